This design comes from an exercise in tuning for small area and few clock cycles on the open sky130 flow, not from production work.
Where RTL was checked, it was by simulation tests only, not by an equivalence proof against the original.
The runs stand in the order in which they began. Some may have run side by side, so a run need not build on the results above it, and the first need not be the original design.
Not every run is shown, and edits may drop behaviour that the tests do not exercise.
Only the layout flow was run in runs 1 to 5; the RTL was not checked for function there.
The flow treats the clock pin as an ideal source, which a real chip does not have.
Power and IR drop assume default switching activity.

==> flow/design.v <==
`timescale 1ns / 1ps
`default_nettype none
package tpap_pkg;
    localparam int OFFSET_BITS_DEF = 16;
    localparam int CFG_IDX_W = 3;
    localparam logic [CFG_IDX_W-1:0] CFG_SESSION = 3'd0;
    localparam logic [CFG_IDX_W-1:0] CFG_STATUS  = 3'd1;
    localparam logic [CFG_IDX_W-1:0] CFG_PAYLOAD = 3'd2;
    localparam logic [CFG_IDX_W-1:0] CFG_SIZE    = 3'd3;
    localparam logic [CFG_IDX_W-1:0] CFG_NAME    = 3'd4;
    localparam logic [7:0] RST_SESSION = 8'd1;
    localparam logic [7:0] RST_STATUS  = 8'd2;
    localparam logic [7:0] RST_PAYLOAD = 8'd3;
    localparam logic [7:0] RST_SIZE    = 8'd4;
    localparam logic [7:0] RST_NAME    = 8'd5;
    localparam logic [15:0] CODE_LEN_MIN = 16'd1;
    localparam logic [15:0] SIZE_LEN_MIN = 16'd4;
    localparam logic [2:0] SIZE_BYTES = 3'd4;
    localparam int RES_TDATA_W = 120;
    typedef struct packed {
        logic [7:0] session_code;
        logic [7:0] status_code;
        logic [7:0] payload_code;
        logic [7:0] size_code;
        logic [7:0] name_code;
    } t_codes;
    typedef struct packed {
        logic        truncated;
        logic [31:0] size_value;
        logic [7:0]  status_value;
        logic [15:0] payload_length;
        logic [15:0] payload_offset;
        logic [15:0] name_offset;
        logic [15:0] session_offset;
        logic [7:0]  packet_type;
        logic [7:0]  version;
    } t_result;
endpackage
`default_nettype wire
`timescale 1ns / 1ps
`default_nettype none
module tlv_packet_attribute_parser #(
    parameter int OFFSET_BITS = tpap_pkg::OFFSET_BITS_DEF
) (
    input  wire                                i_clk,
    input  wire                                i_rst_n,
    input  wire                                i_s_tvalid,
    output logic                               o_s_tready,
    input  wire  [7:0]                         i_s_tdata,   
    input  wire                                i_s_tlast,   
    output logic                               o_m_tvalid,
    input  wire                                i_m_tready,
    output logic [tpap_pkg::RES_TDATA_W-1:0]   o_m_tdata,
    output logic [0:0]                         o_m_tuser,   
    input  wire                                i_cfg_we,
    input  wire  [tpap_pkg::CFG_IDX_W-1:0]     i_cfg_idx,
    input  wire  [7:0]                         i_cfg_wdata
);
    localparam logic [1:0] PH_ATYPE = 2'd0;
    localparam logic [1:0] PH_LENHI = 2'd1;
    localparam logic [1:0] PH_LENLO = 2'd2;
    localparam logic [1:0] PH_VALUE = 2'd3;
    tpap_pkg::t_codes  r_codes;
    tpap_pkg::t_result r_sum;        
    logic              r_vld;        
    logic [1:0]        r_phase;
    logic [15:0]       r_pos;        
    logic [15:0]       r_len;        
    logic [15:0]       r_rem;        
    logic [2:0]        r_vi;         
    logic [31:0]       r_sa;         
    logic [4:0]        r_hit;        
    logic        w_xfer;
    logic        w_last;
    logic        w_first;
    logic        w_hdr;
    logic        w_pos_max;
    logic [15:0] w_pos_inc;
    logic [15:0] w_len;
    logic        w_done;
    logic        w_take;
    logic        w_stop;
    logic        w_val;
    logic [15:0] w_start;
    logic [31:0] w_sa;
    always_ff @(posedge i_clk) begin
        if (!i_rst_n) begin
            r_codes.session_code <= tpap_pkg::RST_SESSION;
            r_codes.status_code  <= tpap_pkg::RST_STATUS;
            r_codes.payload_code <= tpap_pkg::RST_PAYLOAD;
            r_codes.size_code    <= tpap_pkg::RST_SIZE;
            r_codes.name_code    <= tpap_pkg::RST_NAME;
        end else if (i_cfg_we) begin
            case (i_cfg_idx)
                tpap_pkg::CFG_SESSION: r_codes.session_code <= i_cfg_wdata;
                tpap_pkg::CFG_STATUS:  r_codes.status_code  <= i_cfg_wdata;
                tpap_pkg::CFG_PAYLOAD: r_codes.payload_code <= i_cfg_wdata;
                tpap_pkg::CFG_SIZE:    r_codes.size_code    <= i_cfg_wdata;
                tpap_pkg::CFG_NAME:    r_codes.name_code    <= i_cfg_wdata;
                default: ;
            endcase
        end
    end
    assign o_s_tready = !r_vld || i_m_tready;
    assign w_xfer     = i_s_tvalid && o_s_tready;
    assign w_last     = w_xfer && i_s_tlast;
    assign w_first   = (r_pos == 16'd0);
    assign w_hdr     = (r_pos[15:1] == 15'd0);
    assign w_pos_max = &r_pos;
    assign w_pos_inc = r_pos + 16'd1;
    assign w_len     = {r_len[15:8], i_s_tdata};
    assign w_done = (r_phase == PH_LENLO) ? (w_len == 16'd0) :
                    (r_phase == PH_VALUE) ? (r_rem == 16'd1) : 1'b0;
    assign w_stop = !w_hdr && !r_sum.truncated &&
                    (w_pos_max || (i_s_tlast && !w_done));
    assign w_take = !w_hdr && !r_sum.truncated && !w_pos_max && w_done;
    assign w_val  = (r_phase == PH_VALUE);
    always_comb begin
        w_sa = r_sa;
        case (r_vi)
            3'd0: w_sa[31:24] = i_s_tdata;
            3'd1: w_sa[23:16] = i_s_tdata;
            3'd2: w_sa[15:8]  = i_s_tdata;
            3'd3: w_sa[7:0]   = i_s_tdata;
            default: ;
        endcase
    end
    assign w_start = w_pos_inc - r_len;
    always_ff @(posedge i_clk) begin
        if (!i_rst_n || w_last) begin
            r_phase <= PH_ATYPE;
            r_pos   <= 16'd0;
        end else if (w_xfer) begin
            if (!w_pos_max) begin
                r_pos <= w_pos_inc;
            end
            if (!w_hdr) begin
                case (r_phase)
                    PH_ATYPE: r_phase <= PH_LENHI;
                    PH_LENHI: r_phase <= PH_LENLO;
                    PH_LENLO: r_phase <= w_done ? PH_ATYPE : PH_VALUE;
                    default:  r_phase <= w_done ? PH_ATYPE : PH_VALUE;
                endcase
            end
        end
    end
    always_ff @(posedge i_clk) begin
        if (w_xfer) begin
            case (r_phase)
                PH_ATYPE: begin
                    r_hit <= {i_s_tdata == r_codes.session_code,
                              i_s_tdata == r_codes.status_code,
                              i_s_tdata == r_codes.payload_code,
                              i_s_tdata == r_codes.size_code,
                              i_s_tdata == r_codes.name_code};
                end
                PH_LENHI: begin
                    r_len <= {i_s_tdata, 8'h00};
                end
                PH_LENLO: begin
                    r_len <= w_len;
                    r_rem <= w_len;
                    r_vi  <= 3'd0;
                end
                default: begin
                    r_rem <= r_rem - 16'd1;
                    if (!r_vi[2]) begin
                        r_vi <= r_vi + 3'd1;
                        r_sa <= w_sa;
                    end
                end
            endcase
        end
    end
    always_ff @(posedge i_clk) begin
        if (w_xfer) begin
            if (w_first) begin
                r_sum         <= '0;
                r_sum.version <= i_s_tdata;
            end else begin
                if (w_hdr) begin
                    r_sum.packet_type <= i_s_tdata;
                end
                if (w_stop) begin
                    r_sum.truncated <= 1'b1;
                end
                if (w_take) begin
                    if (r_hit[4]) begin
                        r_sum.session_offset <= w_start;
                    end
                    if (r_hit[0]) begin
                        r_sum.name_offset <= w_start;
                    end
                    if (r_hit[2]) begin
                        r_sum.payload_offset <= w_start;
                        r_sum.payload_length <= r_len;
                    end
                    if (r_hit[3] && w_val) begin
                        r_sum.status_value <= w_sa[31:24];
                    end
                    if (r_hit[1] && w_val && (r_vi[2] || r_vi == 3'd3)) begin
                        r_sum.size_value <= w_sa;
                    end
                end
            end
        end
    end
    always_ff @(posedge i_clk) begin
        if (!i_rst_n) begin
            r_vld <= 1'b0;
        end else if (w_last) begin
            r_vld <= 1'b1;
        end else if (i_m_tready) begin
            r_vld <= 1'b0;
        end
    end
    assign o_m_tvalid = r_vld;
    assign o_m_tdata  = {r_sum.size_value, r_sum.status_value, r_sum.payload_length,
                         r_sum.payload_offset, r_sum.name_offset, r_sum.session_offset,
                         r_sum.packet_type, r_sum.version};
    assign o_m_tuser  = r_sum.truncated;
endmodule
`default_nettype wire
==> flow/run.sh <==
#!/bin/bash
# synth_recipe.tcl (not shown) runs the flow's synth.tcl, then flattens the netlist and writes it again
# the make line also repeats each setting of config.mk as NAME=value (left out here)
make -C /OpenROAD-flow-scripts/flow DESIGN_CONFIG=/design/flow/config.mk WORK_HOME=/design/flow/orfs CLKGATE_MAP_FILE= SYNTH_SCRIPT=/design/flow/synth_recipe.tcl finish
==> flow/config.mk <==
export PLATFORM = sky130hd
export DESIGN_NAME = tlv_packet_attribute_parser
export DESIGN_NICKNAME = tlv_packet_attribute_parser
export VERILOG_FILES = /design/flow/design.v
export SDC_FILE = /design/flow/constraint.sdc
export NUM_CORES = 4
export LEC_CHECK = 0
export CAP_MARGIN = 20
export CORE_MARGIN = 2
export CORE_UTILIZATION = 40
export SLEW_MARGIN = 20
==> flow/constraint.sdc <==
create_clock -name core_clock -period 5.0 [get_ports {i_clk}]
set_input_delay 1.0000 -clock core_clock [delete_from_list [all_inputs] [get_ports {i_clk}]]
set_output_delay 1.0000 -clock core_clock [all_outputs]
set_load 0.01 [all_outputs]
==> results.json, run 1 <==
{
  "synth_top_area_share_pct": 51.2,
  "die_y_um": 172,
  "numCtsBuffers": 28,
  "worst_hold_path_type": "reg -> reg",
  "min_delay_path_depth": 2,
  "p_per_area_nw_per_um2": 342,
  "antenna_found_initial": 0,
  "place_ws_ps": 867,
  "slowest_stage": "dfxtp_1",
  "clock-sinks": 252,
  "hpwl_mm": 17.5,
  "drv_slew": 0,
  "drtPass1Iterations": 4,
  "worstHoldStart": "r_codes[24]",
  "cp_num_buf_inv": 0,
  "pin_count": 148,
  "max_stage_delay_ps": 420,
  "tns_ps": 0,
  "fin_ws_ps": 1400,
  "rsz0062_at_grt": "no",
  "yosysWarnings": 1,
  "track_usage_pct": 17.0,
  "crit_required_ps": 5330,
  "synthesis.area_um2": 11300,
  "irDropWorstVdd_v": 0.000228,
  "tightest_slew_ps": 907,
  "cp.depth": 12,
  "reg2reg_from": "r_pos[1]",
  "placed_cell_area_um2": 13200,
  "cts_buffer_depth": 3,
  "core_area_um2": 27800,
  "crit_start": "r_pos[1]",
  "first_global_vias": 7026,
  "drtAntennaViolNets": 0,
  "crit_fanout": 6,
  "postCtsSetupBuffers": 0,
  "final.min_clock_period_ps": 3600,
  "cap_violations": 0,
  "synth_area_per_cell_um2": 12.0,
  "relSlewSlack_pct": 39.3,
  "synth_area_leaders": "edfxtp_1 51%, dfxtp_1 10%, xnor2_1 5.1%, nand2_1 4.2%, ha_1 3.1%",
  "ys_types": 66,
  "synth_edf_count": 193,
  "r2r-end": "r_sum[47]",
  "die_area_um2": 29600,
  "cts_tree": "done",
  "clockRootBuffer": "clkbuf_16",
  "layout.cells.non_filler": 1490,
  "initial_core_util_pct": 40.7,
  "ctsResizeCount": 0,
  "yosysMostFrequentCell": "edfxtp_1",
  "numPortBuffers": 147,
  "start_kind": "flop",
  "layout.nets": 1144,
  "drt-initial-drc-count": 543,
  "n_fill_cell": 2431,
  "criticalPathCategory": "reg -> reg",
  "clock.fmax_ghz": 0.278,
  "crit_path_end_kind": "flop",
  "drive_above_1_share_pct": 8.99,
  "num_vias": 7279,
  "ff2ff_path_depth": 12,
  "cp.arrival_ps": 3930,
  "area_growth_pct": 25.0,
  "seq_area_frac_synth_pct": 61.7,
  "wl_per_cell_um": 17.0,
  "hold_path_end": "r_codes[24]",
  "gp_congestion": 0.830,
  "whs_ps": 474,
  "grt_start_max_net_pins": 48,
  "yosysTopAreaCell": "edfxtp_1",
  "synth_ff_type": "edfxtp_1",
  "finalSetupViolations": 0,
  "dp.cells": 1437,
  "wirelength_mm": 25.3,
  "cts-htree-levels": 1,
  "worst_clock_skew_ps": 16.4,
  "power.leakage_uw": 0.00506,
  "viasPerCell": 4.89,
  "synth_cells": 944,
  "path_cells": "ha_1 -> and3_2 -> and2_1 -> nand4_1 -> xnor2_1 -> ha_1 -> and2_1 -> a221o_1 -> a31oi_1 -> a21boi_0 -> o21ai_0 -> mux2i_1",
  "grt_overflow_total": 0,
  "synthArstFlopShare_pct": 0,
  "status": "complete, no violations",
  "clk_pin_slew_ps": 60,
  "clkLatencyLatePin_ps": 540,
  "diodes": 0,
  "core.rowCount": 61,
  "die_w_um": 172,
  "synth_fp_nets": 998,
  "drc": 0,
  "cp_top_family": "compound AO/OA/AOI/OAI gates",
  "ys_top_cells_by_count": "193 x edfxtp_1, 126 x nand2_1, 72 x nor2_1",
  "rrSetupSlack_ps": 1400,
  "finalInstanceArea_um2": 14100,
  "hold_viol": 0,
  "period_share_pct": 72.1,
  "postCtsHoldBufs": 0,
  "synth_seq_cells": 252,
  "grt_pass1_wl_mm": 39.1
}
-- flip-flops by register name (all words and copies together), names as in the netlist --
name / flops
r_rem: 16
r_len: 16
r_vld: 1
r_codes: 40
r_sa: 32
r_phase: 2
r_sum: 121
r_vi: 3
r_pos: 16
r_hit: 5
-- final cells by class --
| class | instances | area, um2 | share of cell area [%] |
|---|---|---|---|
| clock buffers | 42 | 860 | 6.08 |
| inverters | 31 | 116 | 0.823 |
| well taps | 378 | 473 | 3.34 |
| multi-input cells | 616 | 4050 | 28.7 |
| repair buffers | 161 | 1600 | 11.3 |
| clock inverters | 10 | 65.1 | 0.460 |
| flip-flops and latches | 252 | 6980 | 49.3 |
-- worst min-delay path: stages (launching register included) --
cell      delay, ps
dfxtp_1         310
nand2_1          50
a21boi_0         60
-- how the worst max path moves through the flow --
stage,end,slack [ps]
finish,r_sum[47],1400
global route,r_sum[47],1050
CTS,r_sum[17],1320
detailed placement,r_sum[17],870
global placement,r_sum[17],940
floorplan,r_sa[0],560
-- cells by family after synthesis --
kind of cell             share of synthesized area (%)
XOR/XNOR                                          6.89
AO/OA/AOI/OAI                                     6.89
flip-flops                                        61.7
multiplexers                                      2.96
buffers and inverters                             2.69
AND/OR/NAND/NOR                                   15.6
adder cells (fa/ha/maj)                           3.27
-- stage by stage --
step	power [uW]	utilization (%)
2_1_floorplan	2630	-
5_1_grt	5020	50.9
4_1_cts	4890	50.8
3_3_place_gp	2880	47.5
3_5_place_dp	2880	47.5
6_report	4840	50.9
-- placed cells by master (no fill, tap or decap), drive strengths merged, types with 33 or more instances in the layout --
master	count
dfxtp	59
nor2	74
nand2	126
xnor2	66
clkbuf	42
clkdlybuf4s50	147
edfxtp	193
inv	33
a21boi	36
and2	54
-- layer usage --
layer	GRT usage (%)	up-vias	part of all wire, %
li1	-	3607	-
met1	24.4	3492	47
met2	27.6	153	47
met3	2.36	27	4.3
met4	4.09	0	1.6
met5	0	-	0
-- power breakdown --
group / switching, uW / total, uW / internal (uW) / leakage [uW]
Sequential: 35.2 / 2390 / 2360 / 0.00235
Clock: 812 / 2000 / 1190 / 0.000459
Combinational: 229 / 439 / 210 / 0.00225
==> run 2: changes to the inputs <==
--- a/flow/design.v
+++ b/flow/design.v
@@ -64,10 +64,9 @@
     tpap_pkg::t_result r_sum;        
     logic              r_vld;        
     logic [1:0]        r_phase;
-    logic [15:0]       r_pos;        
+    logic [15:0]       r_cnt;        
+    logic [15:0]       r_start;      
     logic [15:0]       r_len;        
-    logic [15:0]       r_rem;        
-    logic [2:0]        r_vi;         
     logic [31:0]       r_sa;         
     logic [4:0]        r_hit;        
     logic        w_xfer;
@@ -75,14 +74,15 @@
     logic        w_first;
     logic        w_hdr;
     logic        w_pos_max;
-    logic [15:0] w_pos_inc;
-    logic [15:0] w_len;
+    logic [15:0] w_cnt_inc;
+    logic [15:0] w_nval;
     logic        w_done;
     logic        w_take;
     logic        w_stop;
     logic        w_val;
-    logic [15:0] w_start;
     logic [31:0] w_sa;
+    logic [2:0]  w_lane;
+    logic [15:0] w_off;
     always_ff @(posedge i_clk) begin
         if (!i_rst_n) begin
             r_codes.session_code <= tpap_pkg::RST_SESSION;
@@ -104,41 +104,33 @@
     assign o_s_tready = !r_vld || i_m_tready;
     assign w_xfer     = i_s_tvalid && o_s_tready;
     assign w_last     = w_xfer && i_s_tlast;
-    assign w_first   = (r_pos == 16'd0);
-    assign w_hdr     = (r_pos[15:1] == 15'd0);
-    assign w_pos_max = &r_pos;
-    assign w_pos_inc = r_pos + 16'd1;
-    assign w_len     = {r_len[15:8], i_s_tdata};
-    assign w_done = (r_phase == PH_LENLO) ? (w_len == 16'd0) :
-                    (r_phase == PH_VALUE) ? (r_rem == 16'd1) : 1'b0;
+    assign w_first   = (r_cnt == 16'd1);
+    assign w_hdr     = (r_cnt[15:2] == 14'd0) && (r_cnt[1] ^ r_cnt[0]);
+    assign w_pos_max = (r_cnt == 16'd0);
+    assign w_cnt_inc = r_cnt + 16'd1;
+    assign w_nval    = r_cnt - r_start;
+    assign w_val     = (r_phase == PH_VALUE);
+    assign w_done = (r_phase == PH_LENLO) ? ({r_len[15:8], i_s_tdata} == 16'd0) :
+                    w_val && (w_nval == r_len);
     assign w_stop = !w_hdr && !r_sum.truncated &&
                     (w_pos_max || (i_s_tlast && !w_done));
     assign w_take = !w_hdr && !r_sum.truncated && !w_pos_max && w_done;
-    assign w_val  = (r_phase == PH_VALUE);
-    always_comb begin
-        w_sa = r_sa;
-        case (r_vi)
-            3'd0: w_sa[31:24] = i_s_tdata;
-            3'd1: w_sa[23:16] = i_s_tdata;
-            3'd2: w_sa[15:8]  = i_s_tdata;
-            3'd3: w_sa[7:0]   = i_s_tdata;
-            default: ;
-        endcase
-    end
-    assign w_start = w_pos_inc - r_len;
+    assign w_lane = (w_nval[15:3] == 13'd0) ? w_nval[2:0] : 3'd0;
+    assign w_sa   = {(w_lane == 3'd1) ? i_s_tdata : r_sa[31:24], r_sa[23:8],
+                     (w_lane == 3'd4) ? i_s_tdata : r_sa[7:0]};
+    assign w_off = w_first ? 16'd0 : r_start;
     always_ff @(posedge i_clk) begin
         if (!i_rst_n || w_last) begin
             r_phase <= PH_ATYPE;
-            r_pos   <= 16'd0;
+            r_cnt   <= 16'd1;
         end else if (w_xfer) begin
             if (!w_pos_max) begin
-                r_pos <= w_pos_inc;
+                r_cnt <= w_cnt_inc;
             end
             if (!w_hdr) begin
                 case (r_phase)
                     PH_ATYPE: r_phase <= PH_LENHI;
                     PH_LENHI: r_phase <= PH_LENLO;
-                    PH_LENLO: r_phase <= w_done ? PH_ATYPE : PH_VALUE;
                     default:  r_phase <= w_done ? PH_ATYPE : PH_VALUE;
                 endcase
             end
@@ -155,19 +147,20 @@
                               i_s_tdata == r_codes.name_code};
                 end
                 PH_LENHI: begin
-                    r_len <= {i_s_tdata, 8'h00};
+                    r_start <= w_cnt_inc;
+                    r_len   <= {i_s_tdata, 8'h00};
                 end
                 PH_LENLO: begin
-                    r_len <= w_len;
-                    r_rem <= w_len;
-                    r_vi  <= 3'd0;
+                    r_len[7:0] <= i_s_tdata;
                 end
                 default: begin
-                    r_rem <= r_rem - 16'd1;
-                    if (!r_vi[2]) begin
-                        r_vi <= r_vi + 3'd1;
-                        r_sa <= w_sa;
-                    end
+                    case (w_lane)
+                        3'd1: r_sa[31:24] <= i_s_tdata;
+                        3'd2: r_sa[23:16] <= i_s_tdata;
+                        3'd3: r_sa[15:8]  <= i_s_tdata;
+                        3'd4: r_sa[7:0]   <= i_s_tdata;
+                        default: ;
+                    endcase
                 end
             endcase
         end
@@ -175,33 +168,29 @@
     always_ff @(posedge i_clk) begin
         if (w_xfer) begin
             if (w_first) begin
-                r_sum         <= '0;
                 r_sum.version <= i_s_tdata;
-            end else begin
-                if (w_hdr) begin
-                    r_sum.packet_type <= i_s_tdata;
-                end
-                if (w_stop) begin
-                    r_sum.truncated <= 1'b1;
-                end
-                if (w_take) begin
-                    if (r_hit[4]) begin
-                        r_sum.session_offset <= w_start;
-                    end
-                    if (r_hit[0]) begin
-                        r_sum.name_offset <= w_start;
-                    end
-                    if (r_hit[2]) begin
-                        r_sum.payload_offset <= w_start;
-                        r_sum.payload_length <= r_len;
-                    end
-                    if (r_hit[3] && w_val) begin
-                        r_sum.status_value <= w_sa[31:24];
-                    end
-                    if (r_hit[1] && w_val && (r_vi[2] || r_vi == 3'd3)) begin
-                        r_sum.size_value <= w_sa;
-                    end
-                end
+            end
+            if (w_hdr) begin
+                r_sum.packet_type <= w_first ? 8'd0 : i_s_tdata;
+            end
+            if (w_first || w_stop) begin
+                r_sum.truncated <= !w_first;
+            end
+            if (w_first || (w_take && r_hit[4])) begin
+                r_sum.session_offset <= w_off;
+            end
+            if (w_first || (w_take && r_hit[0])) begin
+                r_sum.name_offset <= w_off;
+            end
+            if (w_first || (w_take && r_hit[2])) begin
+                r_sum.payload_offset <= w_off;
+                r_sum.payload_length <= w_first ? 16'd0 : r_len;
+            end
+            if (w_first || (w_take && r_hit[3] && w_val)) begin
+                r_sum.status_value <= w_first ? 8'd0 : w_sa[31:24];
+            end
+            if (w_first || (w_take && r_hit[1] && w_val && (w_nval[15:2] != 14'd0))) begin
+                r_sum.size_value <= w_first ? 32'd0 : w_sa;
             end
         end
     end
==> results.json, run 2 <==
{
  "status": "complete, no violations",
  "synth_area_per_cell_um2": 12.0,
  "synth_area_leaders": "edfxtp_1 51%, dfxtp_1 10%, xnor2_1 5.4%, nand2_1 4.1%, and2_1 3.5%",
  "criticalPathCategory": "reg -> reg",
  "swShare_pct": 23.6,
  "synthArstFlopShare_pct": 0,
  "period_share_pct": 81.6,
  "die_w_um": 172,
  "layout.cells.non_filler": 1486,
  "final_util_pct": 50.8,
  "power_frac_comb_pct": 12.8,
  "finalSetupViolations": 0,
  "relSlewSlack_pct": 41.4,
  "gp_congestion": 0.893,
  "yosysTopAreaCell": "edfxtp_1",
  "synth_ff_type": "edfxtp_1",
  "clkLatencyLatePin_ps": 550,
  "layout_commonest_cell": "edfxtp_1",
  "crit_required_ps": 5180,
  "wirelength_mm": 27.2,
  "cts-htree-levels": 1,
  "crit_path_end_kind": "flop",
  "synth_seq_cells": 249,
  "drv_slew": 0,
  "final.min_clock_period_ps": 4080,
  "final_cell_mix": "190 x edfxtp_1, 147 x clkdlybuf4s50_1, 123 x nand2_1, 69 x xnor2_1, 63 x and2_1",
  "track_usage_pct": 18.3,
  "worst_hold_path_type": "reg -> reg",
  "die_y_um": 172,
  "numCtsBuffers": 28,
  "cts_buffer_depth": 3,
  "synth_top_area_share_pct": 50.7,
  "clock-sinks": 249,
  "intPower_uw": 3950,
  "ys_top_cells_by_count": "190 x edfxtp_1, 123 x nand2_1, 69 x xnor2_1",
  "cts_tree": "done",
  "core_area_um2": 27800,
  "start_kind": "flop",
  "grt_pass1_wl_mm": 41.6,
  "drt-initial-drc-count": 422,
  "tns_ps": 0,
  "cp.arrival_ps": 4260,
  "dp.cells": 1434,
  "viasPerCell": 5.03,
  "p_sw_uw": 1220,
  "seq_power_share_pct": 47.5,
  "multi_input_area_um2": 4120,
  "rsz0062_at_grt": "no",
  "p_per_area_nw_per_um2": 366,
  "ctsResizeCount": 0,
  "clk_pin_slew_ps": 60,
  "layout.nets": 1136,
  "seq_area_frac_synth_pct": 61.2,
  "area_growth_pct": 25.3,
  "fin_ws_ps": 920,
  "core.rowCount": 61,
  "worst_clock_skew_ps": 18.5,
  "clockRootBuffer": "clkbuf_16",
  "grt_overflow_total": 0,
  "synth_fp_nets": 985,
  "diodes": 0,
  "cap_violations": 0,
  "synth_cells": 935,
  "pin_count": 148,
  "first_global_vias": 7380,
  "n_fill_cell": 2461,
  "drtPass1Iterations": 4,
  "hold_viol": 0,
  "drc": 0,
  "top_regs": "r_sum x121, r_codes x40, r_sa x32",
  "postCtsSetupBuffers": 0,
  "postCtsHoldBufs": 0,
  "synthesis.area_um2": 11300,
  "p_clk_share_pct": 39.7,
  "initial_core_util_pct": 40.5,
  "drive_above_1_share_pct": 6.95,
  "yosysMostFrequentCell": "edfxtp_1",
  "place_ws_ps": 838,
  "synth_edf_count": 190,
  "antenna_found_initial": 0,
  "drtAntennaViolNets": 0,
  "yosysWarnings": 1,
  "irDropWorstVdd_v": 0.000221,
  "top_register": "r_sum",
  "seq_area_um2": 6890,
  "largest_register_ffs": 121,
  "hpwl_mm": 18.8,
  "tightest_slew_ps": 876,
  "ys_types": 63,
  "num_vias": 7474,
  "clock.fmax_ghz": 0.245,
  "crit_fanout": 32,
  "power.leakage_uw": 0.00505,
  "wl_per_cell_um": 18.3,
  "numPortBuffers": 147,
  "die_area_um2": 29500,
  "grt_start_max_net_pins": 61
}
-- run 2: cell count changes in the layout (fill, tap and decap cells not counted), sizes merged, moves of 6 or more --
cell / previous run / this run
nor2b: 8 / 15
a21o: 13 / 7
and2: 54 / 64
a31o: 1 / 10
buf: 14 / 20
inv: 33 / 23
o211ai: 1 / 7
nor2: 74 / 36
a21oi: 16 / 42
nand2b: 11 / 4
mux2: 28 / 16
-- run 2: per-stage QoR --
step / area (um2) / hold WS [ps] / total power, uW
2_1_floorplan: 11300 / 456 / 2790
3_3_place_gp: 13200 / 464 / 3160
3_5_place_dp: 13200 / 471 / 3170
4_1_cts: 14100 / 479 / 5220
5_1_grt: 14100 / 494 / 5370
6_report: 14100 / 476 / 5170
-- run 2: area by class of cell --
cell class	count	area share [%]
sequential	249	48.8
multi-input combinational	617	29.2
timing repair buffer	167	11.5
clock buffer	37	5.20
tap	378	3.35
clock inverter	15	1.39
inverter	23	0.612
-- run 2: critical path, cell delays in order, from the launching register on --
cell,delay (ps)
dfxtp_1,450
ha_1,410
a211o_1,400
nand2b_1,210
o2111a_1,240
a211oi_1,460
xnor2_1,180
nand2_1,90
o31ai_1,450
and3_1,280
a21o_1,130
buf_4,410
-- run 2: per-layer routing --
metal,share of wire [%],global-route usage (%),vias up
met3,5.8,2.97,30
met1,47,25.3,3606
li1,-,-,3634
met5,0,0,-
met4,1.4,3.95,0
met2,46,30.5,204
-- run 2: power groups by stage --
| stage | Clock (uW) | Sequential [uW] | Combinational, uW |
|---|---|---|---|
| 6_report | 2050 | 2460 | 660 |
| 3_3_place_gp | 0 | 2500 | 658 |
| 5_1_grt | 2190 | 2470 | 716 |
| 2_1_floorplan | 0 | 2550 | 245 |
| 4_1_cts | 2090 | 2460 | 667 |
| 3_5_place_dp | 0 | 2500 | 663 |
-- run 2: path summary, 6_finish.rpt --
check	startpoint	end	slack, ps	cells after the start
min reg2reg	r_codes[20]	r_codes[20]	480	2
max	r_cnt[6]	r_sum[63]	920	11
min	r_codes[20]	r_codes[20]	480	2
max reg2reg	r_cnt[6]	r_sum[63]	920	11
-- run 2: cell families (layout without fill, tap and decap cells) --
| kind of cell | count (synthesis) | in the layout | share of synthesized area [%] |
|---|---|---|---|
| and+or+nand+nor | 335 | 335 | 15.2 |
| xor gates and xnor gates | 98 | 98 | 7.74 |
| AOI/OAI and AO/OA | 142 | 142 | 8.78 |
| muxes | 17 | 17 | 1.79 |
| adders and majority gates | 25 | 25 | 2.84 |
| DFF | 249 | 249 | 61.2 |
| buffers and inverters | 69 | 242 | 2.47 |
==> run 3: changes to the inputs <==
--- a/flow/config.mk
+++ b/flow/config.mk
@@ -5,7 +5,9 @@
 export SDC_FILE = /design/flow/constraint.sdc
 export NUM_CORES = 4
 export LEC_CHECK = 0
+export ABC_AREA = 1
 export CAP_MARGIN = 20
 export CORE_MARGIN = 2
-export CORE_UTILIZATION = 40
+export CORE_UTILIZATION = 60
+export CTS_BUF_LIST = sky130_fd_sc_hd__clkbuf_2 sky130_fd_sc_hd__clkbuf_4
 export SLEW_MARGIN = 20
==> results.json, run 3 <==
{
  "synth_cells": 1161,
  "drive_above_1_share_pct": 11.2,
  "crit_end": "r_sum[43]",
  "worst_clock_skew_ps": 34.2,
  "cp_num_buf_inv": 2,
  "slowest_stage": "nand2_1",
  "rrSetupSlack_ps": 1310,
  "cts_tree": "done",
  "finalSetupViolations": 0,
  "clock-sinks": 249,
  "final_cell_mix": "196 x nand2_1, 194 x nor2_1, 190 x edfxtp_1, 165 x inv_1, 147 x clkdlybuf4s50_1",
  "rsz0062_at_grt": "no",
  "path_cells": "inv_1 -> ha_1 -> fa_1 -> inv_1 -> nand3_1 -> nand2_1 -> nand3_1 -> nand3_1 -> nand2_1 -> nand2_1 -> nor2_1 -> nor2_1 -> nand2_1 -> nor2_1 -> nand3_1 -> nand2_1 -> nand4_1 -> nand2_1",
  "ff2ff_path_depth": 18,
  "drc": 0,
  "die_area_um2": 20000,
  "p_per_area_nw_per_um2": 338,
  "cts_buffer_depth": 3,
  "drtPass1Iterations": 5,
  "layout_commonest_cell": "nand2_1",
  "drt-initial-drc-count": 661,
  "numCtsBuffers": 60,
  "grt_overflow_total": 0,
  "synth_area_per_cell_um2": 9.78,
  "tns_ps": 0,
  "die_w_um": 142,
  "worst_hold_path_type": "reg -> reg",
  "final.min_clock_period_ps": 3690,
  "tightest_slew_ps": 1070,
  "relSlewSlack_pct": 28.6,
  "p_total_uw": 4720,
  "antenna_found_initial": 1,
  "power.leakage_uw": 0.00594,
  "irDropWorstVdd_v": 0.000246,
  "synth_edf_count": 190,
  "cap_violations": 0,
  "viasPerCell": 5.31,
  "hpwl_mm": 19.4,
  "top_register": "r_sum",
  "ctsResizeCount": 0,
  "postCtsHoldBufs": 0,
  "largest_register_ffs": 121,
  "clockRootBuffer": "clkbuf_4",
  "reg2reg_from": "r_cnt[0]",
  "r2r-end": "r_sum[43]",
  "place_ws_ps": 1320,
  "synth_top_area_share_pct": 50.2,
  "synthArstFlopShare_pct": 0,
  "synth_area_leaders": "edfxtp_1 50%, dfxtp_1 10%, nand2_1 6.5%, nor2_1 6.5%, inv_1 5.5%",
  "yosysTopAreaCell": "edfxtp_1",
  "core.rowCount": 50,
  "n_fill_cell": 1381,
  "synth_fp_nets": 1211,
  "seq_area_frac_synth_pct": 60.7,
  "path_common_cell": "nand2_1",
  "clock.fmax_ghz": 0.271,
  "synth_seq_cells": 249,
  "synthesis.area_um2": 11400,
  "grt_pass1_wl_mm": 42.5,
  "first_global_vias": 8194,
  "drtAntennaViolNets": 0,
  "top_regs": "r_sum x121, r_codes x40, r_sa x32",
  "cp.arrival_ps": 3970,
  "layout.nets": 1409,
  "grt_start_max_net_pins": 57,
  "ys_types": 41,
  "gp_congestion": 0.928,
  "core_area_um2": 18600,
  "cts-htree-levels": 2,
  "worstHoldStart": "r_codes[2]",
  "synth_ff_type": "edfxtp_1",
  "cp_top_family": "simple AND/OR/NAND/NOR gates",
  "crit_required_ps": 5280,
  "hold_viol": 0,
  "die_y_um": 142,
  "initial_core_util_pct": 60.9,
  "cp.depth": 18,
  "yosysWarnings": 1,
  "wirelength_mm": 27.2,
  "pin_count": 148,
  "crit_fanout": 16,
  "num_vias": 8728,
  "clk_pin_slew_ps": 70,
  "min_delay_path_depth": 2,
  "crit_path_end_kind": "flop",
  "crit_start": "r_cnt[0]",
  "track_usage_pct": 27.4,
  "clkLatencyLatePin_ps": 680,
  "status": "complete, no violations",
  "ys_top_cells_by_count": "196 x nand2_1, 196 x nor2_1, 190 x edfxtp_1",
  "postCtsSetupBuffers": 0,
  "numPortBuffers": 147,
  "criticalPathCategory": "reg -> reg",
  "start_kind": "flop",
  "max_stage_delay_ps": 700,
  "wl_per_cell_um": 16.5,
  "period_share_pct": 73.8,
  "drv_slew": 0,
  "area_growth_pct": 22.9,
  "fin_ws_ps": 1310
}
## run 3: cell count changes after synthesis, moves of 15 or more
| cell | previous run | this run |
|---|---|---|
| o21ai_0 | 11 | 45 |
| nand4_1 | 15 | 43 |
| a21boi_0 | 34 | 0 |
| nor2_1 | 36 | 196 |
| and2_1 | 63 | 2 |
| inv_1 | 23 | 165 |
| a21oi_1 | 42 | 23 |
| xnor2_1 | 69 | 36 |
| clkbuf_1 | 39 | 17 |
| nand3_1 | 19 | 73 |
| nand2_1 | 123 | 196 |
| nor2b_1 | 15 | 0 |
## run 3: worst min-delay path by stage
stage	slack, ps	to
floorplan	450	r_codes[10]
global placement	460	r_codes[16]
detailed placement	470	r_codes[16]
CTS	490	r_codes[10]
global route	510	r_codes[10]
finish	490	r_codes[2]
## run 3: kinds of logic after synthesis
logic type	Yosys count	synth area share [%]
buf+inv	200	6.75
fa+ha+maj	25	2.82
simple gates	552	21.7
xor+xnor	54	4.17
compound gates	81	3.88
flops	249	60.7
## run 3: where the power goes
| group | internal (uW) | switching (uW) | total (uW) |
|---|---|---|---|
| Combinational | 227 | 415 | 643 |
| Clock | 917 | 783 | 1700 |
| Sequential | 2330 | 43.9 | 2380 |
| Total | 3480 | 1240 | 4720 |
## run 3: through the flow
stage                     area, um2  hold slack, ps  util [%]  instances
after CTS                     14000             491      74.8       1644
after detailed placement      13100             473      70.5       1531
after global routing          14000             513      74.8       1645
after global placement        13100             460      70.5       1531
final                         14000             493      74.8       1645
after floorplan               11400             450         -       1161
## run 3: layout make-up
cell class	count	area [um2]	area share (%)
clock inverters	18	101	0.726
well taps	234	293	2.10
flip-flops and latches	249	6890	49.4
inverters	173	649	4.65
diodes	1	2.50	0.0179
repair buffers	163	1590	11.4
clock buffers	95	713	5.11
multi-input cells	712	3720	26.6
## run 3: worst reg2reg max path: stages (launching register included)
cell and delay [ps]:
dfxtp_1 400, inv_1 120, ha_1 230, fa_1 400, inv_1 110, nand3_1 110, nand2_1 130, nand3_1 100
nand3_1 80, nand2_1 60, nand2_1 110, nor2_1 60, nor2_1 100, nand2_1 50, nor2_1 80, nand3_1 140
nand2_1 210, nand4_1 110, nand2_1 700
## run 3: routing by layer
metal / vias up / global-route usage, % / share of wire [%]
met1: 4046 / 39.2 / 45
li1: 4264 / - / -
met5: - / 0 / 0
met4: 0 / 8.63 / 2.3
met3: 54 / 5.80 / 8.1
met2: 364 / 42.5 / 44
==> run 4: changes to the inputs <==
==> flow/flow/run.sh (new file) <==
#!/bin/bash
# Standard layout, with plain buf_1 cells as the port buffers and no dummy
# loads in the clock tree. make's full output goes to make_finish.log here.
set -euo pipefail
export BUFFER_PORTS_ARGS="-buffer_cell sky130_fd_sc_hd__buf_1"
export CTS_ARGS="-sink_clustering_enable -repair_clock_nets -dont_use_dummy_load"
bash standard.sh finish > make_finish.log 2>&1
==> flow/standard.sh (new file) <==
#!/bin/bash
# synth_recipe.tcl (not shown) runs the flow's synth.tcl, then flattens the netlist and writes it again
# the make line also repeats each setting of config.mk as NAME=value (left out here)
make -C /OpenROAD-flow-scripts/flow DESIGN_CONFIG=/design/flow/config.mk WORK_HOME=/design/flow/orfs CLKGATE_MAP_FILE= SYNTH_SCRIPT=/design/flow/synth_recipe.tcl "${@:-finish}"
==> flow/config.mk (replaced) <==
export PLATFORM = sky130hd
export DESIGN_NAME = tlv_packet_attribute_parser
export DESIGN_NICKNAME = tlv_packet_attribute_parser
export VERILOG_FILES = /design/flow/design.v
export SDC_FILE = /design/flow/constraint.sdc
export NUM_CORES = 4
export LEC_CHECK = 0
export CAP_MARGIN = 20
export CORE_MARGIN = 2
export CORE_UTILIZATION = 40
export SLEW_MARGIN = 20
removed: flow/run.sh
==> results.json, run 4 <==
{
  "die_area_um2": 29500,
  "yosysMostFrequentCell": "edfxtp_1",
  "layout_commonest_cell": "edfxtp_1",
  "synth.area.mux_share_pct": 1.79,
  "worst_hold_path_type": "reg -> reg",
  "irDropWorstVdd_v": 0.000233,
  "p_total_uw": 4570,
  "power.leakage_uw": 0.00452,
  "diodes": 0,
  "ys_types": 63,
  "clk_pin_slew_ps": 60,
  "grt_overflow_total": 0,
  "status": "complete, no violations",
  "crit_path_end_kind": "flop",
  "cp.arrival_ps": 4360,
  "start_kind": "flop",
  "crit_fanout": 16,
  "rsz0062_at_grt": "no",
  "final_cell_mix": "190 x edfxtp_1, 147 x buf_1, 123 x nand2_1, 69 x xnor2_1, 63 x and2_1",
  "cap_violations": 0,
  "clock.fmax_ghz": 0.237,
  "synth_ff_type": "edfxtp_1",
  "synth-simple-area-share_pct": 15.2,
  "numPortBuffers": 147,
  "hold_viol": 0,
  "worst_clock_skew_ps": 55.6,
  "yosysTopAreaCell": "edfxtp_1",
  "drtAntennaViolNets": 0,
  "gp_congestion": 0.897,
  "rrSetupSlack_ps": 770,
  "criticalPathCategory": "reg -> reg",
  "relSlewSlack_pct": 28.8,
  "ys_top_cells_by_count": "190 x edfxtp_1, 123 x nand2_1, 69 x xnor2_1",
  "r2r-end": "r_sum[32]",
  "wirelength_mm": 25.9,
  "clkLatencyLatePin_ps": 540,
  "drtPass1Iterations": 5,
  "synthArstFlopShare_pct": 0,
  "cts_tree": "done",
  "layout.nets": 1131,
  "synth_top_area_share_pct": 50.7,
  "die_w_um": 172,
  "die_y_um": 172,
  "tightest_slew_ps": 1060,
  "synth_fp_nets": 985,
  "core.rowCount": 61,
  "numCtsBuffers": 26,
  "clock-sinks": 249,
  "postCtsSetupBuffers": 0,
  "synth_compound_area_share_pct": 8.78,
  "drc": 0,
  "synthAdderAreaFrac_pct": 2.84,
  "wl_per_cell_um": 17.8,
  "ff2ff_path_depth": 10,
  "hpwl_mm": 17.8,
  "synth_comb_area_leader": "simple AND/OR/NAND/NOR gates",
  "synth_seq_cells": 249,
  "pin_count": 148,
  "synth_cells": 935,
  "core_area_um2": 27800,
  "largest_register_ffs": 121,
  "synth_xor_area_share_pct": 7.74,
  "final.min_clock_period_ps": 4230,
  "synth_area_leaders": "edfxtp_1 51%, dfxtp_1 10%, xnor2_1 5.4%, nand2_1 4.1%, and2_1 3.5%",
  "p_per_area_nw_per_um2": 355,
  "cp_top_family": "compound AO/OA/AOI/OAI gates",
  "cts_buffer_depth": 3,
  "drt-initial-drc-count": 469,
  "grt_pass1_wl_mm": 40.1,
  "viasPerCell": 5.07,
  "max_stage_delay_ps": 670,
  "postCtsHoldBufs": 0,
  "path_cells": "ha_1 -> a211o_1 -> nand2b_1 -> o2111a_1 -> a211oi_1 -> xnor2_1 -> nand2_1 -> o31ai_1 -> and3_1 -> a21o_1",
  "slowest_stage": "a21o_1",
  "grt_start_max_net_pins": 61,
  "clockRootBuffer": "clkbuf_16",
  "hold_path_end": "r_codes[35]",
  "crit_required_ps": 5130,
  "num_vias": 7394,
  "finalSetupViolations": 0,
  "cts-htree-levels": 1,
  "reg2reg_from": "r_cnt[6]",
  "worstHoldStart": "r_codes[35]",
  "first_global_vias": 7053,
  "cp_num_buf_inv": 0,
  "area_growth_pct": 14.5,
  "top_register": "r_sum",
  "synthesis.area_um2": 11300,
  "yosysWarnings": 1,
  "antenna_found_initial": 0,
  "initial_core_util_pct": 40.5,
  "period_share_pct": 84.6,
  "synth_area_per_cell_um2": 12.0,
  "seq_area_frac_synth_pct": 61.2,
  "synth_edf_count": 190,
  "min_delay_path_depth": 2,
  "top_regs": "r_sum x121, r_codes x40, r_sa x32",
  "tns_ps": 0,
  "track_usage_pct": 17.6,
  "drv_slew": 0,
  "ctsResizeCount": 0,
  "drive_above_1_share_pct": 5.84
}
[run 4: cell types whose count changed in the layout (fill, tap and decap cells not counted), moves of 54 or more]
| cell | previous run | this run |
|---|---|---|
| and2_1 | 2 | 63 |
| nand2_1 | 196 | 123 |
| clkbuf_4 | 95 | 0 |
| clkdlybuf4s50_1 | 147 | 0 |
| nor2_1 | 194 | 36 |
| buf_1 | 0 | 147 |
| nand3_1 | 73 | 19 |
| inv_1 | 165 | 23 |
[run 4: cell families (layout without fill, tap and decap cells)]
family,Yosys count,count (layout)
adder cells (fa/ha/maj),25,25
buffers and inverters,69,213
flip-flops,249,249
AO/OA/AOI/OAI,142,142
multiplexers,17,17
AND/OR/NAND/NOR,335,335
XOR/XNOR,98,98
[run 4: where the power goes]
part | switching [uW] | total, uW | internal (uW) | leakage [uW]
clock | 703 | 1610 | 905 | 0.000320
combinational | 348 | 506 | 157 | 0.00188
sequential | 54.8 | 2460 | 2400 | 0.00232
total | 1110 | 4570 | 3460 | 0.00452
[run 4: worst min-delay path: cells and delay by family (launching register included)]
kind,cells,cell delay [ps]
flops,1,310
compound gates,1,60
simple gates,1,50
[run 4: worst max-delay path by stage]
stage	to	start	cells after the start	slack, ps
floorplan	r_sum[100]	r_cnt[0]	11	1130
global placement	r_sum[32]	r_cnt[0]	11	820
detailed placement	r_sum[32]	r_cnt[0]	12	780
CTS	r_sum[38]	r_cnt[6]	10	800
global route	r_sum[47]	r_cnt[0]	12	400
finish	r_sum[32]	r_cnt[6]	10	770
[run 4: through the flow]
| step | util, % | hold WS, ps | cell area, um2 | setup WS, ps | std cells |
|---|---|---|---|---|---|
| 6_report | 46.4 | 475 | 12900 | 772 | 1457 |
| 5_1_grt | 46.4 | 490 | 12900 | 397 | 1457 |
| 4_1_cts | 46.4 | 477 | 12900 | 796 | 1457 |
| 3_5_place_dp | 44.1 | 469 | 12200 | 781 | 1431 |
| 3_3_place_gp | 44.1 | 464 | 12200 | 824 | 1431 |
| 2_1_floorplan | - | 456 | 11300 | 1130 | 935 |
[run 4: cell type report]
type                       instances  area, um2
sequential                       249       6890
clock buffer                      26        651
tap                              378        473
timing repair buffer             164        679
inverter                          23       86.3
multi-input combinational        617       4120
fill                            2585      14900
[run 4: layer usage]
metal  wire [um]  vias to the layer above  global-route usage [%]
met2       11600                      222                    28.0
li1            -                     3586                       -
met3        1450                       41                    2.55
met5           0                        -                       0
met4         504                        0                    4.02
met1       12400                     3545                    25.5
==> run 5: changes to the inputs <==
--- a/flow/design.v
+++ b/flow/design.v
@@ -82,6 +82,8 @@
     logic        w_val;
     logic [31:0] w_sa;
     logic [2:0]  w_lane;
+    logic        w_clr;
+    logic [7:0]  w_bz;
     logic [15:0] w_off;
     always_ff @(posedge i_clk) begin
         if (!i_rst_n) begin
@@ -107,18 +109,50 @@
     assign w_first   = (r_cnt == 16'd1);
     assign w_hdr     = (r_cnt[15:2] == 14'd0) && (r_cnt[1] ^ r_cnt[0]);
     assign w_pos_max = (r_cnt == 16'd0);
-    assign w_cnt_inc = r_cnt + 16'd1;
-    assign w_nval    = r_cnt - r_start;
+    always_comb begin
+        logic c;
+        logic b;
+        c = 1'b1;
+        b = 1'b0;
+        for (int i = 0; i < 16; i++) begin
+            w_cnt_inc[i] = r_cnt[i] ^ c;
+            c            = r_cnt[i] & c;
+            w_nval[i]    = r_cnt[i] ^ r_start[i] ^ b;
+            b            = (!r_cnt[i] && r_start[i]) || (!(r_cnt[i] ^ r_start[i]) && b);
+        end
+    end
     assign w_val     = (r_phase == PH_VALUE);
     assign w_done = (r_phase == PH_LENLO) ? ({r_len[15:8], i_s_tdata} == 16'd0) :
                     w_val && (w_nval == r_len);
     assign w_stop = !w_hdr && !r_sum.truncated &&
                     (w_pos_max || (i_s_tlast && !w_done));
     assign w_take = !w_hdr && !r_sum.truncated && !w_pos_max && w_done;
-    assign w_lane = (w_nval[15:3] == 13'd0) ? w_nval[2:0] : 3'd0;
+    assign w_lane = (w_val && w_nval[15:3] == 13'd0) ? w_nval[2:0] : 3'd0;
     assign w_sa   = {(w_lane == 3'd1) ? i_s_tdata : r_sa[31:24], r_sa[23:8],
                      (w_lane == 3'd4) ? i_s_tdata : r_sa[7:0]};
     assign w_off = w_first ? 16'd0 : r_start;
+    assign w_clr = !i_rst_n || w_last;
+    assign w_bz  = w_clr ? 8'd0 : i_s_tdata;
+    always_ff @(posedge i_clk) begin
+        if (w_clr || (w_xfer && r_phase == PH_LENHI)) begin
+            r_len[15:8] <= w_bz;
+        end
+        if (w_clr || (w_xfer && r_phase == PH_LENLO)) begin
+            r_len[7:0] <= w_bz;
+        end
+        if (w_clr || (w_xfer && w_lane == 3'd1)) begin
+            r_sa[31:24] <= w_bz;
+        end
+        if (w_clr || (w_xfer && w_lane == 3'd2)) begin
+            r_sa[23:16] <= w_bz;
+        end
+        if (w_clr || (w_xfer && w_lane == 3'd3)) begin
+            r_sa[15:8] <= w_bz;
+        end
+        if (w_clr || (w_xfer && w_lane == 3'd4)) begin
+            r_sa[7:0] <= w_bz;
+        end
+    end
     always_ff @(posedge i_clk) begin
         if (!i_rst_n || w_last) begin
             r_phase <= PH_ATYPE;
@@ -148,20 +182,8 @@
                 end
                 PH_LENHI: begin
                     r_start <= w_cnt_inc;
-                    r_len   <= {i_s_tdata, 8'h00};
                 end
-                PH_LENLO: begin
-                    r_len[7:0] <= i_s_tdata;
-                end
-                default: begin
-                    case (w_lane)
-                        3'd1: r_sa[31:24] <= i_s_tdata;
-                        3'd2: r_sa[23:16] <= i_s_tdata;
-                        3'd3: r_sa[15:8]  <= i_s_tdata;
-                        3'd4: r_sa[7:0]   <= i_s_tdata;
-                        default: ;
-                    endcase
-                end
+                default: ;
             endcase
         end
     end
@@ -184,13 +206,14 @@
             end
             if (w_first || (w_take && r_hit[2])) begin
                 r_sum.payload_offset <= w_off;
-                r_sum.payload_length <= w_first ? 16'd0 : r_len;
+                r_sum.payload_length <= {r_len[15:8],
+                                         (r_phase == PH_LENLO) ? 8'd0 : r_len[7:0]};
             end
             if (w_first || (w_take && r_hit[3] && w_val)) begin
-                r_sum.status_value <= w_first ? 8'd0 : w_sa[31:24];
+                r_sum.status_value <= w_sa[31:24];
             end
             if (w_first || (w_take && r_hit[1] && w_val && (w_nval[15:2] != 14'd0))) begin
-                r_sum.size_value <= w_first ? 32'd0 : w_sa;
+                r_sum.size_value <= w_sa;
             end
         end
     end
==> flow/flow/run.sh (replaced) <==
#!/bin/bash
# Standard layout, with plain buf_1 cells as the port buffers and a clock
# tree of small buffers without dummy loads. make's full output goes to
# make_finish.log here.
set -euo pipefail
export BUFFER_PORTS_ARGS="-buffer_cell sky130_fd_sc_hd__buf_1"
export CTS_ARGS="-sink_clustering_enable -repair_clock_nets -dont_use_dummy_load -buf_list {sky130_fd_sc_hd__clkbuf_4 sky130_fd_sc_hd__clkbuf_8} -sink_clustering_size 12 -sink_clustering_max_diameter 60"
bash standard.sh finish > make_finish.log 2>&1
==> results.json, run 5 <==
{
  "synth_area_per_cell_um2": 13.9,
  "synth_ff_type": "edfxtp_1",
  "slowest_stage": "fa_2",
  "top_regs": "r_sum x121, r_codes x40, r_sa x32",
  "hpwl_mm": 15.8,
  "num_vias": 6093,
  "criticalPathCategory": "reg -> reg",
  "cts-htree-levels": 1,
  "yosysTopAreaCell": "edfxtp_1",
  "relSlewSlack_pct": 42.2,
  "area_growth_pct": 20.3,
  "drive_above_1_share_pct": 15.3,
  "gp_congestion": 0.822,
  "n_fill_cell": 2224,
  "path_common_cell": "fa_2",
  "wl_per_cell_um": 18.7,
  "clkLatencyLatePin_ps": 550,
  "synthArstFlopShare_pct": 0,
  "layout_commonest_cell": "edfxtp_1",
  "irDropWorstVdd_v": 0.000166,
  "clockRootBuffer": "clkbuf_8",
  "initial_core_util_pct": 40.8,
  "worst_clock_skew_ps": 43.1,
  "viasPerCell": 4.91,
  "drtAntennaViolNets": 0,
  "antenna_found_initial": 0,
  "grt_use_met2_pct": 28.9,
  "drtPass1Iterations": 5,
  "die_w_um": 162,
  "crit_path_end_kind": "flop",
  "synthesis.area_um2": 9950,
  "min_delay_path_depth": 0,
  "grt_pass1_wl_mm": 35.2,
  "core_area_um2": 24400,
  "ys_top_cells_by_count": "190 x edfxtp_1, 124 x nand2_1, 59 x dfxtp_1",
  "finalSetupViolations": 163,
  "ys_types": 44,
  "final.min_clock_period_ps": 7110,
  "use_met1_pct": 25.1,
  "rrSetupSlack_ps": -2110,
  "synth_fp_nets": 772,
  "top_register": "r_sum",
  "first_global_vias": 6070,
  "cts_tree": "done",
  "clock-sinks": 249,
  "worst_hold_path_type": "reg -> reg",
  "grtUsageMet3_pct": 3.29,
  "synth_cells": 716,
  "worstHoldStart": "r_sa[11]",
  "cap_violations": 0,
  "failed_checks": "negative setup slack",
  "clock.fmax_ghz": 0.141,
  "die_y_um": 162,
  "hold_viol": 0,
  "die_area_um2": 26100,
  "postCtsHoldBufs": 0,
  "clk_pin_slew_ps": 80,
  "power.leakage_uw": 0.00424,
  "numCtsBuffers": 25,
  "reg2reg_from": "r_cnt[0]",
  "crit_required_ps": 5280,
  "drc": 0,
  "layout.nets": 975,
  "grt_overflow_total": 0,
  "cp.arrival_ps": 7390,
  "fin_ws_ps": -2110,
  "seq_area_frac_synth_pct": 69.2,
  "yosysWarnings": 1,
  "synth_edf_count": 190,
  "tns_ps": -323600,
  "synth_top_area_share_pct": 57.4,
  "status": "failed layout checks",
  "yosysMostFrequentCell": "edfxtp_1",
  "rsz0062_at_grt": "yes",
  "start_kind": "flop",
  "tightest_slew_ps": 865,
  "p_per_area_nw_per_um2": 349,
  "cts_buffer_depth": 3,
  "track_usage_pct": 17.8,
  "largest_register_ffs": 121,
  "final_util_pct": 49.1,
  "core.rowCount": 57,
  "hold_path_end": "r_sum[99]",
  "pin_count": 148,
  "grt_start_max_net_pins": 52,
  "crit_fanout": 8,
  "numPortBuffers": 147,
  "final_cell_mix": "190 x edfxtp_1, 147 x buf_1, 124 x nand2_1, 58 x dfxtp_1, 54 x xnor2_1",
  "diodes": 0,
  "synth_seq_cells": 249,
  "period_share_pct": 142,
  "max_stage_delay_ps": 550,
  "r2r-end": "r_sum[75]",
  "drt-initial-drc-count": 375,
  "seq_area_um2": 6890,
  "drv_slew": 0,
  "busiest_layer": "met2",
  "whs_ps": 419,
  "multi_input_area_um2": 3100,
  "wirelength_mm": 23.2,
  "ff2ff_path_depth": 26,
  "synth_area_leaders": "edfxtp_1 57%, dfxtp_1 12%, xnor2_1 4.9%, nand2_1 4.7%, fa_1 2.8%"
}
## run 5: cell types whose count changed after synthesis, moves of 13 or more
cell      before  now
xor2_1        28    4
clkbuf_1      39   18
xnor2_1       69   56
fa_1           1   14
and2_1        63   23
nor2_1        36   17
nor2b_1       15    1
## run 5: worst max-delay path, delay by kind of cell (launching register included)
kind	cells	cell delay [ps]
buf+inv	5	650
compound gates	2	260
simple gates	3	450
flops	1	330
xor+xnor	1	120
fa+ha+maj	15	4990
## run 5: kinds of logic after synthesis
| group | Yosys count | share of synthesized area, % |
|---|---|---|
| DFF | 249 | 69.2 |
| and+or+nand+nor | 230 | 11.1 |
| AOI/OAI and AO/OA | 80 | 5.18 |
| xor gates and xnor gates | 61 | 5.45 |
| buffers and inverters | 47 | 2.05 |
| adders and majority gates | 31 | 4.96 |
| muxes | 18 | 2.01 |
## run 5: how the worst max path moves through the flow
stage	startpoint	endpoint	slack, ps	depth (start not counted)
5_1_grt	r_cnt[0]	r_sum[75]	-2300	26
2_1_floorplan	r_cnt[0]	r_sum[100]	-2290	23
6_report	r_cnt[0]	r_sum[75]	-2110	26
4_1_cts	r_start[0]	r_sum[113]	-2130	23
3_5_place_dp	r_cnt[0]	r_sum[106]	-2130	24
3_3_place_gp	r_cnt[0]	r_sum[101]	-2050	24
## run 5: final cells by class
class                   instances  share of cell area (%)
flip-flops and latches        249                    57.6
well taps                     324                    3.39
repair buffers                204                    9.65
inverters                      18                   0.565
multi-input cells             421                    25.9
clock buffers                  25                    2.88
## run 5: where the power goes
group          switching [uW]  total, uW  internal [uW]
registers                68.5       2510           2440
logic                     364        589            225
clock network             624       1070            445
total                    1060       4170           3110
## run 5: layer usage
layer  up-vias  wire, um
met5         -         0
met4         0       508
met3        37      1420
met2       177     10900
met1      2958     10300
li1       2921         -
## run 5: repair_timing
item | 4_1_cts | 5_1_grt
resized for setup | 8 | 18
endpoints found under the hold margin | 0 | 0
pin swaps | 3 | 5
setup endpoints to repair | 163 | 163
gates cloned | 5 | 0
setup buffers | 15 | 5
## run 5: stage by stage
stage                     worst slack (ps)  instance area, um2  cells  power (uW)
final                                -2110               12000   1241        4170
after global routing                 -2300               12000   1241        4350
after CTS                            -2130               12000   1242        4230
after detailed placement             -2130               11300   1197        3100
after global placement               -2050               11300   1197        3090
after floorplan                      -2290               10100    716        2850
==> run 6: changes to the inputs <==
--- a/flow/design.v
+++ b/flow/design.v
@@ -68,14 +68,17 @@
     logic [15:0]       r_start;      
     logic [15:0]       r_len;        
     logic [31:0]       r_sa;         
-    logic [4:0]        r_hit;        
+    logic [4:0]        r_hit;
+    logic              r_past;       
     logic        w_xfer;
     logic        w_last;
     logic        w_first;
     logic        w_hdr;
     logic        w_pos_max;
     logic [15:0] w_cnt_inc;
-    logic [15:0] w_nval;
+    logic [15:0] w_end_x;
+    logic        w_end;
+    logic [2:0]  w_nv;
     logic        w_done;
     logic        w_take;
     logic        w_stop;
@@ -83,24 +86,29 @@
     logic [31:0] w_sa;
     logic [2:0]  w_lane;
     logic        w_clr;
+    logic [7:0]  w_cfg_d0;
+    logic [7:0]  w_cfg_d1;
+    logic        w_cfg_we;
     logic [7:0]  w_bz;
     logic [15:0] w_off;
-    always_ff @(posedge i_clk) begin
-        if (!i_rst_n) begin
-            r_codes.session_code <= tpap_pkg::RST_SESSION;
-            r_codes.status_code  <= tpap_pkg::RST_STATUS;
-            r_codes.payload_code <= tpap_pkg::RST_PAYLOAD;
-            r_codes.size_code    <= tpap_pkg::RST_SIZE;
-            r_codes.name_code    <= tpap_pkg::RST_NAME;
-        end else if (i_cfg_we) begin
-            case (i_cfg_idx)
-                tpap_pkg::CFG_SESSION: r_codes.session_code <= i_cfg_wdata;
-                tpap_pkg::CFG_STATUS:  r_codes.status_code  <= i_cfg_wdata;
-                tpap_pkg::CFG_PAYLOAD: r_codes.payload_code <= i_cfg_wdata;
-                tpap_pkg::CFG_SIZE:    r_codes.size_code    <= i_cfg_wdata;
-                tpap_pkg::CFG_NAME:    r_codes.name_code    <= i_cfg_wdata;
-                default: ;
-            endcase
+    assign w_cfg_d0 = i_rst_n ? i_cfg_wdata : 8'd0;
+    assign w_cfg_d1 = i_rst_n ? i_cfg_wdata : 8'hFF;
+    assign w_cfg_we = !i_rst_n || i_cfg_we;
+    always_ff @(posedge i_clk) begin
+        if (w_cfg_we && (!i_rst_n || i_cfg_idx == tpap_pkg::CFG_SESSION)) begin
+            r_codes.session_code <= (w_cfg_d0 & ~tpap_pkg::RST_SESSION) | (w_cfg_d1 & tpap_pkg::RST_SESSION);
+        end
+        if (w_cfg_we && (!i_rst_n || i_cfg_idx == tpap_pkg::CFG_STATUS)) begin
+            r_codes.status_code <= (w_cfg_d0 & ~tpap_pkg::RST_STATUS) | (w_cfg_d1 & tpap_pkg::RST_STATUS);
+        end
+        if (w_cfg_we && (!i_rst_n || i_cfg_idx == tpap_pkg::CFG_PAYLOAD)) begin
+            r_codes.payload_code <= (w_cfg_d0 & ~tpap_pkg::RST_PAYLOAD) | (w_cfg_d1 & tpap_pkg::RST_PAYLOAD);
+        end
+        if (w_cfg_we && (!i_rst_n || i_cfg_idx == tpap_pkg::CFG_SIZE)) begin
+            r_codes.size_code <= (w_cfg_d0 & ~tpap_pkg::RST_SIZE) | (w_cfg_d1 & tpap_pkg::RST_SIZE);
+        end
+        if (w_cfg_we && (!i_rst_n || i_cfg_idx == tpap_pkg::CFG_NAME)) begin
+            r_codes.name_code <= (w_cfg_d0 & ~tpap_pkg::RST_NAME) | (w_cfg_d1 & tpap_pkg::RST_NAME);
         end
     end
     assign o_s_tready = !r_vld || i_m_tready;
@@ -111,23 +119,29 @@
     assign w_pos_max = (r_cnt == 16'd0);
     always_comb begin
         logic c;
-        logic b;
         c = 1'b1;
-        b = 1'b0;
         for (int i = 0; i < 16; i++) begin
             w_cnt_inc[i] = r_cnt[i] ^ c;
             c            = r_cnt[i] & c;
-            w_nval[i]    = r_cnt[i] ^ r_start[i] ^ b;
-            b            = (!r_cnt[i] && r_start[i]) || (!(r_cnt[i] ^ r_start[i]) && b);
-        end
-    end
+        end
+    end
+    always_comb begin
+        logic c;
+        c = 1'b0;
+        for (int i = 0; i < 16; i++) begin
+            w_end_x[i] = r_start[i] ^ r_len[i] ^ r_cnt[i] ^ c;
+            c          = (r_start[i] & r_len[i]) | ((r_start[i] | r_len[i]) & !r_cnt[i]);
+        end
+    end
+    assign w_end = (w_end_x == 16'd0);
+    assign w_nv = r_cnt[2:0] - r_start[2:0];
     assign w_val     = (r_phase == PH_VALUE);
     assign w_done = (r_phase == PH_LENLO) ? ({r_len[15:8], i_s_tdata} == 16'd0) :
-                    w_val && (w_nval == r_len);
+                    w_val && w_end;
     assign w_stop = !w_hdr && !r_sum.truncated &&
                     (w_pos_max || (i_s_tlast && !w_done));
     assign w_take = !w_hdr && !r_sum.truncated && !w_pos_max && w_done;
-    assign w_lane = (w_val && w_nval[15:3] == 13'd0) ? w_nval[2:0] : 3'd0;
+    assign w_lane = (w_val && !r_past) ? w_nv : 3'd0;
     assign w_sa   = {(w_lane == 3'd1) ? i_s_tdata : r_sa[31:24], r_sa[23:8],
                      (w_lane == 3'd4) ? i_s_tdata : r_sa[7:0]};
     assign w_off = w_first ? 16'd0 : r_start;
@@ -182,6 +196,12 @@
                 end
                 PH_LENHI: begin
                     r_start <= w_cnt_inc;
+                    r_past  <= 1'b0;
+                end
+                PH_VALUE: begin
+                    if (w_lane == 3'd4) begin
+                        r_past <= 1'b1;
+                    end
                 end
                 default: ;
             endcase
@@ -212,7 +232,7 @@
             if (w_first || (w_take && r_hit[3] && w_val)) begin
                 r_sum.status_value <= w_sa[31:24];
             end
-            if (w_first || (w_take && r_hit[1] && w_val && (w_nval[15:2] != 14'd0))) begin
+            if (w_first || (w_take && r_hit[1] && w_val && (r_past || w_nv == 3'd4))) begin
                 r_sum.size_value <= w_sa;
             end
         end
==> flow/flow/run.sh (replaced) <==
#!/bin/bash
# Standard layout, with plain buf_1 cells as the port buffers and a clock
# tree of small buffers without dummy loads. make's full output goes to
# make_finish.log here.
set -euo pipefail
export BUFFER_PORTS_ARGS="-buffer_cell sky130_fd_sc_hd__buf_1"
export CTS_ARGS="-sink_clustering_enable -repair_clock_nets -dont_use_dummy_load -buf_list sky130_fd_sc_hd__clkbuf_4 -sink_clustering_size 10 -sink_clustering_max_diameter 40"
bash standard.sh finish > make_finish.log 2>&1
==> results.json, run 6 <==
{
  "fin_ws_ps": 1440,
  "r2r-end": "r_cnt[15]",
  "clockRootBuffer": "clkbuf_4",
  "worst_hold_path_type": "reg -> reg",
  "wl_met3_mm": 1.35,
  "grt_start_max_net_pins": 33,
  "area_growth_pct": 13.2,
  "ff2ff_path_depth": 18,
  "ctsResizeCount": 0,
  "seq_area_frac_synth_pct": 73.8,
  "grt_overflow_total": 0,
  "synth_edf_count": 231,
  "tightest_slew_ps": 1050,
  "ys_top_cells_by_count": "231 x edfxtp_1, 44 x xnor2_1, 42 x and2_1",
  "yosysMostFrequentCell": "edfxtp_1",
  "crit_required_ps": 5440,
  "synth_fp_nets": 654,
  "synth_ff_type": "edfxtp_1",
  "antenna_found_initial": 0,
  "num_vias": 5367,
  "wl_per_cell_um": 18.9,
  "period_share_pct": 71.1,
  "final.min_clock_period_ps": 3560,
  "clk_pin_slew_ps": 100,
  "postCtsHoldBufs": 0,
  "core.rowCount": 57,
  "numPortBuffers": 147,
  "min_delay_path_depth": 0,
  "final_util_pct": 46.1,
  "layout.nets": 834,
  "die_y_um": 161,
  "final_cell_mix": "231 x edfxtp_1, 147 x buf_1, 44 x xnor2_1, 42 x and2_1, 35 x clkbuf_4",
  "rsz0062_at_grt": "no",
  "status": "complete, no violations",
  "yosysTopAreaCell": "edfxtp_1",
  "pin_count": 148,
  "highest_layer": "met4",
  "top_regs": "r_sum x121, r_codes x40, r_sa x32",
  "irDropWorstVdd_v": 0.000181,
  "relSlewSlack_pct": 29.4,
  "p_per_area_nw_per_um2": 358,
  "gp_congestion": 0.817,
  "postCtsSetupBuffers": 0,
  "worstHoldStart": "r_sa[8]",
  "route.met2.wl_mm": 10.0,
  "cts_tree": "done",
  "crit_path_end_kind": "flop",
  "rrSetupSlack_ps": 1440,
  "numCtsBuffers": 35,
  "tns_ps": 0,
  "core_area_um2": 24300,
  "criticalPathCategory": "reg -> reg",
  "hold_path_end": "r_sum[96]",
  "clkLatencyLatePin_ps": 640,
  "hold_viol": 0,
  "synthesis.area_um2": 9910,
  "drtPass1Iterations": 4,
  "finalSetupViolations": 0,
  "place_ws_ps": 1290,
  "top_register": "r_sum",
  "synth_area_leaders": "edfxtp_1 70%, xnor2_1 3.9%, dfxtp_1 3.8%, fa_1 3.2%, and2_1 2.7%",
  "die_w_um": 161,
  "p_total_uw": 4020,
  "ys_types": 42,
  "diodes": 0,
  "grt_pass1_wl_mm": 31.6,
  "track_usage_pct": 16.0,
  "reg2reg_from": "r_cnt[0]",
  "m1WireLength_mm": 8.73,
  "start_kind": "flop",
  "synth_seq_cells": 250,
  "drt-initial-drc-count": 232,
  "viasPerCell": 4.89,
  "initial_core_util_pct": 40.7,
  "synth_cells": 596,
  "cap_violations": 0,
  "cts_buffer_depth": 3,
  "synth_area_per_cell_um2": 16.6,
  "synth_top_area_share_pct": 70.0,
  "hpwl_mm": 14.8,
  "cp.arrival_ps": 4000,
  "yosysWarnings": 1,
  "wirelength_mm": 20.8,
  "drive_above_1_share_pct": 9.43,
  "die_area_um2": 26000,
  "clock-sinks": 250,
  "layout_commonest_cell": "edfxtp_1",
  "drv_slew": 0,
  "synthArstFlopShare_pct": 0,
  "crit_fanout": 4,
  "power.leakage_uw": 0.00391,
  "cts-htree-levels": 2,
  "worst_clock_skew_ps": 54.3,
  "drtAntennaViolNets": 0,
  "clock.fmax_ghz": 0.281,
  "drc": 0,
  "first_global_vias": 5598,
  "largest_register_ffs": 121
}
## run 6: cell types whose count changed in the layout (fill, tap and decap cells not counted), sizes merged, moves of 12 or more
cell,previous run,this run
xnor2,56,44
dfxtp,59,19
and2,23,42
buf,202,162
a21boi,34,1
nand2,124,31
a21oi,33,9
edfxtp,190,231
## run 6: report_power, final
part           internal, uW  switching [uW]  leakage, uW  total, uW
logic                   166             338      0.00129        504
registers              2510            70.0      0.00246       2580
clock network           324             613     0.000161        936
## run 6: worst max-delay path by stage
stage                     cells past startpoint  slack (ps)    endpoint          from
after detailed placement                      7        1290   r_sum[18]  i_s_tdata[3]
final                                        18        1440   r_cnt[15]      r_cnt[0]
after floorplan                               6        -110  r_sum[100]  i_s_tdata[3]
after global placement                        7        1440   r_sum[33]  i_s_tdata[3]
after global routing                         18        1220   r_cnt[15]      r_cnt[0]
after CTS                                     7        1360   r_sum[22]      r_cnt[6]
## run 6: cells by family (layout without fill, tap and decap cells)
logic type                 after synthesis  after routing  share of synthesized area, %
DFF                                    250            250                          73.8
and+or+nand+nor                        150            150                          8.23
adders and majority gates               33             33                          5.38
muxes                                   28             28                          3.33
buffers and inverters                   46            224                          1.83
xor gates and xnor gates                61             61                          5.53
AOI/OAI and AO/OA                       28             28                          1.86
## run 6: worst max-delay path: stages, from the launching register on
cell      delay [ps]
dfxtp_1          380
ha_1             220
ha_1             190
ha_1             180
ha_1             180
ha_1             180
ha_1             180
ha_1             180
ha_1             190
ha_1             180
ha_1             200
ha_1             190
ha_1             190
ha_1             180
ha_1             200
inv_1             60
a211oi_1          50
xnor2_1          160
nor2_1            60
## run 6: layout make-up
cell class,instances,area (um2)
fillers,2139,13100
flip-flops and latches,250,7320
multi-input cells,300,2470
repair buffers,162,664
well taps,324,405
clock buffers,35,263
inverters,27,101
## run 6: per-layer routing
layer  track usage (%)  vias to the layer above
li1                  -                     2515
met1              20.2                     2608
met2              26.6                      193
met3              3.83                       51
met4              6.37                        0
met5                 0                        -
## run 6: through the flow
| stage | instance area [um2] | instances | hold WS, ps |
|---|---|---|---|
| global route | 11200 | 1098 | 434 |
| floorplan | 9910 | 596 | 400 |
| detailed placement | 11000 | 1063 | 405 |
| finish | 11200 | 1098 | 415 |
| global placement | 11000 | 1063 | 407 |
| CTS | 11200 | 1098 | 422 |
Testbench counts for the RTL of run 6, summed over its fixed seeds: cycles 204,696.
==> run 7: changes to the inputs <==
==> flow/flow/run.sh (replaced) <==
#!/bin/bash
# Standard layout, with plain buf_1 cells as the port buffers and a clock
# tree of small buffers without dummy loads. make's full output goes to
# make_finish.log here.
set -euo pipefail
export BUFFER_PORTS_ARGS="-buffer_cell sky130_fd_sc_hd__buf_1"
export CTS_ARGS="-sink_clustering_enable -repair_clock_nets -dont_use_dummy_load -buf_list {sky130_fd_sc_hd__clkbuf_4 sky130_fd_sc_hd__clkbuf_8} -sink_clustering_size 12 -sink_clustering_max_diameter 60"
bash standard.sh finish > make_finish.log 2>&1
==> results.json, run 7 <==
{
  "worst_clock_skew_ps": 48.3,
  "placed_cell_area_um2": 11000,
  "pin_count": 148,
  "initial_core_util_pct": 40.7,
  "grt_overflow_total": 0,
  "ctsResizeCount": 0,
  "grt_start_max_net_pins": 33,
  "tns_ps": 0,
  "drtAntennaViolNets": 0,
  "p_per_area_nw_per_um2": 368,
  "reg2reg_from": "r_cnt[6]",
  "worst_hold_path_type": "reg -> reg",
  "final_cell_mix": "231 x edfxtp_1, 147 x buf_1, 44 x xnor2_1, 42 x and2_1, 31 x nand2_1",
  "rrSetupSlack_ps": 1440,
  "period_share_pct": 71.1,
  "drive_above_1_share_pct": 8.37,
  "antenna_found_initial": 0,
  "crit_start": "r_cnt[6]",
  "cts_buffer_depth": 3,
  "synth_ff_type": "edfxtp_1",
  "synth_fp_nets": 654,
  "yosysMostFrequentCell": "edfxtp_1",
  "finalSetupViolations": 0,
  "cts_tree": "done",
  "drv_slew": 0,
  "postCtsHoldBufs": 0,
  "irDropWorstVdd_v": 0.000182,
  "yosysWarnings": 1,
  "grt_pass1_wl_mm": 31.4,
  "synth_xor_area_share_pct": 5.53,
  "power.leakage_uw": 0.00394,
  "ys_types": 42,
  "layout_commonest_cell": "edfxtp_1",
  "largest_register_ffs": 121,
  "synth_seq_cells": 250,
  "wirelength_mm": 20.7,
  "r2r-end": "r_sum[29]",
  "synthAdderAreaFrac_pct": 5.38,
  "synth_area_per_cell_um2": 16.6,
  "tightest_slew_ps": 1070,
  "synthesis.area_um2": 9910,
  "area_growth_pct": 14.2,
  "criticalPathCategory": "reg -> reg",
  "route.met2.wl_mm": 10.1,
  "die_area_um2": 26000,
  "numPortBuffers": 147,
  "hpwl_mm": 14.8,
  "layout.cells.non_filler": 1089,
  "layout.nets": 825,
  "core_area_um2": 24300,
  "synth.area.mux_share_pct": 3.33,
  "relSlewSlack_pct": 28.2,
  "synth_cells": 596,
  "first_global_vias": 5517,
  "clk_pin_slew_ps": 70,
  "top_register": "r_sum",
  "viasPerCell": 4.88,
  "clock.fmax_ghz": 0.281,
  "start_kind": "flop",
  "min_delay_path_depth": 0,
  "crit_required_ps": 5130,
  "wl_met3_mm": 1.18,
  "numCtsBuffers": 26,
  "clock-sinks": 250,
  "rsz0062_at_grt": "no",
  "cap_violations": 0,
  "drt-initial-drc-count": 271,
  "hold_viol": 0,
  "highest_layer": "met4",
  "m1WireLength_mm": 8.86,
  "num_vias": 5312,
  "synth_compound_area_share_pct": 1.86,
  "wl_per_cell_um": 19.0,
  "final.min_clock_period_ps": 3560,
  "synth_comb_area_leader": "simple AND/OR/NAND/NOR gates",
  "top_regs": "r_sum x121, r_codes x40, r_sa x32",
  "cp.arrival_ps": 3680,
  "ys_top_cells_by_count": "231 x edfxtp_1, 44 x xnor2_1, 42 x and2_1",
  "gp_congestion": 0.817,
  "synthArstFlopShare_pct": 0,
  "synth_top_area_share_pct": 70.0,
  "drc": 0,
  "crit_path_end_kind": "flop",
  "clockRootBuffer": "clkbuf_8",
  "cts-htree-levels": 1,
  "postCtsSetupBuffers": 0,
  "synth-simple-area-share_pct": 8.23,
  "yosysTopAreaCell": "edfxtp_1",
  "track_usage_pct": 15.7,
  "crit_fanout": 16,
  "ff2ff_path_depth": 7,
  "die_y_um": 161,
  "synth_edf_count": 231,
  "crit_end": "r_sum[29]",
  "whs_ps": 409,
  "clkLatencyLatePin_ps": 550,
  "die_w_um": 161,
  "worstHoldStart": "r_sa[19]",
  "finalInstanceArea_um2": 11300,
  "dp.cells": 1063,
  "core.rowCount": 57,
  "drtPass1Iterations": 5,
  "synth_area_leaders": "edfxtp_1 70%, xnor2_1 3.9%, dfxtp_1 3.8%, fa_1 3.2%, and2_1 2.7%",
  "status": "complete, no violations",
  "diodes": 0,
  "seq_area_frac_synth_pct": 73.8
}
[run 7: metal layers]
metal | up-vias | GRT usage, %
met5 | - | 0
li1 | 2484 | -
met3 | 36 | 2.90
met4 | 0 | 5.40
met1 | 2609 | 20.4
met2 | 183 | 26.6
[run 7: critical path, stage by stage, from the launching register on]
cell and delay, ps:
dfxtp_1 380, inv_1 80, fa_1 550, xor2_1 240, nand3_1 100, or4_1 580
o21a_1 360, o31ai_4 830
[run 7: cell families (layout without fill, tap and decap cells)]
group                      Yosys count  in the layout
DFF                                250            250
muxes                               28             28
buffers and inverters               46            215
AOI/OAI and AO/OA                   28             28
and+or+nand+nor                    150            150
adders and majority gates           33             33
xor gates and xnor gates            61             61
[run 7: metrics by stage]
step	power [uW]	util, %	worst slack [ps]
final	4160	46.5	1440
after CTS	4220	46.5	1320
after detailed placement	3140	45.0	1290
after floorplan	2920	-	-115
after global routing	4340	46.5	1280
after global placement	3130	45.0	1440
[run 7: worst min path at each step]
stage | to | slack (ps)
3_3_place_gp | r_sum[105] | 410
2_1_floorplan | r_sum[100] | 400
6_report | r_sum[107] | 410
4_1_cts | r_sum[107] | 410
3_5_place_dp | r_sum[107] | 410
5_1_grt | r_sum[107] | 410
[run 7: cell type report]
cell class | instances | area [um2]
Fill cell | 2122 | 13000
Sequential cell | 250 | 7320
Multi-Input combinational cell | 300 | 2470
Timing Repair Buffer | 162 | 664
Tap cell | 324 | 405
Clock buffer | 26 | 358
Inverter | 27 | 101
[run 7: report_power, final]
part / switching [uW] / leakage (uW) / internal [uW]
logic: 340 / 0.00129 / 166
clock network: 610 / 0.000187 / 461
registers: 70.5 / 0.00246 / 2510
==> run 8: changes to the inputs <==
==> flow/flow/run.sh (replaced) <==
#!/bin/bash
# Standard layout, with plain buf_1 cells as the port buffers and a clock
# tree of small buffers without dummy loads, and non-critical gates downsized
# after global routing. make's full output goes to
# make_finish.log here.
set -euo pipefail
export BUFFER_PORTS_ARGS="-buffer_cell sky130_fd_sc_hd__buf_1"
export RECOVER_POWER=100
export CTS_ARGS="-sink_clustering_enable -repair_clock_nets -dont_use_dummy_load -buf_list sky130_fd_sc_hd__clkbuf_4 -sink_clustering_size 10 -sink_clustering_max_diameter 40"
bash standard.sh finish > make_finish.log 2>&1
==> results.json, run 8 <==
{
  "status": "failed layout checks",
  "failed_checks": "max-capacitance violations, max-slew violations",
  "layout_commonest_cell": "edfxtp_1",
  "synthArstFlopShare_pct": 0,
  "drtAntennaViolNets": 0,
  "crit_path_end_kind": "flop",
  "numCtsBuffers": 35,
  "rsz0062_at_grt": "no",
  "initial_core_util_pct": 40.7,
  "cts_tree": "done",
  "hold_viol": 0,
  "grt_pass1_wl_mm": 31.6,
  "synthesis.area_um2": 9910,
  "whs_ps": 414,
  "placed_cell_area_um2": 11000,
  "finalInstanceArea_um2": 11100,
  "period_share_pct": 80.4,
  "power.leakage_uw": 0.00380,
  "postCtsSetupBuffers": 0,
  "finalSetupViolations": 0,
  "first_global_vias": 5598,
  "pin_count": 148,
  "synth_seq_cells": 250,
  "ff2ff_path_depth": 7,
  "core_area_um2": 24300,
  "seq_area_frac_synth_pct": 73.8,
  "rrSetupSlack_ps": 980,
  "irDropWorstVdd_v": 0.000179,
  "core.rowCount": 57,
  "criticalPathCategory": "reg -> reg",
  "die_area_um2": 26000,
  "synth_edf_count": 231,
  "antenna_found_initial": 0,
  "gp_congestion": 0.817,
  "yosysTopAreaCell": "edfxtp_1",
  "drt-initial-drc-count": 244,
  "top_regs": "r_sum x121, r_codes x40, r_sa x32",
  "top_register": "r_sum",
  "crit_end": "r_sum[29]",
  "wirelength_mm": 20.8,
  "grt_start_max_net_pins": 33,
  "final_util_pct": 45.7,
  "yosysWarnings": 1,
  "cap_violations": 2,
  "grt_overflow_total": 0,
  "layout.nets": 834,
  "numPortBuffers": 147,
  "final_cell_mix": "231 x edfxtp_1, 147 x buf_1, 44 x xnor2_1, 38 x and2_0, 35 x clkbuf_4",
  "viasPerCell": 4.92,
  "relSlewSlack_pct": -6.95,
  "synth_top_area_share_pct": 70.0,
  "die_w_um": 161,
  "fin_ws_ps": 981,
  "drtPass1Iterations": 5,
  "largest_register_ffs": 121,
  "num_vias": 5397,
  "synth_area_leaders": "edfxtp_1 70%, xnor2_1 3.9%, dfxtp_1 3.8%, fa_1 3.2%, and2_1 2.7%",
  "die_y_um": 161,
  "cp.arrival_ps": 4210,
  "place_ws_ps": 1290,
  "clkLatencyLatePin_ps": 650,
  "crit_fanout": 16,
  "layout.cells.non_filler": 1098,
  "wl_per_cell_um": 19.0,
  "clockRootBuffer": "clkbuf_4",
  "synth_fp_nets": 654,
  "drv_slew": 34,
  "crit_start": "r_cnt[6]",
  "clk_pin_slew_ps": 90,
  "r2r-end": "r_sum[29]",
  "worst_hold_path_type": "reg -> reg",
  "area_growth_pct": 12.1,
  "p_per_area_nw_per_um2": 360,
  "crit_required_ps": 5190,
  "cts_buffer_depth": 3,
  "final.min_clock_period_ps": 4020,
  "ctsResizeCount": 0,
  "clock-sinks": 250,
  "worst_clock_skew_ps": 64.5,
  "synth_area_per_cell_um2": 16.6,
  "diodes": 0,
  "postCtsHoldBufs": 0,
  "reg2reg_from": "r_cnt[6]",
  "drive_above_1_share_pct": 5.81,
  "start_kind": "flop",
  "ys_types": 42,
  "track_usage_pct": 16.0,
  "dp.cells": 1063,
  "drc": 0,
  "yosysMostFrequentCell": "edfxtp_1",
  "clock.fmax_ghz": 0.249,
  "tightest_slew_ps": 1590,
  "cts-htree-levels": 2,
  "hpwl_mm": 14.8,
  "synth_cells": 596,
  "ys_top_cells_by_count": "231 x edfxtp_1, 44 x xnor2_1, 42 x and2_1",
  "synth_ff_type": "edfxtp_1"
}
[run 8: cell count changes in the layout (fill, tap and decap cells not counted), moves of 4 or more]
cell and change:
buf_4 -13, and2_0 +38, clkbuf_8 -26, mux2_4 -8
mux2_1 +12, clkbuf_4 +35, mux2_2 -4, clkbuf_1 +13
and2_1 -38
[run 8: kinds of logic (layout without fill, tap and decap cells)]
kind of cell / count (synthesis) / in the layout / share of synthesized area [%]
muxes: 28 / 28 / 3.33
and+or+nand+nor: 150 / 150 / 8.23
xor gates and xnor gates: 61 / 61 / 5.53
buffers and inverters: 46 / 224 / 1.83
AOI/OAI and AO/OA: 28 / 28 / 1.86
adders and majority gates: 33 / 33 / 5.38
DFF: 250 / 250 / 73.8
[run 8: layout make-up]
class	count	area (um2)
Sequential cell	250	7320
Clock buffer	35	263
Inverter	27	101
Timing Repair Buffer	162	616
Fill cell	2167	13200
Multi-Input combinational cell	300	2410
Tap cell	324	405
[run 8: worst min path at each step]
stage,to,start,depth (start not counted),slack (ps)
5_1_grt,r_sum[107],r_sa[19],0,430
3_5_place_dp,r_sum[107],r_sa[19],0,410
2_1_floorplan,r_sum[100],r_sa[12],0,400
4_1_cts,r_sum[96],r_sa[8],0,420
6_report,r_sum[96],r_sa[8],0,410
3_3_place_gp,r_sum[105],r_sa[17],0,410
[run 8: power breakdown]
group,internal [uW],switching (uW)
registers,2510,69.7
logic,152,337
clock network,324,613
[run 8: critical path, cell delays in order, from the launching register on]
cell and delay, ps:
dfxtp_1 380, inv_1 80, fa_1 550, xor2_1 260, nand3_1 110, or4_1 580, o21a_1 330, o31ai_2 1300
[run 8: routing by layer]
layer	up-vias	GRT usage, %	share of wire [%]
met5	-	0	0
li1	2518	-	-
met3	57	3.83	7.1
met1	2609	20.2	42
met2	213	26.6	48
met4	0	6.37	3.5
[run 8: per-stage QoR]
step | power, uW | TNS, ps
2_1_floorplan | 2920 | -6990
3_3_place_gp | 3130 | 0
5_1_grt | 4200 | 0
3_5_place_dp | 3140 | 0
6_report | 4010 | 0
4_1_cts | 4080 | 0
==> run 9: changes to the inputs <==
==> flow/flow/run.sh (replaced) <==
#!/bin/bash
# Standard layout with three changes: plain buf_1 cells as the port buffers,
# a clock tree of clkbuf_4 cells without dummy loads, and, after CTS, gates
# off the critical paths are downsized (then slew and capacitance are
# repaired again). make's full output goes to make_finish.log here.
set -euo pipefail
export BUFFER_PORTS_ARGS="-buffer_cell sky130_fd_sc_hd__buf_1"
export CTS_ARGS="-sink_clustering_enable -repair_clock_nets -dont_use_dummy_load -buf_list sky130_fd_sc_hd__clkbuf_4 -sink_clustering_size 10 -sink_clustering_max_diameter 40"
export POST_CTS_TCL="$PWD/flow/post_cts.tcl"
bash standard.sh finish > make_finish.log 2>&1
==> flow/flow/post_cts.tcl (new file) <==
# Downsize gates that have timing slack, then repair slew and capacitance
# and legalize the placement again.
estimate_parasitics -placement
repair_timing -recover_power 100 -verbose
repair_design -slew_margin 20 -cap_margin 20 -verbose
detailed_placement
check_placement -verbose
estimate_parasitics -placement
report_worst_slack -max
report_worst_slack -min
==> results.json, run 9 <==
{
  "drtPass1Iterations": 4,
  "clk_pin_slew_ps": 110,
  "swShare_pct": 25.5,
  "status": "complete, no violations",
  "die_area_um2": 26000,
  "gp_congestion": 0.817,
  "synth_top_area_share_pct": 70.0,
  "cp.depth": 18,
  "n_fill_cell": 2162,
  "grt_start_max_net_pins": 33,
  "period_share_pct": 71.4,
  "hold_viol": 0,
  "ys_top_cells_by_count": "231 x edfxtp_1, 44 x xnor2_1, 42 x and2_1",
  "fin_ws_ps": 1430,
  "worst_clock_skew_ps": 66.4,
  "yosysTopAreaCell": "edfxtp_1",
  "slowest_stage": "dfxtp_1",
  "tightest_slew_ps": 1090,
  "min_delay_path_depth": 0,
  "yosysWarnings": 1,
  "cp.arrival_ps": 4010,
  "irDropWorstVdd_v": 0.000183,
  "core.rowCount": 57,
  "ff2ff_path_depth": 18,
  "final.min_clock_period_ps": 3570,
  "grt_pass1_wl_mm": 31.8,
  "rsz0062_at_grt": "no",
  "cp_num_buf_inv": 1,
  "grt_overflow_total": 0,
  "layout.cells.non_filler": 1100,
  "die_y_um": 161,
  "synthesis.area_um2": 9910,
  "cts_tree": "done",
  "pin_count": 148,
  "place_ws_ps": 1290,
  "power_frac_comb_pct": 12.5,
  "drtAntennaViolNets": 0,
  "seq_power_share_pct": 64.2,
  "finalSetupViolations": 0,
  "crit_path_end_kind": "flop",
  "die_w_um": 161,
  "final_cell_mix": "231 x edfxtp_1, 147 x buf_1, 44 x xnor2_1, 35 x clkbuf_4",
  "core_area_um2": 24300,
  "clkLatencyLatePin_ps": 650,
  "dp.cells": 1063,
  "antenna_found_initial": 0,
  "synthArstFlopShare_pct": 0,
  "tns_ps": 0,
  "synth_area_per_cell_um2": 16.6,
  "start_kind": "flop",
  "synth_cells": 596,
  "worstHoldStart": "r_sa[8]",
  "first_global_vias": 5619,
  "crit_fanout": 4,
  "path_cells": "ha_1 -> ha_1 -> ha_1 -> ha_1 -> ha_1 -> ha_1 -> ha_1 -> ha_1 -> ha_1 -> ha_1 -> ha_1 -> ha_1 -> ha_1 -> ha_1 -> inv_1 -> a211oi_1 -> xnor2_1 -> nor2_1",
  "top_regs": "r_sum x121, r_codes x40, r_sa x32",
  "viasPerCell": 4.88,
  "p_per_area_nw_per_um2": 360,
  "path_common_cell": "ha_1",
  "numPortBuffers": 147,
  "drive_above_1_share_pct": 6.31,
  "synth_ff_type": "edfxtp_1",
  "hpwl_mm": 14.8,
  "wirelength_mm": 20.9,
  "relSlewSlack_pct": 26.8,
  "p_clk_share_pct": 23.3,
  "power.leakage_uw": 0.00382,
  "max_stage_delay_ps": 380,
  "synth_fp_nets": 654,
  "drc": 0,
  "drv_slew": 0,
  "p_sw_uw": 1030,
  "layout.nets": 836,
  "crit_start": "r_cnt[0]",
  "synth_edf_count": 231,
  "cap_violations": 0,
  "synth_area_leaders": "edfxtp_1 70%, xnor2_1 3.9%, dfxtp_1 3.8%, fa_1 3.2%, and2_1 2.7%",
  "intPower_uw": 2990,
  "criticalPathCategory": "reg -> reg",
  "track_usage_pct": 16.1,
  "cp_top_family": "adder cells",
  "yosysMostFrequentCell": "edfxtp_1",
  "layout_commonest_cell": "edfxtp_1",
  "synth_seq_cells": 250,
  "num_vias": 5372,
  "reg2reg_from": "r_cnt[0]",
  "drt-initial-drc-count": 237,
  "seq_area_frac_synth_pct": 73.8,
  "diodes": 0,
  "ys_types": 42,
  "clock.fmax_ghz": 0.280,
  "top_register": "r_sum",
  "wl_per_cell_um": 19.0,
  "initial_core_util_pct": 40.7,
  "worst_hold_path_type": "reg -> reg",
  "clock-sinks": 250,
  "crit_required_ps": 5440,
  "largest_register_ffs": 121,
  "area_growth_pct": 12.6
}
## run 9: final timing paths
kind                    end  slack [ps]
setup / recovery  r_cnt[15]        1430
setup reg to reg  r_cnt[15]        1430
hold reg to reg   r_sum[96]         410
hold / removal    r_sum[96]         410
## run 9: logic make-up (layout without fill, tap and decap cells)
logic type | after synthesis | count (layout) | share of synthesized area [%]
adders and majority gates | 33 | 33 | 5.38
DFF | 250 | 250 | 73.8
AOI/OAI and AO/OA | 28 | 28 | 1.86
xor gates and xnor gates | 61 | 61 | 5.53
buffers and inverters | 46 | 226 | 1.83
and+or+nand+nor | 150 | 150 | 8.23
muxes | 28 | 28 | 3.33
## run 9: layer usage
layer,global-route usage [%],vias up,part of all wire [%]
li1,-,2517,-
met1,20.7,2593,43
met2,26.5,203,48
met3,3.75,59,6.3
met4,6.53,0,3.6
met5,0,-,0
## run 9: power groups by stage
stage | Sequential, uW | Clock (uW) | Combinational, uW
detailed placement | 2630 | 0 | 513
finish | 2580 | 937 | 501
global route | 2600 | 1060 | 549
floorplan | 2670 | 0 | 247
global placement | 2620 | 0 | 501
## run 9: worst reg2reg max path, delay by kind of cell, from the launching register on
family	cells	cell delay, ps
buffers and inverters	1	60
DFF	1	380
xor gates and xnor gates	1	160
adders and majority gates	14	2640
and+or+nand+nor	1	60
AOI/OAI and AO/OA	1	50
## run 9: per-stage QoR
step	instance area (um2)	hold slack, ps	total power (uW)	utilization [%]
finish	11200	414	4020	45.9
floorplan	9910	400	2920	-
detailed placement	11000	405	3140	45.0
global placement	11000	407	3130	45.0
global route	11200	434	4210	45.9
## run 9: area by class of cell
cell class	count	area (um2)	area share [%]
tap	324	405	3.63
sequential	250	7320	65.6
clock buffer	35	263	2.35
timing repair buffer	164	642	5.75
inverter	27	101	0.908
multi-input combinational	300	2430	21.8
==> run 10: changes to the inputs <==
==> flow/flow/run.sh (replaced) <==
#!/bin/bash
# Standard layout with three changes: plain buf_1 cells as the port buffers,
# a clock tree of clkbuf_4 cells without dummy loads, and, after CTS, gates
# off the critical paths are downsized (then slew and capacitance are
# repaired again). make's full output goes to make_finish.log here.
set -euo pipefail
export BUFFER_PORTS_ARGS="-buffer_cell sky130_fd_sc_hd__buf_1"
export CTS_ARGS="-sink_clustering_enable -repair_clock_nets -dont_use_dummy_load -buf_list sky130_fd_sc_hd__clkbuf_4 -sink_clustering_size 12 -sink_clustering_max_diameter 40"
export POST_CTS_TCL="$PWD/flow/post_cts.tcl"
bash standard.sh finish > make_finish.log 2>&1
==> results.json, run 10 <==
{
  "status": "complete, no violations",
  "finalSetupViolations": 0,
  "synth_edf_count": 231,
  "pin_count": 148,
  "numPortBuffers": 147,
  "top_register": "r_sum",
  "layout.nets": 837,
  "die_w_um": 161,
  "worst_clock_skew_ps": 96.7,
  "cap_violations": 0,
  "tns_ps": 0,
  "synth_area_per_cell_um2": 16.6,
  "ys_types": 42,
  "crit_required_ps": 5270,
  "layout_commonest_cell": "edfxtp_1",
  "num_vias": 5356,
  "final.min_clock_period_ps": 3570,
  "area_growth_pct": 12.9,
  "rsz0062_at_grt": "no",
  "initial_core_util_pct": 40.7,
  "power_frac_comb_pct": 12.6,
  "first_global_vias": 5593,
  "seq_area_frac_synth_pct": 73.8,
  "place_ws_ps": 1290,
  "tightest_slew_ps": 1120,
  "core.rowCount": 57,
  "core_area_um2": 24300,
  "crit_fanout": 8,
  "yosysMostFrequentCell": "edfxtp_1",
  "grt_start_max_net_pins": 33,
  "synth_fp_nets": 654,
  "clock-sinks": 250,
  "drive_above_1_share_pct": 6.44,
  "viasPerCell": 4.86,
  "synth_area_leaders": "edfxtp_1 70%, xnor2_1 3.9%, dfxtp_1 3.8%, fa_1 3.2%, and2_1 2.7%",
  "synthArstFlopShare_pct": 0,
  "irDropWorstVdd_v": 0.000162,
  "hpwl_mm": 14.8,
  "antenna_found_initial": 0,
  "p_clk_share_pct": 23.2,
  "drtPass1Iterations": 4,
  "synth_cells": 596,
  "die_y_um": 161,
  "swShare_pct": 25.4,
  "p_per_area_nw_per_um2": 359,
  "gp_congestion": 0.817,
  "p_sw_uw": 1020,
  "clk_pin_slew_ps": 90,
  "crit_path_end_kind": "flop",
  "synth_ff_type": "edfxtp_1",
  "relSlewSlack_pct": 25.6,
  "drv_slew": 0,
  "criticalPathCategory": "reg -> reg",
  "hold_viol": 0,
  "wirelength_mm": 20.9,
  "drt-initial-drc-count": 228,
  "drc": 0,
  "largest_register_ffs": 121,
  "worst_hold_path_type": "reg -> reg",
  "period_share_pct": 71.5,
  "synth_seq_cells": 250,
  "drtAntennaViolNets": 0,
  "ys_top_cells_by_count": "231 x edfxtp_1, 44 x xnor2_1, 42 x and2_1",
  "synth_top_area_share_pct": 70.0,
  "diodes": 0,
  "cts_tree": "done",
  "seq_power_share_pct": 64.2,
  "clkLatencyLatePin_ps": 650,
  "final_cell_mix": "231 x edfxtp_1, 147 x buf_1, 44 x xnor2_1, 35 x clkbuf_4",
  "synthesis.area_um2": 9910,
  "wl_per_cell_um": 19.0,
  "yosysWarnings": 1,
  "grt_pass1_wl_mm": 31.7,
  "clock.fmax_ghz": 0.280,
  "cp.arrival_ps": 3850,
  "intPower_uw": 3000,
  "power.leakage_uw": 0.00383,
  "final_util_pct": 46.0,
  "yosysTopAreaCell": "edfxtp_1",
  "top_regs": "r_sum x121, r_codes x40, r_sa x32",
  "track_usage_pct": 16.0,
  "grt_overflow_total": 0,
  "start_kind": "flop",
  "die_area_um2": 26000,
  "fin_ws_ps": 1430
}
-- run 10: cell counts after synthesis --
Identical to the previous run, type by type.
-- run 10: kinds of logic after synthesis --
| group | Yosys count | synth area share [%] |
|---|---|---|
| fa+ha+maj | 33 | 5.38 |
| compound gates | 28 | 1.86 |
| mux | 28 | 3.33 |
| flops | 250 | 73.8 |
| xor+xnor | 61 | 5.53 |
| buf+inv | 46 | 1.83 |
| simple gates | 150 | 8.23 |
-- run 10: final cells by class --
cell class / count / area [um2]
clock buffer: 35 / 263
fill: 2152 / 13100
inverter: 27 / 101
multi-input combinational: 300 / 2430
sequential: 250 / 7320
tap: 324 / 405
timing repair buffer: 165 / 667
-- run 10: power by group through the flow --
stage / registers, uW / logic (uW) / clock network (uW)
final: 2580 / 508 / 933
after global routing: 2600 / 556 / 1060
after detailed placement: 2630 / 513 / 0
after global placement: 2620 / 501 / 0
after floorplan: 2670 / 247 / 0
-- run 10: metrics by stage --
step	instance area [um2]	hold WS [ps]	power [uW]	instances
2_1_floorplan	9910	400	2920	596
3_3_place_gp	11000	407	3130	1063
3_5_place_dp	11000	405	3140	1063
5_1_grt	11200	434	4210	1101
6_report	11200	414	4020	1101
-- run 10: worst paths after layout --
check / startpoint / end / slack [ps] / cells after the start
worst max-delay path: r_cnt[6] / r_sum[81] / 1430 / 8
worst min-delay path: r_sa[8] / r_sum[96] / 410 / 0
worst max register to register: r_cnt[6] / r_sum[81] / 1430 / 8
worst min register to register: r_sa[8] / r_sum[96] / 410 / 0
-- run 10: critical path, cell delays in order, from the launching register on --
cell      delay [ps]
dfxtp_1          370
inv_1             80
fa_1             550
xor2_1           260
nand3_1          110
or4_1            590
o21a_1           360
o31ai_1          370
clkbuf_1         530
-- run 10: per-layer routing --
| layer | up-vias | share of wire, % | wire length, um | GRT usage [%] |
|---|---|---|---|---|
| met1 | 2601 | 43 | 8890 | 20.6 |
| met4 | 0 | 3.1 | 648 | 7.22 |
| met3 | 44 | 6.3 | 1310 | 3.24 |
| met5 | - | 0 | 0 | 0 |
| li1 | 2517 | - | - | - |
| met2 | 194 | 48 | 10100 | 26.5 |
==> run 11: changes to the inputs <==
==> flow/flow/run.sh (replaced) <==
#!/bin/bash
# Standard layout with three changes: plain buf_1 cells as the port buffers,
# a clock tree of clkbuf_4 cells without dummy loads, and, after CTS, gates
# off the critical paths are downsized (then slew and capacitance are
# repaired again). make's full output goes to make_finish.log here.
set -euo pipefail
export BUFFER_PORTS_ARGS="-buffer_cell sky130_fd_sc_hd__buf_1"
export CTS_ARGS="-sink_clustering_enable -repair_clock_nets -dont_use_dummy_load -buf_list sky130_fd_sc_hd__clkbuf_4 -sink_clustering_size 10 -sink_clustering_max_diameter 40"
export POST_CTS_TCL="$PWD/flow/post_cts.tcl"
bash standard.sh finish > make_finish.log 2>&1
--- a/flow/config.mk
+++ b/flow/config.mk
@@ -7,5 +7,5 @@
 export LEC_CHECK = 0
 export CAP_MARGIN = 20
 export CORE_MARGIN = 2
-export CORE_UTILIZATION = 40
+export CORE_UTILIZATION = 75
 export SLEW_MARGIN = 20
==> results.json, run 11 <==
{
  "wl_per_cell_um": 22.0,
  "ys_types": 42,
  "yosysMostFrequentCell": "edfxtp_1",
  "start_kind": "flop",
  "core.rowCount": 41,
  "crit_path_end_kind": "flop",
  "finalSetupViolations": 0,
  "drc": 0,
  "final.min_clock_period_ps": 3710,
  "hpwl_mm": 15.0,
  "drive_above_1_share_pct": 5.88,
  "num_vias": 5729,
  "tightest_slew_ps": 1050,
  "initial_core_util_pct": 77.6,
  "gp_congestion": 0.916,
  "dp.cells": 904,
  "worst_hold_path_type": "reg -> reg",
  "hold_viol": 0,
  "crit_required_ps": 5290,
  "grt_start_max_net_pins": 33,
  "power.leakage_uw": 0.00380,
  "place_ws_ps": 1380,
  "synthesis.area_um2": 9910,
  "whs_ps": 436,
  "synth_fp_nets": 654,
  "die_w_um": 119,
  "synthArstFlopShare_pct": 0,
  "top_register": "r_sum",
  "first_global_vias": 5791,
  "clkLatencyLatePin_ps": 660,
  "synth_area_per_cell_um2": 16.6,
  "layout.nets": 825,
  "grt_pass1_wl_mm": 32.2,
  "cap_violations": 0,
  "track_usage_pct": 30.3,
  "yosysWarnings": 1,
  "irDropWorstVdd_v": 0.000242,
  "wirelength_mm": 20.7,
  "drv_slew": 0,
  "crit_fanout": 16,
  "seq_area_frac_synth_pct": 73.8,
  "ff2ff_path_depth": 8,
  "relSlewSlack_pct": 29.9,
  "yosysTopAreaCell": "edfxtp_1",
  "drtAntennaViolNets": 0,
  "largest_register_ffs": 121,
  "ys_top_cells_by_count": "231 x edfxtp_1, 44 x xnor2_1, 42 x and2_1",
  "final_cell_mix": "231 x edfxtp_1, 139 x buf_1, 44 x xnor2_1, 31 x nand2_1, 31 x and2_0",
  "cp.arrival_ps": 4000,
  "area_growth_pct": 10.1,
  "clock.fmax_ghz": 0.269,
  "die_y_um": 119,
  "r2r-end": "r_sum[32]",
  "layout_commonest_cell": "edfxtp_1",
  "status": "complete, no violations",
  "synth_cells": 596,
  "viasPerCell": 6.11,
  "min_delay_path_depth": 0,
  "rsz0062_at_grt": "no",
  "synth_top_area_share_pct": 70.0,
  "antenna_found_initial": 1,
  "synth_seq_cells": 250,
  "fin_ws_ps": 1290,
  "synth_area_leaders": "edfxtp_1 70%, xnor2_1 3.9%, dfxtp_1 3.8%, fa_1 3.2%, and2_1 2.7%",
  "cts_tree": "done",
  "pin_count": 148,
  "die_area_um2": 14100,
  "grt_overflow_total": 0,
  "synth_edf_count": 231,
  "criticalPathCategory": "reg -> reg",
  "core_area_um2": 12800,
  "rrSetupSlack_ps": 1290,
  "drtPass1Iterations": 7,
  "p_per_area_nw_per_um2": 360,
  "synth_ff_type": "edfxtp_1",
  "worstHoldStart": "r_sa[12]",
  "clk_pin_slew_ps": 100,
  "layout.cells.non_filler": 938,
  "worst_clock_skew_ps": 69.1,
  "drt-initial-drc-count": 601,
  "clock-sinks": 250,
  "hold_path_end": "r_sum[100]",
  "top_regs": "r_sum x121, r_codes x40, r_sa x32",
  "numPortBuffers": 147,
  "reg2reg_from": "r_cnt[1]",
  "period_share_pct": 74.2
}
[run 11: worst max path at each step]
stage	from	end	slack [ps]	cells after the start
after floorplan	i_s_tdata[3]	r_sum[100]	-110	6
after detailed placement	r_cnt[0]	r_sa[29]	1380	8
after global routing	r_cnt[8]	r_sum[25]	1110	8
final	r_cnt[1]	r_sum[32]	1290	8
after global placement	i_s_tdata[3]	r_sum[107]	1590	7
[run 11: critical path: stages, from the launching register on]
cell,delay (ps)
dfxtp_1,450
inv_1,150
fa_1,580
xor2_1,210
nand2_1,70
or4_1,480
o21a_1,350
o31ai_2,290
clkbuf_1,760
[run 11: cell type report]
cell class / instances / area [um2]
Multi-Input combinational cell: 300 / 2410
Clock buffer: 30 / 225
Timing Repair Buffer: 158 / 637
Fill cell: 605 / 1860
Tap cell: 172 / 215
Antenna cell: 1 / 2.50
Inverter: 27 / 101
Sequential cell: 250 / 7320
[run 11: report_power, final]
part	switching, uW	leakage [uW]	total [uW]	internal [uW]
Combinational	338	0.00120	500	162
Sequential	79.9	0.00246	2590	2510
Clock	566	0.000138	841	275
Total	984	0.00380	3930	2950
[run 11: routing by layer]
layer  GRT usage (%)  routed length [um]  up-vias
met4            10.6                 769        0
met5               0                   0        -
li1                -                   -     2515
met1            43.2                7790     2708
met2            48.3                9870      420
met3            5.41                2230       86
[run 11: through the flow]
stage / cell area, um2 / setup TNS, ps / power, uW / util, %
after floorplan: 9910 / -6990 / 2920 / -
after global placement: 10700 / 0 / 3090 / 83.7
after detailed placement: 10700 / 0 / 3130 / 83.7
after global routing: 10900 / 0 / 4070 / 85.4
final: 10900 / 0 / 3930 / 85.4
[run 11: logic make-up after synthesis]
kind of cell / after synthesis / share of synthesized area (%)
adders and majority gates: 33 / 5.38
and+or+nand+nor: 150 / 8.23
muxes: 28 / 3.33
xor gates and xnor gates: 61 / 5.53
DFF: 250 / 73.8
AOI/OAI and AO/OA: 28 / 1.86
buffers and inverters: 46 / 1.83
==> run 12: changes to the inputs <==
--- a/flow/config.mk
+++ b/flow/config.mk
@@ -7,5 +7,5 @@
 export LEC_CHECK = 0
 export CAP_MARGIN = 20
 export CORE_MARGIN = 2
-export CORE_UTILIZATION = 75
+export CORE_UTILIZATION = 85
 export SLEW_MARGIN = 20
==> results.json, run 12 <==
{
  "synthArstFlopShare_pct": 0,
  "seq_area_frac_synth_pct": 73.8,
  "error": "[ERROR DPL-0033] detailed placement checks failed during check placement.",
  "pin_count": 148,
  "numPortBuffers": 147,
  "synth-simple-area-share_pct": 8.23,
  "status": "aborted with a tool error",
  "initial_core_util_pct": 86.8,
  "yosysWarnings": 1,
  "synth_top_area_share_pct": 70.0,
  "ys_types": 42,
  "synth_area_leaders": "edfxtp_1 70%, xnor2_1 3.9%, dfxtp_1 3.8%, fa_1 3.2%, and2_1 2.7%",
  "synth_edf_count": 231,
  "synth_compound_area_share_pct": 1.86,
  "yosysMostFrequentCell": "edfxtp_1",
  "synth.area.mux_share_pct": 3.33,
  "failing_step": "3_5_place_dp",
  "hpwl_mm": 17.4,
  "synthAdderAreaFrac_pct": 5.38,
  "synth_comb_area_leader": "simple AND/OR/NAND/NOR gates",
  "synthesis.area_um2": 9910,
  "synth_ff_type": "edfxtp_1",
  "gp_congestion": 0.997,
  "synth_cells": 596,
  "synth_xor_area_share_pct": 5.53,
  "ys_top_cells_by_count": "231 x edfxtp_1, 44 x xnor2_1, 42 x and2_1",
  "die_y_um": 112,
  "core.rowCount": 39,
  "synth_area_per_cell_um2": 16.6,
  "die_w_um": 112,
  "yosysTopAreaCell": "edfxtp_1",
  "synth_fp_nets": 654,
  "synth_seq_cells": 250
}
run 12: cell counts after synthesis:
Identical to the previous run, type by type.
run 12: stage by stage:
| step | total power [uW] | std cells | setup slack (ps) | area (um2) | TNS [ps] |
|---|---|---|---|---|---|
| 2_1_floorplan | 2920 | 596 | -115 | 9910 | -6990 |
| 3_3_place_gp | 3090 | 874 | 1590 | 10700 | 0 |
run 12: worst max-delay path by stage:
stage	cells past startpoint	to	startpoint	slack, ps
after floorplan	6	r_sum[100]	i_s_tdata[3]	-110
after global placement	7	r_sum[107]	i_s_tdata[2]	1590
run 12: kinds of logic after synthesis:
logic type | Yosys count
DFF | 250
AOI/OAI and AO/OA | 28
adders and majority gates | 33
muxes | 28
xor gates and xnor gates | 61
and+or+nand+nor | 150
buffers and inverters | 46
run 12: power groups by stage:
stage / clock (uW) / sequential [uW] / combinational [uW]
2_1_floorplan: 0 / 2670 / 247
3_3_place_gp: 0 / 2620 / 464
==> run 13: changes to the inputs <==
--- a/flow/config.mk
+++ b/flow/config.mk
@@ -7,5 +7,5 @@
 export LEC_CHECK = 0
 export CAP_MARGIN = 20
 export CORE_MARGIN = 2
-export CORE_UTILIZATION = 85
+export CORE_UTILIZATION = 65
 export SLEW_MARGIN = 20
==> results.json, run 13 <==
{
  "irDropWorstVdd_v": 0.000245,
  "grt_start_max_net_pins": 28,
  "synth_area_leaders": "edfxtp_1 70%, xnor2_1 3.9%, dfxtp_1 3.8%, fa_1 3.2%, and2_1 2.7%",
  "first_global_vias": 5358,
  "cp.arrival_ps": 4400,
  "worst_hold_path_type": "reg -> reg",
  "drtAntennaViolNets": 0,
  "die_y_um": 127,
  "n_fill_cell": 1018,
  "final_cell_mix": "231 x edfxtp_1, 141 x buf_1, 44 x xnor2_1, 37 x and2_0",
  "tns_ps": 0,
  "clkLatencyLatePin_ps": 680,
  "yosysMostFrequentCell": "edfxtp_1",
  "yosysWarnings": 1,
  "top_register": "r_sum",
  "clock.fmax_ghz": 0.244,
  "criticalPathCategory": "reg -> reg",
  "initial_core_util_pct": 65.9,
  "synth_area_per_cell_um2": 16.6,
  "synth_seq_cells": 250,
  "rsz0062_at_grt": "no",
  "synth_top_area_share_pct": 70.0,
  "viasPerCell": 5.73,
  "m1WireLength_mm": 8.85,
  "track_usage_pct": 25.0,
  "clk_pin_slew_ps": 100,
  "top_regs": "r_sum x121, r_codes x40, r_sa x32",
  "crit_required_ps": 5300,
  "synth_ff_type": "edfxtp_1",
  "cp_num_buf_inv": 2,
  "pin_count": 148,
  "seq_area_frac_synth_pct": 73.8,
  "die_area_um2": 16200,
  "layout.nets": 827,
  "cts_tree": "done",
  "placed_cell_area_um2": 10700,
  "finalInstanceArea_um2": 10900,
  "numPortBuffers": 147,
  "largest_register_ffs": 121,
  "slowest_stage": "clkbuf_1",
  "area_growth_pct": 10.3,
  "clock-sinks": 250,
  "path_cells": "inv_1 -> fa_1 -> xor2_1 -> nand3_1 -> or4_1 -> o21a_1 -> o31ai_4 -> clkbuf_1",
  "crit_fanout": 20,
  "seq_area_um2": 7320,
  "hold_viol": 0,
  "synth_edf_count": 231,
  "synth_cells": 596,
  "wl_per_cell_um": 21.0,
  "power.leakage_uw": 0.00379,
  "start_kind": "flop",
  "hpwl_mm": 14.5,
  "drive_above_1_share_pct": 6.13,
  "highest_layer": "met4",
  "num_vias": 5482,
  "drc": 0,
  "ys_top_cells_by_count": "231 x edfxtp_1, 44 x xnor2_1, 42 x and2_1",
  "grt_pass1_wl_mm": 30.5,
  "grt_overflow_total": 0,
  "final.min_clock_period_ps": 4100,
  "crit_path_end_kind": "flop",
  "min_delay_path_depth": 0,
  "drtPass1Iterations": 7,
  "tightest_slew_ps": 1050,
  "cp.depth": 8,
  "finalSetupViolations": 0,
  "wirelength_mm": 20.1,
  "period_share_pct": 82.1,
  "cap_violations": 0,
  "ys_types": 42,
  "synth_fp_nets": 654,
  "synthArstFlopShare_pct": 0,
  "max_stage_delay_ps": 790,
  "die_w_um": 127,
  "synthesis.area_um2": 9910,
  "ff2ff_path_depth": 8,
  "core.rowCount": 45,
  "yosysTopAreaCell": "edfxtp_1",
  "worst_clock_skew_ps": 54.2,
  "fin_ws_ps": 896,
  "multi_input_area_um2": 2420,
  "p_per_area_nw_per_um2": 359,
  "layout_commonest_cell": "edfxtp_1",
  "status": "complete, no violations",
  "core_area_um2": 15000,
  "relSlewSlack_pct": 30.1,
  "drv_slew": 0,
  "place_ws_ps": 1160,
  "gp_congestion": 0.950,
  "cp_top_family": "compound AO/OA/AOI/OAI gates",
  "route.met2.wl_mm": 9.34,
  "drt-initial-drc-count": 453,
  "antenna_found_initial": 1,
  "wl_met3_mm": 1.52
}
==> run 13: area by class of cell <==
cell class / instances / share of cell area (%)
timing repair buffer: 159 / 5.70
antenna: 1 / 0.0229
inverter: 27 / 0.927
tap: 188 / 2.15
clock buffer: 31 / 2.13
multi-input combinational: 300 / 22.1
sequential: 250 / 66.9
==> run 13: cell families (layout without fill, tap and decap cells) <==
kind of cell	count (synthesis)	in the layout	synth area share, %
xor gates and xnor gates	61	61	5.53
AOI/OAI and AO/OA	28	28	1.86
other	0	1	0
muxes	28	28	3.33
adders and majority gates	33	33	5.38
DFF	250	250	73.8
buffers and inverters	46	217	1.83
and+or+nand+nor	150	150	8.23
==> run 13: where the power goes <==
group / internal, uW / switching (uW)
logic: 156 / 332
clock network: 283 / 572
registers: 2510 / 75.6
total: 2950 / 980
==> run 13: final timing paths <==
kind,startpoint,end,slack (ps)
setup / recovery,r_cnt[6],r_sum[72],900
hold / removal,r_sa[14],r_sum[102],430
setup reg to reg,r_cnt[6],r_sum[72],900
hold reg to reg,r_sa[14],r_sum[102],430
==> run 13: through the flow <==
step                hold slack [ps]  instances  power, uW  util (%)
floorplan                       400        596       2920         -
global placement                405        922       3110      71.4
detailed placement              405        923       3130      71.4
global route                    440        956       4100      72.7
finish                          429        956       3930      72.7
==> run 13: per-layer routing <==
metal  global-route usage, %  up-vias
met5                       0        -
met4                    6.08        0
met3                    4.52       34
met2                    39.4      254
met1                    37.2     2695
li1                        -     2499
==> run 14: changes to the inputs <==
--- a/flow/config.mk
+++ b/flow/config.mk
@@ -8,4 +8,5 @@
 export CAP_MARGIN = 20
 export CORE_MARGIN = 2
 export CORE_UTILIZATION = 65
+export GPL_TIMING_DRIVEN = 0
 export SLEW_MARGIN = 20
==> results.json, run 14 <==
{
  "clkLatencyLatePin_ps": 620,
  "criticalPathCategory": "reg -> reg",
  "yosysTopAreaCell": "edfxtp_1",
  "core_area_um2": 15000,
  "numPortBuffers": 147,
  "top_regs": "r_sum x121, r_codes x40, r_sa x32",
  "min_delay_path_depth": 0,
  "grt_pass1_wl_mm": 30.6,
  "p_per_area_nw_per_um2": 363,
  "num_vias": 5519,
  "relSlewSlack_pct": 38.5,
  "drt-initial-drc-count": 342,
  "start_kind": "flop",
  "drive_above_1_share_pct": 6.24,
  "clock-sinks": 250,
  "cts_tree": "done",
  "yosysMostFrequentCell": "edfxtp_1",
  "r2r-end": "r_sum[62]",
  "die_area_um2": 16200,
  "yosysWarnings": 1,
  "worst_hold_path_type": "reg -> reg",
  "synth_area_per_cell_um2": 16.6,
  "cap_violations": 0,
  "period_share_pct": 82.4,
  "antenna_found_initial": 1,
  "hpwl_mm": 14.3,
  "die_y_um": 127,
  "crit_required_ps": 5300,
  "largest_register_ffs": 121,
  "grt_overflow_total": 0,
  "n_fill_cell": 1014,
  "drc": 0,
  "synth_cells": 596,
  "synth_top_area_share_pct": 70.0,
  "area_growth_pct": 11.0,
  "synthArstFlopShare_pct": 0,
  "rrSetupSlack_ps": 880,
  "grt_start_max_net_pins": 19,
  "ys_types": 42,
  "viasPerCell": 5.67,
  "ys_top_cells_by_count": "231 x edfxtp_1, 44 x xnor2_1, 42 x and2_1",
  "irDropWorstVdd_v": 0.000220,
  "layout.nets": 845,
  "tightest_slew_ps": 922,
  "drtPass1Iterations": 5,
  "finalInstanceArea_um2": 11000,
  "synthesis.area_um2": 9910,
  "wl_per_cell_um": 20.5,
  "synth_seq_cells": 250,
  "power.leakage_uw": 0.00382,
  "top_register": "r_sum",
  "rsz0062_at_grt": "no",
  "drv_slew": 0,
  "worstHoldStart": "r_sa[15]",
  "synth_ff_type": "edfxtp_1",
  "layout_commonest_cell": "edfxtp_1",
  "hold_viol": 0,
  "hold_path_end": "r_sum[103]",
  "track_usage_pct": 25.4,
  "final.min_clock_period_ps": 4120,
  "crit_fanout": 16,
  "initial_core_util_pct": 65.9,
  "placed_cell_area_um2": 10800,
  "clock.fmax_ghz": 0.243,
  "worst_clock_skew_ps": 57.7,
  "finalSetupViolations": 0,
  "final_cell_mix": "231 x edfxtp_1, 148 x buf_1, 44 x xnor2_1, 35 x clkbuf_4",
  "wirelength_mm": 20.0,
  "clk_pin_slew_ps": 100,
  "cp.arrival_ps": 4410,
  "crit_path_end_kind": "flop",
  "reg2reg_from": "r_cnt[1]",
  "tns_ps": 0,
  "synth_area_leaders": "edfxtp_1 70%, xnor2_1 3.9%, dfxtp_1 3.8%, fa_1 3.2%, and2_1 2.7%",
  "pin_count": 148,
  "status": "complete, no violations",
  "synth_edf_count": 231,
  "first_global_vias": 5540,
  "die_w_um": 127,
  "core.rowCount": 45,
  "seq_area_frac_synth_pct": 73.8,
  "gp_congestion": 0.874,
  "drtAntennaViolNets": 0,
  "synth_fp_nets": 654,
  "ff2ff_path_depth": 9
}
## run 14: per-layer routing
layer  GRT usage (%)  up-vias  wire, um
li1                -     2542         -
met1            36.8     2663      8570
met2            38.5      267      9250
met3            5.11       47      1550
met4            10.5        0       609
met5               0        -         0
## run 14: critical path, stage by stage (launching register included)
cell and delay [ps]:
dfxtp_1 450, inv_1 150, fa_1 570, xor2_1 230, nand2_1 70, or4_1 470, o21a_1 310, o31ai_1 500
clkbuf_1 750, buf_6 300
## run 14: where the power goes
part	total (uW)	internal [uW]	switching [uW]	leakage, uW
combinational	490	159	332	0.00120
sequential	2580	2510	70.5	0.00246
clock	924	324	600	0.000161
## run 14: area by class of cell
cell class              instances  area [um2]  share of cell area, %
plain buffers                  19        71.3                  0.649
flip-flops and latches        250        7320                   66.5
well taps                     188         235                   2.14
repair buffers                154         604                   5.50
multi-input cells             300        2400                   21.8
clock buffers                  35         263                   2.39
diodes                          1        2.50                 0.0228
inverters                      27         101                  0.922
## run 14: worst max path at each step
| stage | start | endpoint | slack (ps) | cells past startpoint |
|---|---|---|---|---|
| final | r_cnt[1] | r_sum[62] | 880 | 9 |
| after global routing | r_cnt[9] | r_sum[62] | 630 | 9 |
| after detailed placement | i_s_tdata[3] | r_sum[105] | 850 | 8 |
| after global placement | i_s_tdata[3] | r_sum[62] | -1620 | 7 |
| after floorplan | i_s_tdata[3] | r_sum[100] | -110 | 6 |
## run 14: metrics by stage
stage	setup slack (ps)	std cells	power, uW	utilization [%]	hold WS, ps
final	881	974	3990	73.1	413
after global routing	632	974	4180	73.1	428
after detailed placement	853	937	3130	72.0	405
after global placement	-1620	931	3100	71.2	403
after floorplan	-115	596	2920	-	400
## run 14: kinds of logic (layout without fill, tap and decap cells)
family	Yosys count	in the layout	synth area share, %
buffers and inverters	46	235	1.83
AND/OR/NAND/NOR	150	150	8.23
flip-flops	250	250	73.8
AO/OA/AOI/OAI	28	28	1.86
adder cells (fa/ha/maj)	33	33	5.38
multiplexers	28	28	3.33
other	0	1	0
XOR/XNOR	61	61	5.53
==> run 15: changes to the inputs <==
==> flow/flow/post_cts.tcl (replaced) <==
# Downsize gates that have timing slack, then repair slew and capacitance
# and legalize the placement again.
estimate_parasitics -placement
repair_timing -recover_power 100 -verbose
repair_design -slew_margin $::env(SLEW_MARGIN) -cap_margin $::env(CAP_MARGIN) -verbose
detailed_placement
check_placement -verbose
estimate_parasitics -placement
report_worst_slack -max
report_worst_slack -min
--- a/flow/config.mk
+++ b/flow/config.mk
@@ -5,8 +5,7 @@
 export SDC_FILE = /design/flow/constraint.sdc
 export NUM_CORES = 4
 export LEC_CHECK = 0
-export CAP_MARGIN = 20
+export CAP_MARGIN = 5
 export CORE_MARGIN = 2
 export CORE_UTILIZATION = 65
-export GPL_TIMING_DRIVEN = 0
-export SLEW_MARGIN = 20
+export SLEW_MARGIN = 5
==> results.json, run 15 <==
{
  "criticalPathCategory": "reg -> reg",
  "clock-sinks": 250,
  "seq_area_frac_synth_pct": 73.8,
  "final_cell_mix": "231 x edfxtp_1, 141 x buf_1, 44 x xnor2_1, 37 x and2_0, 32 x clkbuf_4",
  "synth_cells": 596,
  "cp.arrival_ps": 4400,
  "synth_area_leaders": "edfxtp_1 70%, xnor2_1 3.9%, dfxtp_1 3.8%, fa_1 3.2%, and2_1 2.7%",
  "antenna_found_initial": 1,
  "synth_comb_area_leader": "simple AND/OR/NAND/NOR gates",
  "clock.fmax_ghz": 0.244,
  "place_ws_ps": 1150,
  "worstHoldStart": "r_sa[12]",
  "synthArstFlopShare_pct": 0,
  "worst_hold_path_type": "reg -> reg",
  "pin_count": 148,
  "ys_types": 42,
  "num_vias": 5469,
  "relSlewSlack_pct": 18.9,
  "synth_top_area_share_pct": 70.0,
  "yosysTopAreaCell": "edfxtp_1",
  "wirelength_mm": 20.1,
  "synthesis.area_um2": 9910,
  "synth_xor_area_share_pct": 5.53,
  "gp_congestion": 0.950,
  "track_usage_pct": 25.1,
  "layout_commonest_cell": "edfxtp_1",
  "initial_core_util_pct": 65.9,
  "die_area_um2": 16200,
  "final.min_clock_period_ps": 4100,
  "grt_start_max_net_pins": 33,
  "cts_tree": "done",
  "first_global_vias": 5396,
  "ff2ff_path_depth": 7,
  "drtPass1Iterations": 4,
  "n_fill_cell": 986,
  "top_regs": "r_sum x121, r_codes x40, r_sa x32",
  "finalSetupViolations": 0,
  "synth_area_per_cell_um2": 16.6,
  "synth_fp_nets": 654,
  "min_delay_path_depth": 0,
  "ys_top_cells_by_count": "231 x edfxtp_1, 44 x xnor2_1, 42 x and2_1",
  "synth_edf_count": 231,
  "numPortBuffers": 147,
  "synth.area.mux_share_pct": 3.33,
  "drtAntennaViolNets": 0,
  "power.leakage_uw": 0.00378,
  "start_kind": "flop",
  "clkLatencyLatePin_ps": 690,
  "core_area_um2": 15000,
  "synth-simple-area-share_pct": 8.23,
  "grt_overflow_total": 0,
  "largest_register_ffs": 121,
  "irDropWorstVdd_v": 0.000220,
  "area_growth_pct": 9.96,
  "crit_fanout": 20,
  "die_w_um": 127,
  "yosysWarnings": 1,
  "fin_ws_ps": 901,
  "clk_pin_slew_ps": 100,
  "crit_path_end_kind": "flop",
  "status": "complete, no violations",
  "period_share_pct": 82.0,
  "rsz0062_at_grt": "no",
  "grt_pass1_wl_mm": 30.6,
  "p_total_uw": 3930,
  "hpwl_mm": 14.4,
  "synthAdderAreaFrac_pct": 5.38,
  "p_per_area_nw_per_um2": 361,
  "worst_clock_skew_ps": 105,
  "hold_path_end": "r_sum[100]",
  "tightest_slew_ps": 1210,
  "drv_slew": 0,
  "synth_compound_area_share_pct": 1.86,
  "reg2reg_from": "r_len[8]",
  "viasPerCell": 5.73,
  "yosysMostFrequentCell": "edfxtp_1",
  "whs_ps": 422,
  "die_y_um": 127,
  "synth_ff_type": "edfxtp_1",
  "drt-initial-drc-count": 434,
  "crit_required_ps": 5300,
  "layout.nets": 826,
  "cap_violations": 0,
  "drc": 0,
  "rrSetupSlack_ps": 900,
  "core.rowCount": 45,
  "drive_above_1_share_pct": 5.74,
  "wl_per_cell_um": 21.0,
  "top_register": "r_sum",
  "synth_seq_cells": 250,
  "hold_viol": 0,
  "r2r-end": "r_sum[48]"
}
## run 15: cell counts after synthesis
Identical to the previous run, type by type.
## run 15: worst max-delay path by stage
stage / depth (start not counted) / to / from
global route: 8 / r_sum[64] / r_cnt[6]
detailed placement: 7 / r_sum[53] / i_s_tdata[3]
floorplan: 6 / r_sum[100] / i_s_tdata[3]
finish: 7 / r_sum[48] / r_len[8]
global placement: 7 / r_sum[53] / i_s_tdata[3]
## run 15: cell type report
class	instances	area, um2	share of cell area, %
Sequential cell	250	7320	67.1
Timing Repair Buffer	158	598	5.49
Clock buffer	31	233	2.14
Multi-Input combinational cell	300	2410	22.1
Tap cell	188	235	2.16
Antenna cell	1	2.50	0.0230
Inverter	27	101	0.930
## run 15: critical path, stage by stage (launching register included)
cell	delay, ps
edfxtp_1	520
fa_1	540
xor2_1	150
nand2_1	80
or4_1	600
o21a_1	330
o31ai_4	690
clkbuf_1	790
## run 15: where the power goes
| group | switching, uW | internal (uW) |
|---|---|---|
| Combinational | 330 | 149 |
| Sequential | 74.8 | 2510 |
| Clock | 580 | 283 |
| Total | 985 | 2940 |
## run 15: kinds of logic after synthesis
logic type      count (synthesis)
flops                         250
compound gates                 28
mux                            28
simple gates                  150
xor+xnor                       61
buf+inv                        46
fa+ha+maj                      33
## run 15: layer usage
layer	part of all wire (%)	wire, um	track usage, %	vias to the layer above
li1	-	-	-	2501
met1	44	8790	37.5	2684
met2	46	9290	39.0	252
met3	8.0	1620	4.82	32
met4	2.0	400	6.01	0
met5	0	0	0	-
## run 15: stage by stage
stage / TNS, ps / area [um2] / instances / util (%)
after floorplan: -6990 / 9910 / 596 / -
after global placement: 0 / 10700 / 922 / 71.4
after detailed placement: 0 / 10700 / 922 / 71.4
after global routing: 0 / 10900 / 955 / 72.5
final: 0 / 10900 / 955 / 72.5

==> separate check: timing with driven ports <==
How much do the figures lean on ideal ports? The routed layouts below were timed once more, with nothing changed but the port constraints. Step 1, drivers: a clkbuf_16 drives i_clk and a buf_2 each remaining input, both assumed. Step 2 times the ports against the registers' clock, not the clock port: input delays grow and output delays shrink by t, the midpoint of the rising clock arrivals with the driver on. Slacks: ideal / step 1 / step 2; pairs: ideal / step 1.
run | t, ns | slack for setup (ns) | latest minus earliest clock arrival (ns)
run 1 | 0.585 | 1.397 / 1.397 / 0.903 | 0.017 / 0.017
run 2 | 0.589 | 0.920 / 0.920 / 0.807 | 0.019 / 0.019
run 3 | 0.708 | 1.309 / 1.309 / 1.309 | 0.034 / 0.034
run 4 | 0.554 | 0.772 / 0.772 / 0.772 | 0.056 / 0.056
run 5 | 0.574 | -2.111 / -2.111 / -2.111 | 0.043 / 0.043
run 6 | 0.643 | 1.443 / 1.443 / 1.375 | 0.058 / 0.058
run 7 | 0.565 | 1.445 / 1.445 / 1.378 | 0.049 / 0.048
run 8 | 0.649 | 0.981 / 0.981 / 0.709 | 0.065 / 0.065
run 9 | 0.651 | 1.428 / 1.428 / 1.196 | 0.066 / 0.066
run 10 | 0.643 | 1.426 / 1.426 / 1.176 | 0.097 / 0.097
run 11 | 0.669 | 1.289 / 1.289 / 1.075 | 0.069 / 0.069
run 13 | 0.689 | 0.896 / 0.896 / 0.637 | 0.054 / 0.054
run 14 | 0.629 | 0.881 / 0.881 / 0.437 | 0.058 / 0.058
run 15 | 0.675 | 0.901 / 0.901 / 0.595 | 0.105 / 0.105
The setup slack of run 1, which loses most, moves by 0.000 ns with the drivers and by -0.494 ns with both steps.
